This design comes from an exercise in tuning for small area, a short achievable clock period and few clock cycles per item on the open sky130 flow, not from production work.
Only simulation tests tie the RTL to the original design; equivalence was not proved.
Order is by start time. A run may have started before the one above it ended, and the first run may already hold edits.
Not every run is shown, and edits may drop behaviour that the tests do not exercise.
No activity file was given, so power comes from the tool's default toggle rates.

<file path="run.sh">
#!/bin/bash
# synth_recipe.tcl (not shown) runs the flow's synth.tcl, then flattens the netlist and writes it again
# the make line also repeats each setting of config.mk as NAME=value (left out here)
make -C /OpenROAD-flow-scripts/flow DESIGN_CONFIG=/design/flow/config.mk WORK_HOME=/design/flow/orfs CLKGATE_MAP_FILE= SYNTH_SCRIPT=/design/flow/synth_recipe.tcl finish
</file>
<file path="design.v">
`timescale 1ns / 1ps
package lsws_pkg;
    localparam int DEF_STACK_DEPTH = 256;
    localparam int DEF_COORD_BITS  = 8;
    localparam int DIR_BITS        = 3;
    localparam int ACT_BITS        = 2;
    localparam int STATUS_BITS     = 2;
    typedef enum logic [ACT_BITS-1:0] {
        ACT_PUSH   = 2'd0,
        ACT_POP    = 2'd1,
        ACT_SEARCH = 2'd2
    } t_action;
    typedef enum logic [STATUS_BITS-1:0] {
        ST_OK        = 2'd0,
        ST_OVERFLOW  = 2'd1,
        ST_UNDERFLOW = 2'd2
    } t_status;
    typedef struct packed {
        logic    accept;      
        logic    push;        
        logic    pop;         
        logic    srch_start;  
        logic    srch_step;   
        logic    pop_load;    
        logic    set_found;
        logic    out_load;    
        t_status status;
    } t_cmd;
    typedef struct packed {
        logic full;
        logic empty;
        logic match;
        logic scan_done;
        logic out_free;
    } t_sts;
endpackage
`timescale 1ns / 1ps
import lsws_pkg::*;
module lsws_ctrl;
endmodule
`timescale 1ns / 1ps
import lsws_pkg::*;
module lsws_datapath #(
    parameter int STACK_DEPTH = lsws_pkg::DEF_STACK_DEPTH,
    parameter int COORD_BITS  = lsws_pkg::DEF_COORD_BITS,
    localparam int AW = (STACK_DEPTH > 1) ? $clog2(STACK_DEPTH) : 1,
    localparam int CW = $clog2(STACK_DEPTH + 1),
    localparam int EW = 2 * COORD_BITS + lsws_pkg::DIR_BITS,
    localparam int RW = EW + 2 + CW + lsws_pkg::STATUS_BITS
) (
    input  logic                  i_clk,
    input  logic                  i_rst_n,
    input  logic                  i_valid,
    input  logic [lsws_pkg::ACT_BITS-1:0] i_act,
    input  logic [COORD_BITS-1:0] i_row,
    input  logic [COORD_BITS-1:0] i_col,
    input  logic [lsws_pkg::DIR_BITS-1:0] i_dir,
    output logic [RW-1:0]         o_res
);
    logic [EW-1:0]        r_mem [STACK_DEPTH];
    logic [CW-1:0]        r_count;
    logic [AW-1:0]        r_rd_addr;    
    logic [EW-1:0]        r_top;        
    logic [EW-1:0]        din;
    logic [EW-1:0]        rd;
    logic [STACK_DEPTH-1:0] hit;
    logic                 empty, full, one;
    logic                 is_push, is_pop, is_srch;
    logic                 do_push, do_pop;
    logic [CW-1:0]        n_count;
    logic [EW-1:0]        n_top;
    logic                 found;
    logic [STATUS_BITS-1:0] status;
    assign din     = {i_row, i_col, i_dir};
    assign empty   = (r_count == '0);
    assign full    = r_count[CW-1];
    assign one     = (r_count == CW'(1));
    assign is_push = i_valid && (i_act == ACT_PUSH);
    assign is_pop  = i_valid && (i_act == ACT_POP);
    assign is_srch = i_valid && (i_act == ACT_SEARCH);
    assign do_push = is_push && !full;
    assign do_pop  = is_pop && !empty;
    genvar gi;
    generate
        for (gi = 0; gi < STACK_DEPTH; gi++) begin : g_ent
            always_ff @(posedge i_clk) begin
                if (do_push && r_count[AW-1:0] == AW'(gi)) begin
                    r_mem[gi] <= din;
                end
            end
            assign hit[gi] = (CW'(gi) < r_count) &&
                             (r_mem[gi][EW-1:DIR_BITS] == {i_row, i_col});
        end
    endgenerate
    assign rd    = r_mem[r_rd_addr];
    assign found = is_srch && (|hit);
    always_comb begin
        n_count = r_count;
        n_top   = r_top;
        if (do_push) begin
            n_count = r_count + CW'(1);
            n_top   = din;
        end else if (do_pop) begin
            n_count = r_count - CW'(1);
            n_top   = one ? '0 : rd;
        end
        status = ST_OK;
        if (is_push && full)  status = ST_OVERFLOW;
        if (is_pop  && empty) status = ST_UNDERFLOW;
    end
    always_ff @(posedge i_clk) begin
        if (!i_rst_n) begin
            r_count   <= '0;
            r_rd_addr <= AW'(-2);
            r_top     <= '0;
        end else begin
            r_count <= n_count;
            r_top   <= n_top;
            if (do_push)     r_rd_addr <= r_rd_addr + AW'(1);
            else if (do_pop) r_rd_addr <= r_rd_addr - AW'(1);
        end
    end
    assign o_res = {n_top, (n_count == '0), found, n_count, status};
endmodule
`timescale 1ns / 1ps
import lsws_pkg::*;
module location_stack_with_search_top #(
    parameter int STACK_DEPTH = lsws_pkg::DEF_STACK_DEPTH,
    parameter int COORD_BITS  = lsws_pkg::DEF_COORD_BITS
) (
    input  logic                   i_clk,
    input  logic                   i_rst_n,
    input  logic                   in_valid,
    output logic                   in_ready,
    input  logic [1:0]             in_action,
    input  logic [COORD_BITS-1:0]  in_loc_row,
    input  logic [COORD_BITS-1:0]  in_loc_col,
    input  logic [2:0]             in_loc_dir,
    output logic                   out_valid,
    input  logic                   out_ready,
    output logic [COORD_BITS-1:0]  out_top_row,
    output logic [COORD_BITS-1:0]  out_top_col,
    output logic [2:0]             out_top_dir,
    output logic                   out_is_empty,
    output logic                   out_found,
    output logic [$clog2(STACK_DEPTH+1)-1:0] out_entry_count,
    output logic [1:0]             out_status
);
    localparam int CW = $clog2(STACK_DEPTH + 1);
    localparam int RW = 2 * COORD_BITS + DIR_BITS + 2 + CW + STATUS_BITS;
    logic                   r_v1;
    logic [ACT_BITS-1:0]    r_act;
    logic [COORD_BITS-1:0]  r_row;
    logic [COORD_BITS-1:0]  r_col;
    logic [DIR_BITS-1:0]    r_dir;
    logic                   r_in_ready;
    logic [RW-1:0]          res;
    logic [1:0]             r_qn;
    logic                   r_out_valid;
    logic [RW-1:0]          r_q [3];
    assign in_ready = r_in_ready;
    always_ff @(posedge i_clk) begin
        r_act <= in_action;
        r_row <= in_loc_row;
        r_col <= in_loc_col;
        r_dir <= in_loc_dir;
        if (!i_rst_n) r_v1 <= 1'b0;
        else          r_v1 <= in_valid && r_in_ready;
    end
    lsws_datapath #(
        .STACK_DEPTH (STACK_DEPTH),
        .COORD_BITS  (COORD_BITS)
    ) u_datapath (
        .i_clk   (i_clk),
        .i_rst_n (i_rst_n),
        .i_valid (r_v1),
        .i_act   (r_act),
        .i_row   (r_row),
        .i_col   (r_col),
        .i_dir   (r_dir),
        .o_res   (res)
    );
    logic       deq;
    logic [1:0] qn_deq;
    logic [1:0] qn_next;
    assign deq     = r_out_valid && out_ready;
    assign qn_deq  = r_qn - {1'b0, deq};
    assign qn_next = qn_deq + {1'b0, r_v1};
    always_ff @(posedge i_clk) begin
        if (!i_rst_n) begin
            r_qn        <= '0;
            r_out_valid <= 1'b0;
            r_in_ready  <= 1'b1;
        end else begin
            r_qn        <= qn_next;
            r_out_valid <= (qn_next != 2'd0);
            r_in_ready  <= ({1'b0, qn_next} + {2'b0, in_valid && r_in_ready}) <= 3'd2;
        end
    end
    always_ff @(posedge i_clk) begin
        for (int k = 0; k < 3; k++) begin
            if (r_v1 && qn_deq == 2'(k)) begin
                r_q[k] <= res;
            end else if (deq && k < 2) begin
                r_q[k] <= r_q[k+1];
            end
        end
    end
    assign {out_top_row, out_top_col, out_top_dir, out_is_empty, out_found,
            out_entry_count, out_status} = r_q[0];
    assign out_valid = r_out_valid;
endmodule
</file>
<file path="constraint.sdc">
create_clock -name core_clock -period 8.0 [get_ports {i_clk}]
set_input_delay 1.6000 -clock core_clock [delete_from_list [all_inputs] [get_ports {i_clk}]]
set_output_delay 1.6000 -clock core_clock [all_outputs]
set_load 0.01 [all_outputs]
</file>
<file path="config.mk">
export PLATFORM = sky130hd
export DESIGN_NAME = location_stack_with_search_top
export DESIGN_NICKNAME = location_stack_with_search_top
export VERILOG_FILES = /design/flow/design.v
export SDC_FILE = /design/flow/constraint.sdc
export NUM_CORES = 4
export LEC_CHECK = 0
export CAP_MARGIN = 20
export CORE_MARGIN = 2
export CORE_UTILIZATION = 45
export SLEW_MARGIN = 20
export SYNTH_MEMORY_MAX_BITS = 16384
</file>
==> run_results.csv, run 1 <==
group,metric,value,unit
grt,grt_max_degree,85,
grt,grt_pass1_wl,3680000,microns
grt,track_usage,1.07,
synthesis,ys_seq_area_frac,0.637,
floorplan,die_y,728,microns
synthesis,syn_area_per_cell,13.8,sq um
cts,cts.sinks,5022,
floorplan,floorplan.initialDensity,0.452,
synthesis,synth_edf_count,4960,
placement,port_buffers,58,
grt,grt_pass1_vias,267000,
cts,cts_max_path_buffers,4,
synthesis,synthTopCellsByArea,"edfxtp_1, xor2_1, xnor2_1",
synthesis,synth_area_leader_cell,"edfxtp_1",
synthesis,ys_ff_latch,5022,
synthesis,yosys.cell_types.count,96,
cts,ctsHoldBuffers,0,
cts,post_cts_buffers,0,
synthesis,ys.flop_type,"edfxtp_1",
grt,gr-total-overflow,56000,
cts,cts_buffers,571,
placement,gp_congestion,1.87,
synthesis,syn_area,0.236,sq mm
floorplan,die_w,728,microns
placement,dpl.hpwl,2040000,microns
synthesis,netlist_instances,17100,
cts,root_buffer,"clkbuf_16",
cts,post_cts_resized,0,
cts,cts_max_level,6,
synthesis,async_flop_share,0,
floorplan,rows,265,
synthesis,synth_top_area_frac,0.632,
synthesis,ys_warn_count,4,
synthesis,synth_nets,17200,
outcome,outcome,"did not finish",
floorplan,boundaryPins,59,
outcome,haltStage,"5_1_grt",
outcome,firstError,"[ERROR GRT-0116] Global routing finished with congestion. Check the congestion regions in the DRC Viewer.",
Yosys cell counts, types with 21 or more instances:
| library cell | count |
|---|---|
| inv_1 | 31 |
| dfxtp_1 | 62 |
| o22ai_1 | 343 |
| buf_1 | 116 |
| xor2_1 | 2221 |
| nor2_1 | 669 |
| and3_1 | 90 |
| nand2_1 | 425 |
| a31oi_1 | 54 |
| a221oi_1 | 116 |
| edfxtp_1 | 4960 |
| nand4_1 | 709 |
| a2111oi_0 | 44 |
| xnor2_1 | 1893 |
| or4_1 | 43 |
| nor2b_1 | 38 |
| a21oi_1 | 189 |
| buf_2 | 619 |
| buf_6 | 22 |
| a32oi_1 | 72 |
| a222oi_1 | 154 |
| nor3_1 | 165 |
| clkbuf_1 | 422 |
| nor4_1 | 803 |
| a22oi_1 | 1699 |
| o2111ai_1 | 75 |
| a32o_1 | 21 |
| a22o_1 | 215 |
| nand3_1 | 243 |
| o21ai_0 | 172 |
| o211ai_1 | 62 |
cell families after synthesis:
| family | after synthesis | synth area share |
|---|---|---|
| flip-flops | 5022 | 0.637 |
| XOR/XNOR | 4114 | 0.153 |
| AO/OA/AOI/OAI | 3367 | 0.107 |
| AND/OR/NAND/NOR | 3353 | 0.0769 |
| buffers and inverters | 1229 | 0.0239 |
| multiplexers | 27 | 0.00123 |
| adder cells (fa/ha/maj) | 15 | 0.000797 |
metrics by stage:
step	instance area (sq um)	std cells	setup TNS [ns]	setup WS, ns
after detailed placement	261000	24800	0	0.495
after CTS	279000	25800	0	0.492
after floorplan	236000	17100	0	1.29
after global placement	259000	24600	-2.33	-0.480
power by group through the flow:
stage          Sequential (W)  Clock, W  Combinational (W)
3_3_place_gp           0.0298         0            0.00507
3_5_place_dp           0.0298         0            0.00512
2_1_floorplan          0.0300         0            0.00190
4_1_cts                0.0293    0.0263            0.00514
how the worst max path moves through the flow:
stage,slack (ns),endpoint,cells after the start
4_1_cts,0.49,r_q[1][14],17
3_5_place_dp,0.50,r_q[1][14],17
3_3_place_gp,-0.48,r_q[0][13],15
2_1_floorplan,1.29,r_q[1][11],13
per-layer routing:
layer / GRT usage / overflow
met5: 0.864 / 643
met4: 0.989 / 6905
met3: 0.971 / 6750
met2: 1.23 / 30100
met1: 1.03 / 11600
Testbench counts, summed over its fixed seeds: cycles 12,016, items 12,000.
==> run 2, diff against run 1 <==
==> design.v (replaced) <==
`timescale 1ns / 1ps
package lsws_pkg;
    localparam int DEF_STACK_DEPTH = 256;
    localparam int DEF_COORD_BITS  = 8;
    localparam int DIR_BITS        = 3;
    localparam int ACT_BITS        = 2;
    localparam int STATUS_BITS     = 2;
    typedef enum logic [ACT_BITS-1:0] {
        ACT_PUSH   = 2'd0,
        ACT_POP    = 2'd1,
        ACT_SEARCH = 2'd2
    } t_action;
    typedef enum logic [STATUS_BITS-1:0] {
        ST_OK        = 2'd0,
        ST_OVERFLOW  = 2'd1,
        ST_UNDERFLOW = 2'd2
    } t_status;
    typedef struct packed {
        logic    push;    
        logic    pop;     
        logic    srch;
        logic    up;      
        logic    ins1;    
        t_status status;
    } t_cmd;
endpackage
`timescale 1ns / 1ps
import lsws_pkg::*;
module lsws_ctrl;
endmodule
`timescale 1ns / 1ps
import lsws_pkg::*;
module lsws_datapath #(
    parameter int STACK_DEPTH = lsws_pkg::DEF_STACK_DEPTH,
    parameter int COORD_BITS  = lsws_pkg::DEF_COORD_BITS,
    parameter int NG          = STACK_DEPTH / 16 + 1,
    localparam int CW = $clog2(STACK_DEPTH + 1),
    localparam int EW = 2 * COORD_BITS + lsws_pkg::DIR_BITS,
    localparam int NS = STACK_DEPTH + 1
) (
    input  logic                  i_clk,
    input  logic                  i_rst_n,
    input  lsws_pkg::t_cmd        i_cmd,
    input  logic [COORD_BITS-1:0] i_row,
    input  logic [COORD_BITS-1:0] i_col,
    input  logic [lsws_pkg::DIR_BITS-1:0] i_dir,
    output logic [NG-1:0]         o_ghit,
    output logic                  o_n_full,
    output logic                  o_n_empty,
    output logic                  o_n_off,
    output logic [CW-1:0]         o_count,
    output logic                  o_empty,
    output logic [EW-1:0]         o_top
);
    logic [EW-1:0]  r_slot [NS];
    logic [CW-1:0]  r_count;
    logic           r_full, r_empty, r_off;
    logic [CW-1:0]  r_end;        
    logic [EW-1:0]  din;
    logic [NS-1:0]  hit;
    logic [NS-1:0]  valid;
    logic [CW-1:0]  n_count;
    assign din = {i_row, i_col, i_dir};
    always_ff @(posedge i_clk) begin
        r_slot[0] <= i_cmd.up ? ~r_slot[1] : din;
        r_slot[1] <= i_cmd.up ? ~r_slot[2] : (i_cmd.ins1 ? ~din : ~r_slot[0]);
        r_slot[NS-1] <= i_cmd.up ? '1 : ~r_slot[NS-2];
    end
    genvar gi;
    generate
        for (gi = 2; gi < NS - 1; gi++) begin : g_slot
            always_ff @(posedge i_clk) begin
                r_slot[gi] <= i_cmd.up ? ~r_slot[gi+1] : ~r_slot[gi-1];
            end
        end
        for (gi = 0; gi < NS; gi++) begin : g_cmp
            if (gi == 0) begin : g_first
                assign valid[gi] = !r_off && !r_empty;
            end else begin : g_rest
                assign valid[gi] = (CW'(gi) < r_end);
            end
            assign hit[gi] = valid[gi] &&
                ((r_slot[gi][EW-1:DIR_BITS] ^ {(EW-DIR_BITS){1'(gi % 2)}}) == {i_row, i_col});
        end
        for (gi = 0; gi < NG; gi++) begin : g_grp
            if ((gi + 1) * 16 <= NS) begin : g_full
                assign o_ghit[gi] = |hit[gi*16 +: 16];
            end else begin : g_part
                assign o_ghit[gi] = |hit[NS-1:gi*16];
            end
        end
    endgenerate
    always_comb begin
        n_count = r_count;
        if (i_cmd.push)     n_count = r_count + CW'(1);
        else if (i_cmd.pop) n_count = r_count - CW'(1);
    end
    assign o_n_full  = i_cmd.push ? (r_count == CW'(STACK_DEPTH - 1)) :
                       (i_cmd.pop ? 1'b0 : r_full);
    assign o_n_empty = i_cmd.pop ? (r_count == CW'(1)) :
                       (i_cmd.push ? 1'b0 : r_empty);
    assign o_n_off   = (i_cmd.push || i_cmd.pop) ? r_off : !r_off;
    always_ff @(posedge i_clk) begin
        if (!i_rst_n) begin
            r_count <= '0;
            r_full  <= 1'b0;
            r_empty <= 1'b1;
            r_off   <= 1'b0;
            r_end   <= '0;
        end else begin
            r_count <= n_count;
            r_full  <= o_n_full;
            r_empty <= o_n_empty;
            r_off   <= o_n_off;
            r_end   <= i_cmd.up ? r_end - CW'(1) : r_end + CW'(1);
        end
    end
    assign o_count = r_count;
    assign o_empty = r_empty;
    assign o_top   = r_empty ? '0 : (r_off ? ~r_slot[1] : r_slot[0]);
endmodule
`timescale 1ns / 1ps
import lsws_pkg::*;
module location_stack_with_search_top #(
    parameter int STACK_DEPTH = lsws_pkg::DEF_STACK_DEPTH,
    parameter int COORD_BITS  = lsws_pkg::DEF_COORD_BITS
) (
    input  logic                   i_clk,
    input  logic                   i_rst_n,
    input  logic                   in_valid,
    output logic                   in_ready,
    input  logic [1:0]             in_action,
    input  logic [COORD_BITS-1:0]  in_loc_row,
    input  logic [COORD_BITS-1:0]  in_loc_col,
    input  logic [2:0]             in_loc_dir,
    output logic                   out_valid,
    input  logic                   out_ready,
    output logic [COORD_BITS-1:0]  out_top_row,
    output logic [COORD_BITS-1:0]  out_top_col,
    output logic [2:0]             out_top_dir,
    output logic                   out_is_empty,
    output logic                   out_found,
    output logic [$clog2(STACK_DEPTH+1)-1:0] out_entry_count,
    output logic [1:0]             out_status
);
    localparam int CW = $clog2(STACK_DEPTH + 1);
    localparam int EW = 2 * COORD_BITS + DIR_BITS;
    localparam int RW = EW + 2 + CW + STATUS_BITS;
    localparam int NG = STACK_DEPTH / 16 + 1;
    logic                   take;
    logic                   r_in_ready;
    logic                   r_v1;
    lsws_pkg::t_cmd                   r_cmd;
    logic [COORD_BITS-1:0]  r_row;
    logic [COORD_BITS-1:0]  r_col;
    logic [DIR_BITS-1:0]    r_dir;
    logic                   n_full, n_empty, n_off;
    lsws_pkg::t_cmd                   cmd;
    assign in_ready = r_in_ready;
    assign take     = in_valid && r_in_ready;
    always_comb begin
        cmd = '0;
        cmd.status = ST_OK;
        if (take) begin
            case (in_action)
                ACT_PUSH: begin
                    if (n_full) cmd.status = ST_OVERFLOW;
                    else        cmd.push   = 1'b1;
                end
                ACT_POP: begin
                    if (n_empty) cmd.status = ST_UNDERFLOW;
                    else         cmd.pop    = 1'b1;
                end
                ACT_SEARCH: cmd.srch = 1'b1;
                default: ;
            endcase
        end
        cmd.up   = cmd.pop || (!cmd.push && n_off);
        cmd.ins1 = cmd.push && n_off;
    end
    always_ff @(posedge i_clk) begin
        r_row <= in_loc_row;
        r_col <= in_loc_col;
        r_dir <= in_loc_dir;
        if (!i_rst_n) begin
            r_v1  <= 1'b0;
            r_cmd <= '0;
        end else begin
            r_v1  <= take;
            r_cmd <= cmd;
        end
    end
    logic [NG-1:0]         ghit;
    logic [CW-1:0]         count;
    logic                  empty;
    logic [EW-1:0]         top;
    lsws_datapath #(
        .STACK_DEPTH (STACK_DEPTH),
        .COORD_BITS  (COORD_BITS),
        .NG          (NG)
    ) u_datapath (
        .i_clk    (i_clk),
        .i_rst_n  (i_rst_n),
        .i_cmd    (r_cmd),
        .i_row    (r_row),
        .i_col    (r_col),
        .i_dir    (r_dir),
        .o_ghit   (ghit),
        .o_n_full (n_full),
        .o_n_empty(n_empty),
        .o_n_off  (n_off),
        .o_count  (count),
        .o_empty  (empty),
        .o_top    (top)
    );
    logic                  r_v2;
    logic                  r_srch2;
    logic [STATUS_BITS-1:0] r_st2;
    logic [NG-1:0]         r_ghit;
    logic [RW-1:0]         res;
    always_ff @(posedge i_clk) begin
        r_srch2 <= r_cmd.srch;
        r_st2   <= r_cmd.status;
        r_ghit  <= ghit;
        if (!i_rst_n) r_v2 <= 1'b0;
        else          r_v2 <= r_v1;
    end
    assign res = {top, empty, r_srch2 && (|r_ghit), count, r_st2};
    logic [RW-1:0] r_out;
    logic          r_out_valid;
    logic [RW-1:0] r_q [3];
    logic [1:0]    r_qn, r_wp, r_rp;
    logic          out_en;
    logic          from_q;
    logic          enq;
    logic          n_out_valid;
    logic [1:0]    n_qn;
    assign out_en = !r_out_valid || out_ready;
    assign from_q = (r_qn != 2'd0);
    assign enq    = r_v2 && !(out_en && !from_q);
    logic [1:0]    wp_inc, rp_inc;
    assign wp_inc = (r_wp == 2'd2) ? 2'd0 : r_wp + 2'd1;
    assign rp_inc = (r_rp == 2'd2) ? 2'd0 : r_rp + 2'd1;
    always_comb begin
        n_out_valid = r_out_valid;
        n_qn        = r_qn;
        if (out_en) begin
            n_out_valid = from_q || r_v2;
            if (from_q) n_qn = n_qn - 2'd1;
        end
        if (enq) n_qn = n_qn + 2'd1;
    end
    always_ff @(posedge i_clk) begin
        if (!i_rst_n) begin
            r_out_valid <= 1'b0;
            r_qn        <= '0;
            r_wp        <= '0;
            r_rp        <= '0;
            r_in_ready  <= 1'b1;
        end else begin
            r_out_valid <= n_out_valid;
            r_qn        <= n_qn;
            if (enq)              r_wp <= wp_inc;
            if (out_en && from_q) r_rp <= rp_inc;
            r_in_ready  <= ({2'b0, n_qn} + {3'b0, n_out_valid} + {3'b0, take} +
                            {3'b0, r_v1}) <= 4'd3;
        end
    end
    always_ff @(posedge i_clk) begin
        if (r_v2) r_q[r_wp] <= res;
        if (out_en) r_out <= from_q ? r_q[r_rp] : res;
    end
    assign {out_top_row, out_top_col, out_top_dir, out_is_empty, out_found,
            out_entry_count, out_status} = r_out;
    assign out_valid = r_out_valid;
endmodule
--- a/config.mk
+++ b/config.mk
@@ -9,3 +9,3 @@
 export CORE_MARGIN = 2
-export CORE_UTILIZATION = 45
+export CORE_UTILIZATION = 40
 export SLEW_MARGIN = 20
==> run_results.csv, run 2 <==
group,metric,value,unit
outcome,outcome,"no timing/DRC/antenna violations",
synthesis,syn_area,0.208,sq mm
critical_path,path_cells,"buf_4 > nor2b_1 > nand2_1 > nor2_1 > o21ai_0 > o32ai_1 > a21oi_1 > or4_1",
cts,post_cts_buffers,0,
critical_path,end_kind,"flop",
cts,root_buffer,"clkbuf_16",
synthesis,ys_seq_area_frac,0.497,
sta,period_needed,5.08,ns
synthesis,ys_warn_count,3,
cts,clkTransAtPathRegs,0.06,ns
cts,cts_max_level,6,
grt,track_usage,0.226,
finish,syn_to_final_growth,12.1,%
critical_path,regToRegSetupSlack,2.92,ns
floorplan,die_w,724,microns
pwr,p_int,0.0452,W
placement,dpl.hpwl,429000,microns
grt,antenna_found_initial,47,
cts,cts_max_path_buffers,4,
critical_path,cp-endpoint,"r_ghit[3]",
critical_path,critical-path-max-stage-delay,1.04,ns
grt,grt_max_degree,176,
pwr,switching_share,0.270,
drt,viasPerCell,5.30,
placement,gp_congestion,0.884,
synthesis,ys.flop_type,"dfxtp_1",
critical_path,r2r_cells,8,
cts,cts_buffers,554,
synthesis,netlist_instances,17400,
drt,wl_per_cell,25.1,microns
finish,final_util,0.450,
floorplan,die_y,724,microns
pwr,p_sw,0.0167,W
critical_path,rr_startpoint,"u_datapath.r_end[4]",
sta,tightest_slew,1.33,ns
critical_path,cp_num_cells,8,
drt,ant_nets,0,
synthesis,synth.most_common_cell,"dfxtp_1",
cts,post_cts_resized,0,
critical_path,path_delay_family,"simple AND/OR/NAND/NOR gates",
sta,max_freq,0.197,GHz
critical_path,cp_data_arrival_time,6.04,ns
finish,multi_input_area,0.0985,sq mm
placement,pre_cts_slack,3.29,ns
floorplan,die_area,0.525,sq mm
pwr,total_power,0.0620,W
critical_path,crit_slowest_cell,"nor2b_1",
sta,finalCritPeriodShare,0.635,
floorplan,rows,264,
sta,relSlewSlack,0.111,
sta,slew_viol_final,0,
pwr,leakagePower,89.2,nW
floorplan,boundaryPins,59,
finish,top_register,"u_datapath.r_slot",
worst_hold_path,min-delay-path-class,"flop to flop",
finish,final_cell_mix,"dfxtp_1, mux2i_1, xnor2_1, xor2_1, nor4_1",
cts,cts.sinks,5090,
critical_path,r2r_end,"r_ghit[3]",
synthesis,yosys.cell_types.count,79,
placement,port_buffers,58,
finish,fillers,47700,
cts,clock_latency,1.07,ns
critical_path,worst-path-buf-inv,1,
cts,cts_tree,"built",
drt,drc,0,
grt,grt_pass1_wl,903000,microns
run,maxCapViolations,0,
synthesis,synth_top_area_frac,0.479,
synthesis,synth_top_cells_by_count,"dfxtp_1, mux2i_1, xnor2_1",
critical_path,cp.required,8.96,ns
pwr,powerDensity,266,mW/mm^2
critical_path,cp_max_fo,24,
finish,nNetsFinal,17200,
sta,clock_skew,0.0691,ns
drt,wirelength,615000,microns
cts,ctsHoldBuffers,0,
grt,grt_pass1_vias,131000,
finish,drive_gt1_frac,0.0700,
sta,setup_slack,2.92,ns
pwr,ir_drop,245,uV
synthesis,synth_nets,17400,
critical_path,startpoint,"u_datapath.r_end[4]",
finish,final_common_cell,"dfxtp_1",
finish,largest_register_ffs,4883,
sta,finalSetupTns,0,ns
synthesis,ys_ff_latch,5090,
grt,gr-total-overflow,0,
critical_path,criticalPathCategory,"flop to flop",
sta,finalHoldViolCount,0,
finish,seq_area,0.103,sq mm
floorplan,floorplan.initialDensity,0.401,
sta,rsz0062_at_grt,"false",
pwr,pwr-share-seq,0.464,
finish,reg_top3,"u_datapath.r_slot (4883), r_q (96), r_out (32)",
drt,via_count,130000,
synthesis,async_flop_share,0,
pwr,clkPwrFrac,0.419,
synthesis,synth_edf_count,128,
sta,setup_viol,0,
pwr,combPwrFrac,0.117,
critical_path,startpoint_type,"flop",
synthesis,synth_area_leader_cell,"dfxtp_1",
synthesis,syn_area_per_cell,11.9,sq um
synthesis,synthTopCellsByArea,"dfxtp_1, mux2i_1, xnor2_1",
drt,firstDrtPassIters,5,
drt,initialDrtViolationCount,9987,
floorplan,core-area,0.517,sq mm
## run 2: cell types whose count changed after synthesis, sizes merged, moves of 214 or more
cell	previous run	this run
dfxtp	62	4962
mux2i	11	4880
edfxtp	4960	128
a22oi	1699	9
nor2	673	140
o22ai	344	12
nand2	425	101
xnor2	1893	2154
xor2	2221	1974
a22o	215	1
## run 2: stage by stage
stage / area (sq um) / hold slack [ns] / instances
after floorplan: 208000 / 0.310 / 17400
after global placement: 214000 / 0.312 / 23500
after detailed placement: 214000 / 0.313 / 23500
after CTS: 232000 / 0.325 / 24500
after global routing: 232000 / 0.332 / 24500
final: 233000 / 0.325 / 24500
## run 2: how the worst min path moves through the flow
stage,cells past startpoint,endpoint,slack [ns],start
global route,0,r_st2[1],0.33,r_cmd[1]
global placement,0,r_st2[0],0.31,r_cmd[0]
finish,0,r_st2[1],0.32,r_cmd[1]
CTS,0,r_st2[1],0.32,r_cmd[1]
floorplan,0,r_srch2,0.31,r_cmd[4]
detailed placement,0,r_st2[1],0.31,r_cmd[1]
## run 2: cells by family after synthesis
family,synth area share
buf+inv,0.0299
compound gates,0.0146
simple gates,0.0479
flops,0.497
xor+xnor,0.174
fa+ha+maj,0.000579
mux,0.236
## run 2: final cells by class
class	instances	area share
antenna	32	0.000344
clock buffer	815	0.0705
clock inverter	176	0.00894
inverter	16	0.000258
multi-input combinational	11200	0.424
sequential	5090	0.444
tap	6916	0.0372
timing repair buffer	313	0.0149
## run 2: power by group through the flow
| stage | Combinational, W | Clock [W] | Sequential [W] |
|---|---|---|---|
| floorplan | 0.00542 | 0 | 0.0284 |
| global placement | 0.00712 | 0 | 0.0293 |
| detailed placement | 0.00715 | 0 | 0.0293 |
| CTS | 0.00719 | 0.0264 | 0.0287 |
| global route | 0.00765 | 0.0275 | 0.0289 |
| finish | 0.00727 | 0.0259 | 0.0287 |
## run 2: metal layers
metal,part of all wire,track usage,routed length [microns],vias up
met5,0.00029,0,178,-
met3,0.055,0.0320,33700,925
met2,0.45,0.359,277000,3471
li1,-,-,-,60600
met1,0.46,0.314,284000,64900
met4,0.032,0.0739,19900,26
Testbench counts for the RTL of run 2, summed over its fixed seeds: cycles 12,024, items 12,000.
==> run 3, diff against run 2 <==
--- a/config.mk
+++ b/config.mk
@@ -7,2 +7,3 @@
 export LEC_CHECK = 0
+export ABC_CLOCK_PERIOD_IN_PS = 3000
 export CAP_MARGIN = 20
@@ -10,2 +11,3 @@
 export CORE_UTILIZATION = 40
+export SETUP_SLACK_MARGIN = 4.5
 export SLEW_MARGIN = 20
==> run_results.csv, run 3 <==
group,metric,value,unit
finish,final_common_cell,"dfxtp_1",
critical_path,end_kind,"flop",
cts,clock_latency,1.07,ns
sta,setup_viol,0,
sta,max_freq,0.278,GHz
finish,fillers,47700,
cts,cts_max_path_buffers,4,
synthesis,ys_ff_latch,5090,
sta,rsz0062_at_grt,"true",
placement,gp_congestion,0.884,
cts,cts.sinks,5090,
drt,firstDrtPassIters,6,
synthesis,synthTopCellsByArea,"dfxtp_1, mux2i_1, xnor2_1",
synthesis,synth_area_leader_cell,"dfxtp_1",
synthesis,yosys.cell_types.count,79,
synthesis,async_flop_share,0,
sta,tightest_slew,1.39,ns
grt,grt_pass1_wl,908000,microns
cts,cts_max_level,6,
drt,wl_per_cell,25.3,microns
worst_hold_path,min-delay-path-class,"flop to flop",
finish,reg_top3,"u_datapath.r_slot (4883), r_q (96), r_out (32)",
finish,final_util,0.451,
outcome,outcome,"no timing/DRC/antenna violations",
synthesis,syn_area_per_cell,11.9,sq um
drt,wirelength,620000,microns
cts,cts_buffers,554,
finish,largest_register_ffs,4883,
cts,ctsHoldBuffers,0,
sta,finalHoldViolCount,0,
floorplan,core-area,0.517,sq mm
placement,dpl.hpwl,429000,microns
critical_path,startpoint_type,"flop",
drt,routed.top_layer,"met5",
grt,grt_pass1_vias,131000,
drt,via_count,130000,
synthesis,synth.most_common_cell,"dfxtp_1",
synthesis,synth_top_area_frac,0.479,
synthesis,synth_edf_count,128,
floorplan,die_area,0.525,sq mm
synthesis,synth_nets,17400,
critical_path,cp_max_fo,13,
drt,initialDrtViolationCount,10500,
synthesis,syn_area,0.208,sq mm
cts,root_buffer,"clkbuf_16",
grt,track_usage,0.227,
synthesis,ys_warn_count,3,
cts,cts_tree,"built",
synthesis,synth_top_cells_by_count,"dfxtp_1, mux2i_1, xnor2_1",
sta,clock_skew,0.0734,ns
floorplan,die_w,724,microns
drt,wl_met2,278000,microns
finish,top_register,"u_datapath.r_slot",
sta,period_needed,3.59,ns
grt,gr-total-overflow,0,
sta,finalCritPeriodShare,0.449,
drt,wl_met3,34400,microns
pwr,ir_drop,246,uV
sta,finalSetupTns,0,ns
pwr,powerDensity,266,mW/mm^2
grt,antenna_found_initial,49,
critical_path,criticalPathCategory,"flop to flop",
finish,final_cell_mix,"dfxtp_1, mux2i_1, xnor2_1, xor2_1, nor4_1",
critical_path,cp.required,8.96,ns
drt,ant_nets,0,
pwr,leakagePower,89.6,nW
synthesis,ys_seq_area_frac,0.497,
placement,port_buffers,58,
floorplan,floorplan.initialDensity,0.401,
sta,hold_slack,0.327,ns
drt,drc,0,
floorplan,rows,264,
critical_path,cp_data_arrival_time,4.56,ns
run,maxCapViolations,0,
finish,nNetsFinal,17200,
synthesis,ys.flop_type,"dfxtp_1",
grt,grt_max_degree,176,
floorplan,boundaryPins,59,
sta,relSlewSlack,0.0694,
sta,slew_viol_final,0,
synthesis,netlist_instances,17400,
finish,syn_to_final_growth,12.3,%
drt,wl_met1,287000,microns
drt,viasPerCell,5.30,
floorplan,die_y,724,microns
finish,drive_gt1_frac,0.0726,
cts,clkTransAtPathRegs,0.06,ns
==> run 3: cell counts after synthesis <==
Identical to the previous run, type by type.
==> run 3: power by group <==
part | leakage, nW | switching, W | internal, W | total [W]
registers | 43.0 | 0.00178 | 0.0269 | 0.0287
clock network | 9.12 | 0.0107 | 0.0152 | 0.0259
logic | 37.4 | 0.00426 | 0.00310 | 0.00736
==> run 3: per-stage QoR <==
stage	cell area [sq um]	setup WS (ns)	power, W	cells
2_1_floorplan	208000	4.71	0.0339	17400
3_3_place_gp	214000	2.70	0.0364	23500
3_5_place_dp	214000	3.29	0.0364	23500
4_1_cts	233000	4.32	0.0624	24500
5_1_grt	233000	4.38	0.0641	24500
6_report	233000	4.41	0.0620	24600
==> run 3: worst max-delay path, stage by stage, from the launching register on <==
cell and delay, ns:
dfxtp_4 0.54, buf_4 0.47, nor2b_4 0.48, nand2_2 0.31
nor2_2 0.35, o21ai_0 0.23, o32ai_1 0.32, a21oi_1 0.20
or4_1 0.55
==> run 3: metal layers <==
layer  up-vias  global-route usage
li1      60700                   -
met1     64900               0.318
met2      3554               0.361
met3       980              0.0316
met4        28              0.0736
met5         -                   0
==> run 3: final timing paths <==
path	startpoint	endpoint	slack, ns	depth (start not counted)
worst max register to register	u_datapath.r_end[4]	r_ghit[3]	4.41	8
worst min-delay path	r_cmd[1]	r_st2[1]	0.33	0
worst min register to register	r_cmd[1]	r_st2[1]	0.33	0
worst max-delay path	u_datapath.r_end[4]	r_ghit[3]	4.41	8
==> run 3: layout make-up <==
cell class,count,area [sq um],area share
clock buffers,815,16400,0.0704
diodes,21,52.6,0.000226
multi-input cells,11200,98700,0.423
inverters,16,60.1,0.000258
well taps,6916,8650,0.0371
repair buffers,342,3840,0.0165
flip-flops and latches,5090,103000,0.443
clock inverters,176,2080,0.00892
==> run 3: timing repair <==
action / 4_1_cts / 5_1_grt
hold endpoints to repair: 0 / 0
setup endpoints to repair: 50 / 12
setup buffers: 20 / 7
gates resized for setup: 73 / 17
pin swaps: 7 / 0
gates cloned: 1 / 0
==> run 3: logic make-up (layout without fill, tap and decap cells) <==
| kind of cell | Yosys count | in the layout | synth area share |
|---|---|---|---|
| DFF | 5090 | 5090 | 0.497 |
| muxes | 4883 | 4883 | 0.236 |
| xor gates and xnor gates | 4128 | 4128 | 0.174 |
| and+or+nand+nor | 1702 | 1702 | 0.0479 |
| buffers and inverters | 1115 | 1349 | 0.0299 |
| AOI/OAI and AO/OA | 461 | 461 | 0.0146 |
| adders and majority gates | 9 | 9 | 0.000579 |
| other | 0 | 21 | 0 |
==> run 4, diff against run 3 <==
--- a/design.v
+++ b/design.v
@@ -58,2 +58,6 @@
     logic [CW-1:0]  r_end;        
+    logic [CW-1:0]  n_end;
+    localparam int NH = NS / 16 + 1;
+    logic [NH-1:0]  r_end_lt_h, r_end_eq_h;
+    logic [15:0]    r_end_lt_l;
     logic [EW-1:0]  din;
@@ -79,3 +83,4 @@
             end else begin : g_rest
-                assign valid[gi] = (CW'(gi) < r_end);
+                assign valid[gi] = r_end_lt_h[gi / 16] ||
+                                   (r_end_eq_h[gi / 16] && r_end_lt_l[gi % 16]);
             end
@@ -97,2 +102,3 @@
     end
+    assign n_end = i_cmd.up ? r_end - CW'(1) : r_end + CW'(1);
     assign o_n_full  = i_cmd.push ? (r_count == CW'(STACK_DEPTH - 1)) :
@@ -114,3 +120,18 @@
             r_off   <= o_n_off;
-            r_end   <= i_cmd.up ? r_end - CW'(1) : r_end + CW'(1);
+            r_end   <= n_end;
+        end
+    end
+    always_ff @(posedge i_clk) begin
+        for (int h = 0; h < NH; h++) begin
+            if (!i_rst_n) begin
+                r_end_lt_h[h] <= 1'b0;
+                r_end_eq_h[h] <= (h == 0);
+            end else begin
+                r_end_lt_h[h] <= (CW'(h) < CW'(n_end[CW-1:4]));
+                r_end_eq_h[h] <= (CW'(h) == CW'(n_end[CW-1:4]));
+            end
+        end
+        for (int l = 0; l < 16; l++) begin
+            if (!i_rst_n) r_end_lt_l[l] <= 1'b0;
+            else          r_end_lt_l[l] <= (4'(l) < n_end[3:0]);
         end
--- a/config.mk
+++ b/config.mk
@@ -7,7 +7,7 @@
 export LEC_CHECK = 0
-export ABC_CLOCK_PERIOD_IN_PS = 3000
 export CAP_MARGIN = 20
 export CORE_MARGIN = 2
-export CORE_UTILIZATION = 40
-export SETUP_SLACK_MARGIN = 4.5
+export CORE_UTILIZATION = 55
+export PLACE_DENSITY = 0.65
+export SETUP_SLACK_MARGIN = 5
 export SLEW_MARGIN = 20
==> run_results.csv, run 4 <==
group,metric,value,unit
finish,nNetsFinal,17500,
grt,top_usage_layer,"met2",
cts,clkTransAtPathRegs,0.06,ns
sta,relSlewSlack,0.272,
floorplan,die_w,618,microns
grt,track_usage,0.290,
critical_path,cp_num_cells,1,
critical_path,r2r_end,"u_datapath.r_end_eq_h[10]",
sta,tightest_slew,1.09,ns
grt,use_met3,0.0352,
worst_hold_path,min-delay-path-class,"flop to flop",
synthesis,syn_area_per_cell,11.8,sq um
critical_path,cp_data_arrival_time,1.62,ns
finish,final_cell_mix,"dfxtp_1, mux2i_1, xor2_1, xnor2_1, nor4_1",
synthesis,yosys.cell_types.count,52,
finish,largest_register_ffs,4883,
synthesis,ys_ff_latch,5137,
pwr,combPwrFrac,0.126,
synthesis,synth_top_cells_by_count,"dfxtp_1, mux2i_1, xor2_1",
cts,root_buffer,"clkbuf_16",
sta,setup_viol,0,
grt,use_met1,0.414,
pwr,p_sw,0.0174,W
finish,reg_top3,"u_datapath.r_slot (4883), r_q (96), r_out (32)",
grt,grt_pass1_wl,852000,microns
grt,antenna_found_initial,17,
drt,viasPerCell,5.68,
grt,grt_pass1_vias,130000,
synthesis,synth_edf_count,128,
finish,fillers,30800,
finish,final_common_cell,"dfxtp_1",
drt,initialDrtViolationCount,9821,
synthesis,synth_area_leader_cell,"dfxtp_1",
cts,cts_max_level,6,
grt,gr-total-overflow,0,
critical_path,regToRegSetupSlack,4.94,ns
sta,slew_viol_final,0,
pwr,clkPwrFrac,0.405,
floorplan,die_y,618,microns
synthesis,synth_top_area_frac,0.484,
cts,cts_tree,"built",
critical_path,crit_slowest_cell,"edfxtp_1",
critical_path,path_cells,"buf_2",
grt,grt_max_degree,151,
sta,finalHoldViolCount,0,
synthesis,netlist_instances,17600,
pwr,ir_drop,236,uV
finish,drive_gt1_frac,0.0760,
cts,cts_max_path_buffers,4,
synthesis,ys_warn_count,3,
cts,cts_buffers,553,
sta,clock_skew,0.0351,ns
grt,grt_use_met2,0.455,
finish,top_register,"u_datapath.r_slot",
pwr,powerDensity,272,mW/mm^2
floorplan,rows,225,
critical_path,cp.required,6.40,ns
critical_path,path_delay_family,"flip-flops",
outcome,outcome,"no timing/DRC/antenna violations",
critical_path,criticalPathCategory,"flop to output port",
synthesis,ys.flop_type,"dfxtp_1",
critical_path,startpoint,"r_out[23]",
drt,ant_nets,0,
drt,drc,0,
floorplan,die_area,0.382,sq mm
floorplan,core-area,0.376,sq mm
synthesis,synth.most_common_cell,"dfxtp_1",
pwr,p_int,0.0460,W
sta,rsz0062_at_grt,"true",
placement,port_buffers,58,
floorplan,floorplan.initialDensity,0.552,
critical_path,r2r_cells,11,
critical_path,cp_max_fo,1,
critical_path,worst-path-buf-inv,1,
pwr,switching_share,0.274,
pwr,leakagePower,90.8,nW
sta,max_freq,0.311,GHz
placement,placed_area,0.212,sq mm
critical_path,end_kind,"output port",
cts,cts.sinks,5137,
floorplan,boundaryPins,59,
sta,period_needed,3.22,ns
placement,gp_congestion,0.873,
finish,multi_input_area,0.0992,sq mm
placement,dpl.hpwl,381000,microns
cts,clock_latency,1.03,ns
drt,firstDrtPassIters,5,
sta,finalCritPeriodShare,0.402,
finish,final_area,0.233,sq mm
cts,ctsHoldBuffers,0,
finish,seq_area,0.104,sq mm
drt,wl_per_cell,25.1,microns
pwr,pwr-share-seq,0.469,
drt,via_count,130000,
synthesis,async_flop_share,0,
sta,finalSetupTns,0,ns
drt,wirelength,574000,microns
synthesis,synthTopCellsByArea,"dfxtp_1, mux2i_1, xor2_1",
synthesis,ys_seq_area_frac,0.502,
critical_path,rr_startpoint,"r_cmd[3]",
synthesis,synth_nets,17700,
synthesis,syn_area,0.207,sq mm
critical_path,cp-endpoint,"out_top_col[7]",
finish,syn_to_final_growth,12.4,%
critical_path,critical-path-max-stage-delay,0.45,ns
critical_path,startpoint_type,"flop",
run,maxCapViolations,0,
## run 4: layer usage
| metal | up-vias | wire length, microns |
|---|---|---|
| li1 | 61300 | - |
| met1 | 64700 | 271000 |
| met2 | 3137 | 256000 |
| met3 | 879 | 28400 |
| met4 | 10 | 18600 |
| met5 | - | 68 |
## run 4: kinds of logic (layout without fill, tap and decap cells)
logic type | count (synthesis) | in the layout | synth area share
flip-flops | 5137 | 5137 | 0.502
multiplexers | 4915 | 4915 | 0.237
XOR/XNOR | 4135 | 4136 | 0.175
AND/OR/NAND/NOR | 1896 | 1897 | 0.0517
buffers and inverters | 1157 | 1386 | 0.0233
AO/OA/AOI/OAI | 386 | 386 | 0.00993
adder cells (fa/ha/maj) | 16 | 16 | 0.00104
other | 0 | 13 | 0
## run 4: layout make-up
class	count	share of cell area
multi-input cells	11400	0.426
clock buffers	831	0.0713
inverters	33	0.000537
diodes	13	0.000140
clock inverters	148	0.00707
flip-flops and latches	5137	0.447
well taps	4994	0.0268
repair buffers	374	0.0211
## run 4: power groups by stage
stage | sequential [W] | combinational, W | clock, W
2_1_floorplan | 0.0288 | 0.00589 | 0
3_3_place_gp | 0.0302 | 0.00738 | 0
3_5_place_dp | 0.0302 | 0.00744 | 0
4_1_cts | 0.0297 | 0.00771 | 0.0261
5_1_grt | 0.0298 | 0.00850 | 0.0271
6_report | 0.0297 | 0.00797 | 0.0256
## run 4: how the worst min path moves through the flow
stage | from | to | slack (ns) | cells after the start
after floorplan | r_cmd[4] | r_srch2 | 0.31 | 0
after global placement | r_cmd[0] | r_st2[0] | 0.31 | 0
after detailed placement | r_cmd[1] | r_st2[1] | 0.31 | 0
after CTS | r_cmd[1] | r_st2[1] | 0.33 | 0
after global routing | r_cmd[1] | r_st2[1] | 0.33 | 0
final | r_cmd[1] | r_st2[1] | 0.33 | 0
## run 4: repair_timing
item,in CTS,in global routing
gates resized for setup,304,118
setup buffers,35,36
setup endpoints to repair,2648,949
gates cloned,13,10
hold endpoints to repair,0,0
pin swaps,4,15
## run 4: stage by stage
step                power, W  hold slack (ns)  utilization  worst slack [ns]  std cells
floorplan             0.0347            0.310            -              4.67      17600
global placement      0.0376            0.311        0.565              3.86      21800
detailed placement    0.0377            0.312        0.565              3.97      21800
CTS                   0.0634            0.327        0.617              4.65      22800
global route          0.0654            0.330        0.621              4.72      22900
finish                0.0633            0.327        0.621              4.78      22900
Testbench counts for the RTL of run 4, summed over its fixed seeds: cycles 12,024, items 12,000.
==> run 5, diff against run 4 <==
--- a/design.v
+++ b/design.v
@@ -22,2 +22,3 @@
         logic    up;      
+        logic    dn;      
         logic    ins1;    
@@ -67,6 +68,8 @@
     assign din = {i_row, i_col, i_dir};
-    always_ff @(posedge i_clk) begin
-        r_slot[0] <= i_cmd.up ? ~r_slot[1] : din;
-        r_slot[1] <= i_cmd.up ? ~r_slot[2] : (i_cmd.ins1 ? ~din : ~r_slot[0]);
-        r_slot[NS-1] <= i_cmd.up ? '1 : ~r_slot[NS-2];
+    logic [EW-1:0]  src1;        
+    assign src1 = i_cmd.ins1 ? din : r_slot[0];
+    always_ff @(posedge i_clk) begin
+        r_slot[0]    <= ~((r_slot[1] | {EW{i_cmd.dn}}) & (~din | {EW{i_cmd.up}}));
+        r_slot[1]    <= ~((r_slot[2] | {EW{i_cmd.dn}}) & (src1 | {EW{i_cmd.up}}));
+        r_slot[NS-1] <= ~({EW{i_cmd.dn}} & (r_slot[NS-2] | {EW{i_cmd.up}}));
     end
@@ -76,3 +79,4 @@
             always_ff @(posedge i_clk) begin
-                r_slot[gi] <= i_cmd.up ? ~r_slot[gi+1] : ~r_slot[gi-1];
+                r_slot[gi] <= ~((r_slot[gi+1] | {EW{i_cmd.dn}}) &
+                                (r_slot[gi-1] | {EW{i_cmd.up}}));
             end
@@ -199,2 +203,3 @@
         cmd.up   = cmd.pop || (!cmd.push && n_off);
+        cmd.dn   = !cmd.up;
         cmd.ins1 = cmd.push && n_off;
@@ -207,3 +212,4 @@
             r_v1  <= 1'b0;
-            r_cmd <= '0;
+            r_cmd    <= '0;
+            r_cmd.dn <= 1'b1;
         end else begin
@@ -249,26 +255,14 @@
     assign res = {top, empty, r_srch2 && (|r_ghit), count, r_st2};
+    logic [RW-1:0] r_q0, r_q1, r_q2, r_q3;
+    logic [RW-1:0] n_head;
     logic [RW-1:0] r_out;
     logic          r_out_valid;
-    logic [RW-1:0] r_q [3];
-    logic [1:0]    r_qn, r_wp, r_rp;
-    logic          out_en;
-    logic          from_q;
-    logic          enq;
-    logic          n_out_valid;
-    logic [1:0]    n_qn;
-    assign out_en = !r_out_valid || out_ready;
-    assign from_q = (r_qn != 2'd0);
-    assign enq    = r_v2 && !(out_en && !from_q);
-    logic [1:0]    wp_inc, rp_inc;
-    assign wp_inc = (r_wp == 2'd2) ? 2'd0 : r_wp + 2'd1;
-    assign rp_inc = (r_rp == 2'd2) ? 2'd0 : r_rp + 2'd1;
-    always_comb begin
-        n_out_valid = r_out_valid;
-        n_qn        = r_qn;
-        if (out_en) begin
-            n_out_valid = from_q || r_v2;
-            if (from_q) n_qn = n_qn - 2'd1;
-        end
-        if (enq) n_qn = n_qn + 2'd1;
-    end
+    logic [2:0]    r_qn;
+    logic [1:0]    r_wp, r_rp;
+    logic          deq;
+    logic [1:0]    n_rp;
+    logic [2:0]    n_qn;
+    assign deq  = r_out_valid && out_ready;
+    assign n_rp = r_rp + {1'b0, deq};
+    assign n_qn = r_qn + {2'b0, r_v2} - {2'b0, deq};
     always_ff @(posedge i_clk) begin
@@ -281,13 +275,24 @@
         end else begin
-            r_out_valid <= n_out_valid;
+            r_out_valid <= (n_qn != 3'd0);
             r_qn        <= n_qn;
-            if (enq)              r_wp <= wp_inc;
-            if (out_en && from_q) r_rp <= rp_inc;
-            r_in_ready  <= ({2'b0, n_qn} + {3'b0, n_out_valid} + {3'b0, take} +
-                            {3'b0, r_v1}) <= 4'd3;
-        end
-    end
-    always_ff @(posedge i_clk) begin
-        if (r_v2) r_q[r_wp] <= res;
-        if (out_en) r_out <= from_q ? r_q[r_rp] : res;
+            r_rp        <= n_rp;
+            if (r_v2) r_wp <= r_wp + 2'd1;
+            r_in_ready  <= ({1'b0, n_qn} + {3'b0, take} + {3'b0, r_v1}) <= 4'd3;
+        end
+    end
+    always_comb begin
+        case (n_rp)
+            2'd0:    n_head = r_q0;
+            2'd1:    n_head = r_q1;
+            2'd2:    n_head = r_q2;
+            default: n_head = r_q3;
+        endcase
+        if (r_v2 && r_wp == n_rp) n_head = res;
+    end
+    always_ff @(posedge i_clk) begin
+        if (r_v2 && r_wp == 2'd0) r_q0 <= res;
+        if (r_v2 && r_wp == 2'd1) r_q1 <= res;
+        if (r_v2 && r_wp == 2'd2) r_q2 <= res;
+        if (r_v2 && r_wp == 2'd3) r_q3 <= res;
+        r_out <= n_head;
     end
--- a/config.mk
+++ b/config.mk
@@ -10,2 +10,5 @@
 export CORE_UTILIZATION = 55
+export CTS_BUF_LIST = sky130_fd_sc_hd__clkbuf_16
+export CTS_CLUSTER_DIAMETER = 70
+export CTS_CLUSTER_SIZE = 24
 export PLACE_DENSITY = 0.65
==> run_results.csv, run 5 <==
group,metric,value,unit
outcome,outcome,"no timing/DRC/antenna violations",
run,maxCapViolations,0,
grt,use_met3,0.0344,
critical_path,critical-path-max-stage-delay,0.39,ns
finish,drive_gt1_frac,0.0495,
placement,dpl.hpwl,349000,microns
placement,port_buffers,58,
finish,syn_to_final_growth,5.88,%
critical_path,cp_max_fo,1,
critical_path,cp_data_arrival_time,1.46,ns
pwr,p_int,0.0574,W
cts,cts.sinks,5169,
pwr,ir_drop,280,uV
critical_path,end_kind,"output port",
sta,period_needed,3.06,ns
cts,cts_max_path_buffers,4,
grt,use_met1,0.429,
critical_path,crit_slowest_cell,"dfxtp_4",
sta,finalCritPeriodShare,0.382,
synthesis,yosys.cell_types.count,64,
drt,firstDrtPassIters,6,
sta,clock_skew,0.0593,ns
finish,nNetsFinal,17100,
floorplan,die_w,596,microns
synthesis,synth_edf_count,128,
pwr,powerDensity,447,mW/mm^2
synthesis,ys.flop_type,"dfxtp_1",
floorplan,rows,217,
cts,cts_max_level,5,
sta,setup_slack,4.94,ns
drt,via_count,140000,
synthesis,async_flop_share,0,
drt,ant_nets,0,
pwr,total_power,0.0912,W
pwr,switching_share,0.371,
grt,grt_pass1_vias,131000,
grt,gr-total-overflow,0,
synthesis,synth_top_area_frac,0.523,
sta,setup_viol,0,
synthesis,ys_ff_latch,5169,
sta,rsz0062_at_grt,"true",
drt,viasPerCell,6.40,
sta,hold_slack,0.335,ns
synthesis,synth_top_cells_by_count,"dfxtp_1, o22ai_1, xor2_1",
synthesis,ys_seq_area_frac,0.543,
grt,grt_pass1_wl,828000,microns
critical_path,rr_startpoint,"r_row[2]",
pwr,pwr-share-seq,0.575,
floorplan,boundaryPins,59,
finish,final_common_cell,"dfxtp_1",
synthesis,syn_area,0.193,sq mm
worst_hold_path,min_from,"r_cmd[5]",
sta,finalSetupTns,0,ns
cts,clkTransAtPathRegs,0.08,ns
finish,top_register,"u_datapath.r_slot",
grt,antenna_found_initial,16,
sta,tightest_slew,1.26,ns
grt,grt_use_met2,0.453,
critical_path,criticalPathCategory,"flop to output port",
cts,cts_buffers,278,
cts,clock_latency,0.98,ns
critical_path,startpoint_type,"flop",
finish,fillers,29900,
placement,dp_cells,21300,
drt,drc,0,
floorplan,core-area,0.349,sq mm
critical_path,r2r_end,"r_ghit[3]",
synthesis,synth_area_leader_cell,"dfxtp_1",
critical_path,startpoint,"r_out[11]",
synthesis,netlist_instances,18100,
cts,cts_tree,"built",
finish,final_cell_mix,"dfxtp_1, o22ai_1, xor2_1, xnor2_1, nor4_1",
finish,fin_cells,21800,
finish,largest_register_ffs,4883,
critical_path,r2r_cells,7,
grt,grt_max_degree,249,
floorplan,die_area,0.355,sq mm
critical_path,path_delay_family,"flip-flops",
synthesis,synthTopCellsByArea,"dfxtp_1, o22ai_1, xor2_1",
drt,initialDrtViolationCount,15700,
cts,root_buffer,"clkbuf_16",
critical_path,worst-path-buf-inv,1,
pwr,clkPwrFrac,0.174,
sta,relSlewSlack,0.160,
pwr,p_sw,0.0338,W
pwr,combPwrFrac,0.252,
critical_path,path_cells,"clkbuf_2",
sta,max_freq,0.327,GHz
pwr,leakagePower,72.6,nW
synthesis,synth.most_common_cell,"dfxtp_1",
placement,pre_cts_slack,3.46,ns
sta,slew_viol_final,0,
grt,track_usage,0.294,
floorplan,floorplan.initialDensity,0.552,
sta,finalHoldViolCount,0,
critical_path,cp.required,6.40,ns
synthesis,ys_warn_count,3,
critical_path,regToRegSetupSlack,4.96,ns
drt,wl_per_cell,25.3,microns
drt,wirelength,552000,microns
floorplan,die_y,596,microns
worst_hold_path,hold_end,"r_srch2",
placement,gp_congestion,0.880,
worst_hold_path,min-delay-path-class,"flop to flop",
synthesis,syn_area_per_cell,10.6,sq um
synthesis,synth_nets,18200,
grt,top_usage_layer,"met2",
worst_hold_path,whs_path_depth,0,
run 5: cell types whose count changed after synthesis, moves of 176 or more:
cell,delta
buf_4,+254
buf_1,-285
buf_2,-176
clkbuf_1,+735
mux2i_1,-4876
o22ai_1,+4865
run 5: what timing repair did:
action / 4_1_cts / 5_1_grt
setup buffers: 25 / 26
cloned: 7 / 1
pin swaps: 1 / 0
hold buffers: 0 / 0
endpoints found under the setup margin: 1108 / 695
gates resized for setup: 271 / 43
endpoints found under the hold margin: 0 / 0
run 5: layout make-up:
cell class	count	area, sq um	area share
Multi-Input combinational cell	11200	80600	0.395
Clock buffer	286	7160	0.0350
Tap cell	4599	5750	0.0282
Clock inverter	139	1320	0.00645
Sequential cell	5169	105000	0.514
Antenna cell	6	15.0	0.0000735
Timing Repair Buffer	322	4230	0.0207
Inverter	63	236	0.00116
run 5: how the worst max path moves through the flow:
stage	end	slack (ns)	cells after the start
3_5_place_dp	r_out[12]	3.46	6
3_3_place_gp	r_out[18]	3.42	6
5_1_grt	out_found	4.89	1
2_1_floorplan	r_out[27]	4.71	6
4_1_cts	out_found	4.74	1
6_report	out_found	4.94	1
run 5: power by group through the flow:
stage          combinational, W  clock (W)  sequential, W
6_report                 0.0230     0.0158         0.0524
5_1_grt                  0.0251     0.0170         0.0535
4_1_cts                  0.0228     0.0161         0.0519
3_5_place_dp             0.0225          0         0.0524
2_1_floorplan            0.0185          0         0.0470
3_3_place_gp             0.0219          0         0.0523
run 5: metrics by stage:
stage | util | instance area [sq um]
after global placement | 0.556 | 194000
after global routing | 0.585 | 204000
after CTS | 0.583 | 204000
after floorplan | - | 193000
final | 0.585 | 204000
after detailed placement | 0.556 | 194000
run 5: layer usage:
metal / up-vias / wire, microns
met5: - / 152
met4: 22 / 18900
met3: 923 / 31400
met2: 4341 / 247000
met1: 69300 / 254000
li1: 65000 / -
run 5: logic make-up after synthesis:
kind of cell | after synthesis | synth area share
xor gates and xnor gates | 4135 | 0.188
buffers and inverters | 1720 | 0.0401
DFF | 5169 | 0.543
adders and majority gates | 23 | 0.00157
muxes | 81 | 0.00647
and+or+nand+nor | 1784 | 0.0534
AOI/OAI and AO/OA | 5208 | 0.167
Testbench counts for the RTL of run 5, summed over its fixed seeds: cycles 12,024, items 12,000.
==> run 6, diff against run 5 <==
--- a/config.mk
+++ b/config.mk
@@ -9,3 +9,3 @@
 export CORE_MARGIN = 2
-export CORE_UTILIZATION = 55
+export CORE_UTILIZATION = 68
 export CTS_BUF_LIST = sky130_fd_sc_hd__clkbuf_16
@@ -13,3 +13,3 @@
 export CTS_CLUSTER_SIZE = 24
-export PLACE_DENSITY = 0.65
+export PLACE_DENSITY = 0.76
 export SETUP_SLACK_MARGIN = 5
==> run_results.csv, run 6 <==
group,metric,value,unit
finish,top_register,"u_datapath.r_slot",
sta,relSlewSlack,0.166,
finish,syn_to_final_growth,4.70,%
sta,finalHoldViolCount,0,
synthesis,syn_area,0.193,sq mm
synthesis,synth_area_leader_cell,"dfxtp_1",
synthesis,synth_top_cells_by_count,"dfxtp_1, o22ai_1, xor2_1",
drt,viasPerCell,6.84,
cts,cts_tree,"built",
pwr,ir_drop,303,uV
synthesis,ys.flop_type,"dfxtp_1",
drt,wl_per_cell,26.1,microns
placement,port_buffers,58,
synthesis,synth_nets,18200,
floorplan,die_y,537,microns
grt,grt_pass1_wl,813000,microns
pwr,powerDensity,444,mW/mm^2
synthesis,netlist_instances,18100,
cts,cts_max_path_buffers,4,
grt,grt_use_met2,0.550,
sta,rsz0062_at_grt,"true",
floorplan,die_area,0.288,sq mm
grt,top_usage_layer,"met2",
floorplan,die_w,537,microns
synthesis,yosys.cell_types.count,64,
finish,final_cell_mix,"dfxtp_1, o22ai_1, xor2_1, xnor2_1, nor4_1",
placement,dp_cells,20500,
floorplan,rows,195,
floorplan,boundaryPins,59,
synthesis,synthTopCellsByArea,"dfxtp_1, o22ai_1, xor2_1",
cts,cts_buffers,244,
critical_path,end_kind,"output port",
grt,gr-total-overflow,0,
grt,antenna_found_initial,9,
finish,final_common_cell,"dfxtp_1",
finish,nNetsFinal,17100,
synthesis,ys_warn_count,3,
placement,dpl.hpwl,336000,microns
synthesis,syn_area_per_cell,10.6,sq um
sta,finalCritPeriodShare,0.383,
critical_path,path_delay_family,"flip-flops",
floorplan,floorplan.initialDensity,0.683,
drt,via_count,143000,
sta,tightest_slew,1.25,ns
grt,use_met1,0.500,
cts,cts.sinks,5169,
pwr,leakagePower,72.0,nW
finish,fin_cells,20900,
finish,largest_register_ffs,4883,
finish,drive_gt1_frac,0.0450,
critical_path,startpoint_type,"flop",
floorplan,core-area,0.282,sq mm
synthesis,synth_edf_count,128,
critical_path,criticalPathCategory,"flop to output port",
critical_path,cp.required,6.40,ns
critical_path,cp_max_fo,1,
worst_hold_path,min-delay-path-class,"flop to flop",
grt,grt_max_degree,248,
synthesis,ys_seq_area_frac,0.543,
run,maxCapViolations,0,
critical_path,cp_data_arrival_time,1.46,ns
synthesis,ys_ff_latch,5169,
drt,initialDrtViolationCount,17600,
critical_path,path_cells,"buf_6",
drt,drc,0,
sta,clock_skew,0.0323,ns
synthesis,synthMuxAreaShare,0.00647,
critical_path,critical-path-max-stage-delay,0.37,ns
outcome,outcome,"no timing/DRC/antenna violations",
grt,use_met3,0.0561,
sta,slew_viol_final,0,
placement,gp_congestion,0.904,
synthesis,synth_fa_ha_area_frac,0.00157,
cts,cts_max_level,4,
synthesis,synth_top_area_frac,0.523,
grt,track_usage,0.357,
drt,firstDrtPassIters,8,
synthesis,async_flop_share,0,
cts,clock_latency,0.99,ns
sta,finalSetupTns,0,ns
drt,ant_nets,0,
critical_path,worst-path-buf-inv,1,
cts,ctsHoldBuffers,0,
critical_path,crit_slowest_cell,"dfxtp_4",
grt,grt_pass1_vias,133000,
synthesis,synth_compound_area_frac,0.167,
synthesis,synth_comb_area_leader,"XOR/XNOR gates",
sta,max_freq,0.326,GHz
synthesis,synth.most_common_cell,"dfxtp_1",
critical_path,regToRegSetupSlack,4.94,ns
sta,period_needed,3.06,ns
cts,root_buffer,"clkbuf_16",
drt,wirelength,545000,microns
synthesis,synth_xor_xnor_area_share,0.188,
synthesis,synth_simple_gate_area_frac,0.0534,
sta,setup_viol,0,
cts,clkTransAtPathRegs,0.10,ns
run 6: cell counts after synthesis:
No cell type changed its count.
run 6: metal layers:
metal  wire length [microns]  part of all wire  vias to the layer above
li1                        -                 -                    64800
met4                   25900             0.047                        8
met5                      58           0.00011                        -
met2                  244000              0.45                     6197
met1                  231000              0.42                    70500
met3                   43900             0.081                     1249
run 6: cell families after synthesis:
logic type | after synthesis
AO/OA/AOI/OAI | 5208
XOR/XNOR | 4135
adder cells (fa/ha/maj) | 23
buffers and inverters | 1720
flip-flops | 5169
multiplexers | 81
AND/OR/NAND/NOR | 1784
run 6: cell type report:
cell class | count | area (sq um)
multi-input cells | 11200 | 80700
repair buffers | 328 | 4610
clock inverters | 70 | 557
diodes | 5 | 12.5
flip-flops and latches | 5169 | 105000
well taps | 3743 | 4680
fillers | 20800 | 80400
clock buffers | 250 | 6260
inverters | 63 | 236
run 6: worst paths after layout:
path	start	end	depth (start not counted)
setup reg to reg	r_row[6]	r_ghit[7]	7
hold / removal	r_cmd[0]	r_st2[0]	0
hold reg to reg	r_cmd[0]	r_st2[0]	0
setup / recovery	r_out[27]	out_top_row[3]	1
run 6: worst register-to-register path, delay by kind of cell (launching register included):
kind                      cells  cell delay [ns]
and+or+nand+nor               5             1.21
xor gates and xnor gates      1             0.61
DFF                           1             0.66
buffers and inverters         1             0.51
run 6: stage by stage:
| step | cell area, sq um | power, W | hold WS (ns) | util | worst slack [ns] |
|---|---|---|---|---|---|
| 2_1_floorplan | 193000 | 0.0655 | 0.310 | - | 4.71 |
| 3_3_place_gp | 193000 | 0.0736 | 0.310 | 0.684 | 3.14 |
| 3_5_place_dp | 193000 | 0.0745 | 0.312 | 0.684 | 3.14 |
| 4_1_cts | 201000 | 0.0885 | 0.334 | 0.713 | 4.88 |
| 5_1_grt | 202000 | 0.0935 | 0.340 | 0.715 | 4.90 |
| 6_report | 202000 | 0.0896 | 0.333 | 0.715 | 4.94 |
run 6: power by group:
part	switching [W]	internal, W
logic	0.0110	0.0121
registers	0.0141	0.0383
clock network	0.00813	0.00586
run 6: what timing repair did:
item,4_1_cts,5_1_grt
pin swaps,1,0
setup buffers,40,23
resized for setup,282,57
endpoints found under the setup margin,3020,1138
cloned,11,8
==> run 7, diff against run 6 <==
--- a/design.v
+++ b/design.v
@@ -47,2 +47,4 @@
     input  logic [lsws_pkg::DIR_BITS-1:0] i_dir,
+    input  logic [COORD_BITS-1:0] i_row_n,    
+    input  logic [COORD_BITS-1:0] i_col_n,    
     output logic [NG-1:0]         o_ghit,
@@ -90,4 +92,9 @@
             end
-            assign hit[gi] = valid[gi] &&
-                ((r_slot[gi][EW-1:DIR_BITS] ^ {(EW-DIR_BITS){1'(gi % 2)}}) == {i_row, i_col});
+            if (gi % 2 == 0) begin : g_even
+                assign hit[gi] = valid[gi] &&
+                    (r_slot[gi][EW-1:DIR_BITS] == {i_row, i_col});
+            end else begin : g_odd
+                assign hit[gi] = valid[gi] &&
+                    (r_slot[gi][EW-1:DIR_BITS] == {i_row_n, i_col_n});
+            end
         end
@@ -181,2 +188,4 @@
     logic [DIR_BITS-1:0]    r_dir;
+    logic [COORD_BITS-1:0]  r_row_n;    
+    logic [COORD_BITS-1:0]  r_col_n;
     logic                   n_full, n_empty, n_off;
@@ -210,2 +219,4 @@
         r_dir <= in_loc_dir;
+        r_row_n <= ~in_loc_row;
+        r_col_n <= ~in_loc_col;
         if (!i_rst_n) begin
@@ -234,2 +245,4 @@
         .i_dir    (r_dir),
+        .i_row_n  (r_row_n),
+        .i_col_n  (r_col_n),
         .o_ghit   (ghit),
--- a/config.mk
+++ b/config.mk
@@ -9,3 +9,3 @@
 export CORE_MARGIN = 2
-export CORE_UTILIZATION = 68
+export CORE_UTILIZATION = 55
 export CTS_BUF_LIST = sky130_fd_sc_hd__clkbuf_16
@@ -13,3 +13,3 @@
 export CTS_CLUSTER_SIZE = 24
-export PLACE_DENSITY = 0.76
+export PLACE_DENSITY = 0.65
 export SETUP_SLACK_MARGIN = 5
==> run_results.csv, run 7 <==
group,metric,value,unit
sta,period_needed,3.16,ns
synthesis,synth_top_cells_by_count,"dfxtp_1, o22ai_1, xor2_1",
synthesis,netlist_instances,18100,
sta,rsz0062_at_grt,"true",
pwr,clkPwrFrac,0.172,
pwr,pwr-share-seq,0.584,
critical_path,startpoint_type,"flop",
sta,setup_viol,0,
sta,finalSetupTns,0,ns
placement,gp_congestion,0.884,
finish,final_cell_mix,"dfxtp_1, o22ai_1, xor2_1, nor4_1, nand4_1",
cts,cts_tree,"built",
critical_path,end_kind,"flop",
pwr,ir_drop,282,uV
cts,cts_max_path_buffers,4,
critical_path,path_cells,"nor4_4 > nand4_1 > o41a_1 > mux2_2",
cts,clkTransAtPathRegs,0.09,ns
grt,antenna_found_initial,17,
floorplan,die_area,0.354,sq mm
synthesis,syn_area,0.192,sq mm
drt,viasPerCell,6.64,
finish,final_util,0.588,
finish,final_common_cell,"dfxtp_1",
pwr,powerDensity,442,mW/mm^2
grt,grt_pass1_vias,136000,
drt,initialDrtViolationCount,18600,
synthesis,async_flop_share,0,
sta,max_freq,0.316,GHz
cts,cts_max_level,5,
synthesis,synth_top_area_frac,0.527,
finish,top_register,"u_datapath.r_slot",
sta,tightest_slew,1.32,ns
drt,via_count,145000,
grt,grt_pass1_wl,903000,microns
pwr,p_sw,0.0342,W
drt,ant_nets,0,
finish,drive_gt1_frac,0.0504,
synthesis,ys.flop_type,"dfxtp_1",
synthesis,syn_area_per_cell,10.6,sq um
synthesis,synth_area_leader_cell,"dfxtp_1",
pwr,leakagePower,76.9,nW
cts,cts.sinks,5185,
grt,gr-total-overflow,0,
sta,relSlewSlack,0.118,
critical_path,cp_max_fo,5,
critical_path,crit_slowest_cell,"nor4_4",
sta,finalCritPeriodShare,0.395,
floorplan,die_y,595,microns
floorplan,core-area,0.349,sq mm
drt,wirelength,624000,microns
sta,clock_skew,0.0461,ns
synthesis,synthTopCellsByArea,"dfxtp_1, xor2_1, o22ai_1",
critical_path,cp.required,8.84,ns
synthesis,ys_ff_latch,5185,
finish,nNetsFinal,17200,
synthesis,synth_nets,18200,
cts,clock_latency,0.97,ns
synthesis,synth.most_common_cell,"dfxtp_1",
run,maxCapViolations,0,
sta,finalHoldViolCount,0,
floorplan,boundaryPins,59,
finish,syn_to_final_growth,6.72,%
synthesis,synth_edf_count,128,
synthesis,ys_warn_count,3,
sta,slew_viol_final,0,
sta,hold_slack,0.337,ns
floorplan,floorplan.initialDensity,0.551,
critical_path,critical-path-max-stage-delay,0.87,ns
pwr,combPwrFrac,0.245,
placement,dpl.hpwl,373000,microns
outcome,outcome,"no timing/DRC/antenna violations",
synthesis,yosys.cell_types.count,52,
critical_path,criticalPathCategory,"flop to flop",
worst_hold_path,min-delay-path-class,"flop to flop",
drt,drc,0,
placement,port_buffers,58,
cts,root_buffer,"clkbuf_16",
finish,largest_register_ffs,4883,
critical_path,cp_data_arrival_time,4.00,ns
grt,grt_max_degree,245,
pwr,switching_share,0.377,
drt,firstDrtPassIters,6,
floorplan,die_w,595,microns
grt,track_usage,0.330,
pwr,p_int,0.0565,W
drt,wl_per_cell,28.5,microns
floorplan,rows,217,
finish,fillers,30000,
synthesis,ys_seq_area_frac,0.547,
cts,cts_buffers,268,
## run 7: cell types whose count changed after synthesis, sizes merged, moves of 4 or more
cell	delta
nor4	-7
nor3	+5
nand3	+5
xor2	+1605
dfxtp	+16
a21o	-4
and2	+11
inv	+13
nor2b	+6
buf	-90
nor2	-19
clkbuf	+90
xnor2	-1600
## run 7: timing repair
action	in CTS	in global routing
endpoints found under the setup margin	1785	1683
cloned	7	9
hold buffers	0	0
pin swaps	3	1
setup buffers	54	27
resized for setup	268	52
## run 7: final cells by class
class	count	area, sq um	area share
multi-input cells	11200	80700	0.393
repair buffers	370	4970	0.0242
diodes	28	70.1	0.000342
well taps	4599	5750	0.0281
clock inverters	106	1010	0.00493
clock buffers	284	7110	0.0346
inverters	76	285	0.00139
flip-flops and latches	5185	105000	0.513
## run 7: final timing paths
kind	startpoint	end	slack (ns)	depth (start not counted)
worst max-delay path	r_ghit[0]	r_out[11]	4.84	4
worst min-delay path	r_cmd[0]	r_st2[0]	0.34	0
worst max register to register	r_ghit[0]	r_out[11]	4.84	4
worst min register to register	r_cmd[0]	r_st2[0]	0.34	0
## run 7: metal layers
layer | share of wire | global-route usage
met1 | 0.43 | 0.466
met2 | 0.45 | 0.504
met3 | 0.077 | 0.0479
met4 | 0.043 | 0.139
met5 | 0.000061 | 0
## run 7: cell families after synthesis
family	share of synthesized area
buf+inv	0.0356
simple gates	0.0535
xor+xnor	0.189
mux	0.00643
flops	0.547
compound gates	0.168
fa+ha+maj	0.00158
## run 7: metrics by stage
stage                     std cells  instance area (sq um)  worst slack [ns]  total power, W
after detailed placement      21400                 195000              3.15          0.0742
after floorplan               18100                 192000              4.71          0.0645
after CTS                     21800                 204000              4.87          0.0897
after global routing          21900                 205000              4.91          0.0946
after global placement        21400                 195000              3.14          0.0735
final                         21900                 205000              4.84          0.0907
## run 7: worst max-delay path: cells and delay by family (launching register included)
| kind | cells | cell delay (ns) |
|---|---|---|
| and+or+nand+nor | 2 | 1.52 |
| AOI/OAI and AO/OA | 1 | 0.74 |
| DFF | 1 | 0.40 |
| muxes | 1 | 0.34 |
## run 7: power by group through the flow
| stage | registers (W) | clock network, W | logic (W) |
|---|---|---|---|
| finish | 0.0530 | 0.0156 | 0.0222 |
| global route | 0.0538 | 0.0166 | 0.0242 |
| CTS | 0.0523 | 0.0157 | 0.0218 |
| detailed placement | 0.0529 | 0 | 0.0213 |
| global placement | 0.0528 | 0 | 0.0208 |
| floorplan | 0.0471 | 0 | 0.0175 |
Testbench counts for the RTL of run 7, summed over its fixed seeds: cycles 12,024, items 12,000.
==> run 8, diff against run 7 <==
--- a/design.v
+++ b/design.v
@@ -36,3 +36,3 @@
     parameter int COORD_BITS  = lsws_pkg::DEF_COORD_BITS,
-    parameter int NG          = STACK_DEPTH / 16 + 1,
+    parameter int NG          = STACK_DEPTH / 8 + 1,
     localparam int CW = $clog2(STACK_DEPTH + 1),
@@ -101,6 +101,6 @@
         for (gi = 0; gi < NG; gi++) begin : g_grp
-            if ((gi + 1) * 16 <= NS) begin : g_full
-                assign o_ghit[gi] = |hit[gi*16 +: 16];
+            if ((gi + 1) * 8 <= NS) begin : g_full
+                assign o_ghit[gi] = |hit[gi*8 +: 8];
             end else begin : g_part
-                assign o_ghit[gi] = |hit[NS-1:gi*16];
+                assign o_ghit[gi] = |hit[NS-1:gi*8];
             end
@@ -180,3 +180,3 @@
     localparam int RW = EW + 2 + CW + STATUS_BITS;
-    localparam int NG = STACK_DEPTH / 16 + 1;
+    localparam int NG = STACK_DEPTH / 8 + 1;
     logic                   take;
==> run_results.csv, run 8 <==
group,metric,value,unit
grt,grt_pass1_wl,924000,microns
floorplan,rows,217,
sta,finalHoldViolCount,0,
critical_path,r2r_cells,6,
critical_path,cp_max_fo,24,
finish,multi_input_area,0.0808,sq mm
cts,clock_latency,0.99,ns
synthesis,yosys.cell_types.count,59,
critical_path,startpoint_type,"flop",
cts,cts.sinks,5201,
drt,via_count,146000,
critical_path,end_kind,"flop",
placement,port_buffers,58,
floorplan,die_w,597,microns
critical_path,cp_data_arrival_time,3.91,ns
grt,antenna_found_initial,18,
grt,gr-total-overflow,0,
finish,final_common_cell,"dfxtp_1",
sta,slew_viol_final,0,
sta,setup_viol,0,
finish,nNetsFinal,17300,
pwr,pwr-share-seq,0.580,
synthesis,synth_area_leader_cell,"dfxtp_1",
pwr,p_sw,0.0347,W
drt,viasPerCell,6.65,
sta,finalSetupTns,0,ns
floorplan,boundaryPins,59,
pwr,leakagePower,74.1,nW
grt,grt_max_degree,260,
finish,reg_top3,"u_datapath.r_slot (4883), r_ghit (33)",
finish,fillers,30200,
synthesis,synth_nets,18300,
drt,ant_nets,0,
sta,rsz0062_at_grt,"true",
synthesis,ys_ff_latch,5201,
sta,tightest_slew,1.34,ns
synthesis,synth_top_cells_by_count,"dfxtp_1, o22ai_1, xor2_1",
worst_hold_path,min_from,"r_cmd[1]",
sta,relSlewSlack,0.105,
finish,syn_to_final_growth,5.93,%
synthesis,synth_top_area_frac,0.524,
cts,cts_max_path_buffers,4,
pwr,powerDensity,448,mW/mm^2
cts,root_buffer,"clkbuf_16",
drt,wirelength,633000,microns
synthesis,synthTopCellsByArea,"dfxtp_1, o22ai_1, xor2_1",
sta,max_freq,0.325,GHz
placement,gp_congestion,0.926,
drt,wl_per_cell,28.8,microns
drt,initialDrtViolationCount,19000,
run,maxCapViolations,0,
floorplan,floorplan.initialDensity,0.553,
synthesis,synth.most_common_cell,"dfxtp_1",
worst_hold_path,min-delay-path-class,"flop to flop",
critical_path,cp.required,8.83,ns
drt,drc,0,
finish,final_util,0.586,
finish,final_cell_mix,"dfxtp_1, o22ai_1, xor2_1, xnor2_1, nor4_1",
pwr,clkPwrFrac,0.168,
synthesis,async_flop_share,0,
outcome,outcome,"no timing/DRC/antenna violations",
cts,cts_max_level,5,
cts,cts_tree,"built",
sta,clock_skew,0.0640,ns
critical_path,criticalPathCategory,"flop to flop",
pwr,p_int,0.0572,W
synthesis,ys_seq_area_frac,0.544,
placement,dpl.hpwl,389000,microns
cts,cts_buffers,270,
finish,drive_gt1_frac,0.0496,
finish,largest_register_ffs,4883,
cts,ctsHoldBuffers,0,
pwr,total_power,0.0919,W
synthesis,ys_warn_count,3,
synthesis,netlist_instances,18200,
finish,seq_area,0.106,sq mm
critical_path,rr_startpoint,"r_row_n[7]",
synthesis,synth_edf_count,128,
pwr,switching_share,0.378,
drt,firstDrtPassIters,6,
floorplan,core-area,0.350,sq mm
sta,period_needed,3.07,ns
pwr,ir_drop,249,uV
worst_hold_path,whs_path_depth,0,
cts,clkTransAtPathRegs,0.09,ns
synthesis,syn_area_per_cell,10.6,sq um
synthesis,ys.flop_type,"dfxtp_1",
critical_path,startpoint,"r_row_n[7]",
floorplan,die_y,597,microns
sta,finalCritPeriodShare,0.384,
floorplan,die_area,0.357,sq mm
finish,top_register,"u_datapath.r_slot",
grt,grt_pass1_vias,137000,
grt,track_usage,0.338,
synthesis,syn_area,0.194,sq mm
pwr,combPwrFrac,0.251,
-- run 8: worst paths after layout --
check,end,slack (ns)
min reg2reg,r_st2[1],0.33
max,r_ghit[17],4.93
max reg2reg,r_ghit[17],4.93
min,r_st2[1],0.33
-- run 8: cell type report --
cell class	instances	share of cell area
clock inverters	114	0.00457
well taps	4599	0.0280
diodes	22	0.000268
inverters	77	0.00141
clock buffers	282	0.0344
flip-flops and latches	5201	0.515
multi-input cells	11300	0.394
repair buffers	375	0.0229
-- run 8: cell families (layout without fill, tap and decap cells) --
family,after synthesis,count (layout),share of synthesized area
AO/OA/AOI/OAI,5329,5329,0.171
other,0,22,0
AND/OR/NAND/NOR,1728,1729,0.0501
multiplexers,85,85,0.00664
buffers and inverters,1736,848,0.0395
XOR/XNOR,4134,4134,0.187
flip-flops,5201,5201,0.544
adder cells (fa/ha/maj),23,23,0.00156
-- run 8: per-stage QoR --
stage	std cells	setup WS, ns	instance area, sq um	hold WS (ns)
final	22000	4.93	205000	0.335
after CTS	21900	4.90	205000	0.335
after global routing	22000	4.92	205000	0.338
after detailed placement	21500	3.48	195000	0.313
after floorplan	18200	4.71	194000	0.310
after global placement	21500	3.46	195000	0.314
-- run 8: what timing repair did --
item | in CTS | in global routing
cloned | 6 | 1
endpoints found under the setup margin | 1860 | 524
pin swaps | 0 | 2
setup buffers | 50 | 33
resized for setup | 262 | 42
-- run 8: power groups by stage --
stage	clock network (W)	logic, W	registers, W
2_1_floorplan	0	0.0184	0.0472
3_3_place_gp	0	0.0218	0.0531
3_5_place_dp	0	0.0223	0.0532
4_1_cts	0.0156	0.0227	0.0526
5_1_grt	0.0165	0.0251	0.0542
6_report	0.0155	0.0231	0.0534
-- run 8: worst max-delay path, cell delays in order (launching register included) --
cell	delay [ns]
dfxtp_4	0.87
buf_4	0.58
xor2_1	0.13
nor4_1	0.35
nand3_1	0.12
o41ai_1	0.45
or4_1	0.43
-- run 8: layer usage --
metal | up-vias | wire length, microns | global-route usage
li1 | 65200 | - | -
met1 | 72200 | 272000 | 0.481
met2 | 7173 | 275000 | 0.508
met3 | 1433 | 55300 | 0.0547
met4 | 10 | 30300 | 0.142
met5 | - | 58 | 0
Testbench counts for the RTL of run 8, summed over its fixed seeds: cycles 12,024, items 12,000.
==> run 9, diff against run 8 <==
--- a/design.v
+++ b/design.v
@@ -47,4 +47,2 @@
     input  logic [lsws_pkg::DIR_BITS-1:0] i_dir,
-    input  logic [COORD_BITS-1:0] i_row_n,    
-    input  logic [COORD_BITS-1:0] i_col_n,    
     output logic [NG-1:0]         o_ghit,
@@ -92,9 +90,4 @@
             end
-            if (gi % 2 == 0) begin : g_even
-                assign hit[gi] = valid[gi] &&
-                    (r_slot[gi][EW-1:DIR_BITS] == {i_row, i_col});
-            end else begin : g_odd
-                assign hit[gi] = valid[gi] &&
-                    (r_slot[gi][EW-1:DIR_BITS] == {i_row_n, i_col_n});
-            end
+            assign hit[gi] = valid[gi] &&
+                ((r_slot[gi][EW-1:DIR_BITS] ^ {(EW-DIR_BITS){1'(gi % 2)}}) == {i_row, i_col});
         end
@@ -188,4 +181,2 @@
     logic [DIR_BITS-1:0]    r_dir;
-    logic [COORD_BITS-1:0]  r_row_n;    
-    logic [COORD_BITS-1:0]  r_col_n;
     logic                   n_full, n_empty, n_off;
@@ -219,4 +210,2 @@
         r_dir <= in_loc_dir;
-        r_row_n <= ~in_loc_row;
-        r_col_n <= ~in_loc_col;
         if (!i_rst_n) begin
@@ -245,4 +234,2 @@
         .i_dir    (r_dir),
-        .i_row_n  (r_row_n),
-        .i_col_n  (r_col_n),
         .o_ghit   (ghit),
==> run_results.csv, run 9 <==
group,metric,value,unit
drt,viasPerCell,6.40,
critical_path,cp_data_arrival_time,3.97,ns
synthesis,synth_edf_count,128,
sta,finalSetupTns,0,ns
sta,period_needed,3.09,ns
synthesis,synthTopCellsByArea,"dfxtp_1, o22ai_1, xor2_1",
placement,port_buffers,58,
finish,syn_to_final_growth,5.63,%
floorplan,floorplan.initialDensity,0.552,
drt,ant_nets,0,
drt,wl_per_cell,25.6,microns
floorplan,die_w,598,microns
synthesis,synth_top_area_frac,0.521,
grt,grt_pass1_wl,843000,microns
drt,via_count,141000,
grt,antenna_found_initial,18,
sta,max_freq,0.323,GHz
finish,top_register,"u_datapath.r_slot",
outcome,outcome,"no timing/DRC/antenna violations",
critical_path,r2r_end,"r_ghit[2]",
sta,setup_viol,0,
sta,tightest_slew,1.24,ns
sta,slew_viol_final,0,
synthesis,yosys.cell_types.count,65,
synthesis,ys.flop_type,"dfxtp_1",
floorplan,core-area,0.352,sq mm
finish,drive_gt1_frac,0.0499,
cts,cts_tree,"built",
cts,cts_buffers,277,
finish,largest_register_ffs,4883,
synthesis,synth_top_cells_by_count,"dfxtp_1, o22ai_1, xor2_1",
placement,dpl.hpwl,355000,microns
finish,seq_area,0.105,sq mm
critical_path,cp-endpoint,"r_ghit[2]",
sta,finalHoldViolCount,0,
synthesis,synth_nets,18200,
sta,rsz0062_at_grt,"true",
critical_path,regToRegSetupSlack,4.91,ns
floorplan,die_area,0.358,sq mm
sta,clock_skew,0.0478,ns
grt,track_usage,0.299,
drt,initialDrtViolationCount,16300,
pwr,powerDensity,448,mW/mm^2
synthesis,synth.most_common_cell,"dfxtp_1",
finish,final_util,0.583,
synthesis,syn_area,0.194,sq mm
grt,gr-total-overflow,0,
grt,grt_max_degree,239,
critical_path,rr_startpoint,"r_row[0]",
floorplan,rows,218,
pwr,leakagePower,72.5,nW
floorplan,boundaryPins,59,
cts,cts_max_path_buffers,4,
critical_path,cp.required,8.88,ns
finish,reg_top3,"u_datapath.r_slot (4883), r_ghit (33)",
placement,gp_congestion,0.891,
critical_path,startpoint,"r_row[0]",
critical_path,end_kind,"flop",
finish,final_common_cell,"dfxtp_1",
finish,fillers,30400,
finish,final_cell_mix,"dfxtp_1, o22ai_1, xor2_1, xnor2_1, nor4_1",
synthesis,syn_area_per_cell,10.7,sq um
pwr,ir_drop,280,uV
sta,relSlewSlack,0.166,
critical_path,criticalPathCategory,"flop to flop",
finish,multi_input_area,0.0807,sq mm
run,maxCapViolations,0,
worst_hold_path,min-delay-path-class,"flop to flop",
drt,firstDrtPassIters,5,
critical_path,r2r_cells,7,
synthesis,async_flop_share,0,
cts,cts_max_level,5,
cts,cts.sinks,5185,
grt,grt_pass1_vias,133000,
synthesis,ys_ff_latch,5185,
cts,clock_latency,0.99,ns
cts,clkTransAtPathRegs,0.09,ns
sta,finalCritPeriodShare,0.387,
drt,drc,0,
critical_path,startpoint_type,"flop",
synthesis,ys_seq_area_frac,0.541,
synthesis,netlist_instances,18200,
critical_path,cp_max_fo,79,
cts,root_buffer,"clkbuf_16",
floorplan,die_y,598,microns
drt,wirelength,564000,microns
synthesis,ys_warn_count,3,
synthesis,synth_area_leader_cell,"dfxtp_1",
finish,nNetsFinal,17200,
## run 9: worst min path at each step
stage                   from       end  slack (ns)  depth (start not counted)
floorplan           r_cmd[5]   r_srch2        0.31                          0
global placement    r_cmd[0]  r_st2[0]        0.31                          0
detailed placement  r_cmd[0]  r_st2[0]        0.31                          0
CTS                 r_cmd[0]  r_st2[0]        0.33                          0
global route        r_cmd[0]  r_st2[0]        0.33                          0
finish              r_cmd[0]  r_st2[0]        0.32                          0
## run 9: worst max-delay path: stages, from the launching register on
cell     delay (ns)
dfxtp_4        0.66
buf_16         0.37
xnor2_1        0.19
nand4_1        0.11
nor3_1         0.49
nand3_1        0.14
o41ai_1        0.37
or4_1          0.28
## run 9: layout make-up
cell class | count | share of cell area
inverters | 61 | 0.00112
diodes | 13 | 0.000159
multi-input cells | 11300 | 0.393
well taps | 4730 | 0.0288
clock inverters | 126 | 0.00624
clock buffers | 290 | 0.0354
flip-flops and latches | 5185 | 0.513
repair buffers | 353 | 0.0221
## run 9: repair_timing
action	4_1_cts	5_1_grt
setup buffers	21	48
gates resized for setup	260	40
hold buffers	0	0
pin swaps	1	2
setup endpoints to repair	2407	1544
gates cloned	6	6
## run 9: power by group
part           switching [W]  leakage (nW)  internal [W]  total [W]
Clock                0.00886          4.26       0.00707     0.0159
Combinational         0.0107          24.4        0.0123     0.0230
Sequential            0.0146          43.8        0.0384     0.0530
## run 9: metrics by stage
| step | worst slack [ns] | cells | hold slack, ns | total power [W] | cell area, sq um |
|---|---|---|---|---|---|
| after floorplan | 4.71 | 18200 | 0.310 | 0.0658 | 194000 |
| after global placement | 3.10 | 21500 | 0.310 | 0.0747 | 195000 |
| after detailed placement | 3.15 | 21500 | 0.313 | 0.0753 | 195000 |
| after CTS | 4.88 | 22000 | 0.327 | 0.0912 | 204000 |
| after global routing | 4.89 | 22000 | 0.333 | 0.0962 | 205000 |
| final | 4.91 | 22000 | 0.325 | 0.0919 | 205000 |
## run 9: cell families after synthesis
logic type / share of synthesized area
AO/OA/AOI/OAI: 0.170
buffers and inverters: 0.0443
AND/OR/NAND/NOR: 0.0499
adder cells (fa/ha/maj): 0.00156
flip-flops: 0.541
XOR/XNOR: 0.186
multiplexers: 0.00647
## run 9: layer usage
layer | global-route usage | wire (microns)
met2 | 0.460 | 252000
met3 | 0.0362 | 36700
met1 | 0.437 | 257000
met4 | 0.0917 | 18400
met5 | 0 | 71
Testbench counts for the RTL of run 9, summed over its fixed seeds: cycles 12,024, items 12,000.

## what the ideal ports hide
The results above use ideal ports. As a check the final layouts listed here were re-extracted and re-timed, cells and wires unchanged.
Step 1 assumes that a clkbuf_16 drives the clock port and a buf_2 every other input.
Step 2 moves the port delays by t, midway between the first and last clock arrival at a register: inputs arrive t later, outputs are due t later. That takes back most of the time a late clock gives input paths.
Slacks: ideal / step 1 / step 2; pairs: ideal / step 1.
run	t, ns	setup slack, ns	worst setup path after step 2	worst data-port slew with drivers (ns)	cell pins on the clock port's net
run 2	1.159	2.921 / 2.921 / 2.921	register to register	0.11	1
run 3	1.163	4.406 / 4.406 / 4.247	input to register	0.12	1
run 4	1.120	4.782 / 4.675 / 4.070	input to register	0.08	1
run 5	1.049	4.941 / 4.836 / 4.096	input to register	0.06	1
run 6	1.089	4.936 / 4.821 / 4.107	input to register	0.06	1
run 7	1.059	4.839 / 4.834 / 4.158	input to register	0.11	1
run 8	1.053	4.926 / 4.858 / 4.104	input to register	0.17	1
run 9	1.066	4.908 / 4.854 / 4.108	input to register	0.09	1
After both steps setup and hold are still met in every run listed. For run 5, which loses most, drivers alone change the setup slack by -0.105 ns; drivers and shift together by -0.845 ns.
